Source: an optimization exercise on an open RTL-to-GDS flow (aim: small area). Production flows keep margins and buffers that such runs may drop. Function was checked by simulation only, so behaviour that the tests miss may differ from the original. Runs are listed by start time; runs that overlapped did not see each other's results, and the first one shown may already differ from the original design. The series may have gaps, and a smaller design here may also do less where the tests do not look. Power and IR drop assume default switching activity.

===== design/flow/config.mk =====
export PLATFORM = sky130hd
export DESIGN_NAME = regfile_mp_sb
export DESIGN_NICKNAME = regfile_mp_sb
export VERILOG_FILES = /design/flow/design.v
export SDC_FILE = /design/flow/constraint.sdc
export NUM_CORES = 4
export LEC_CHECK = 0
export CAP_MARGIN = 20
export CORE_MARGIN = 2
export CORE_UTILIZATION = 30
export SETUP_SLACK_MARGIN = 0.3
export SLEW_MARGIN = 20
export SYNTH_HIERARCHICAL = 1
export SYNTH_MINIMUM_KEEP_SIZE = 0

===== design/flow/constraint.sdc =====
create_clock -name core_clock -period 6.0 [get_ports {clk}]
set_input_delay 1.2000 -clock core_clock [delete_from_list [all_inputs] [get_ports {clk}]]
set_output_delay 1.2000 -clock core_clock [all_outputs]
set_load 0.01 [all_outputs]

===== design/flow/design.v =====
package regfile_pkg;
  localparam int DEF_DATA_W = 32;
  localparam int DEF_NREGS  = 32;
  localparam int DEF_NRD    = 2;
  localparam int DEF_NWR    = 2;
  localparam int MAX_WR     = 16;
  function automatic int hi_match(input logic [MAX_WR-1:0] match);
    hi_match = 0;
    for (int i = 0; i < MAX_WR; i++) begin
      if (match[i]) hi_match = i;
    end
  endfunction
endpackage
module regfile_aoi222 (
  input  logic a1, b1, a2, b2, a3, b3,
  output logic y
);
  assign y = ~((a1 & b1) | (a2 & b2) | (a3 & b3));
endmodule
module regfile_scoreboard #(
  parameter int NREGS    = 32,
  parameter int NWR      = 2,
  parameter int ZERO_REG = 1,
  parameter int AW       = $clog2(NREGS)
) (
  input  logic [NWR-1:0]    wb_en,
  input  logic [NWR*AW-1:0] wb_idx,
  input  logic              claim_en,
  input  logic [AW-1:0]     claim_idx,
  input  logic              flush,
  input  logic [NREGS-1:0]  busy,
  output logic              claim_ready,
  output logic [NREGS-1:0]  busy_nxt
);
  logic claim_zero;
  assign claim_zero  = (ZERO_REG != 0) && (claim_idx == '0);
  assign claim_ready = (claim_zero || !busy[claim_idx]) && !flush;
  always_comb begin
    busy_nxt = busy;
    for (int w = 0; w < NWR; w++) begin
      if (wb_en[w]) busy_nxt[wb_idx[w*AW +: AW]] = 1'b0;
    end
    if (flush) begin
      busy_nxt = '0;
    end else if (claim_en && claim_ready && !claim_zero) begin
      busy_nxt[claim_idx] = 1'b1;
    end
    if (ZERO_REG != 0) busy_nxt[0] = 1'b0;
  end
endmodule
module regfile_mp_sb #(
  parameter int DATA_W   = regfile_pkg::DEF_DATA_W,
  parameter int NREGS    = regfile_pkg::DEF_NREGS,
  parameter int NRD      = regfile_pkg::DEF_NRD,
  parameter int NWR      = regfile_pkg::DEF_NWR,
  parameter int ZERO_REG = 1,
  parameter int AW       = $clog2(NREGS)
) (
  input  logic                  clk,
  input  logic                  rst_n,
  input  logic [NWR-1:0]        wb_en,
  input  logic [NWR*AW-1:0]     wb_idx,
  input  logic [NWR*DATA_W-1:0] wb_data,
  input  logic [NRD*AW-1:0]     rd_idx,
  output logic [NRD*DATA_W-1:0] rd_data,
  output logic [NRD-1:0]        rd_busy,
  input  logic                  claim_en,
  input  logic [AW-1:0]         claim_idx,
  output logic                  claim_ready,
  input  logic                  flush
);
  logic [NREGS-1:0] busy, busy_nxt;
  regfile_scoreboard #(
    .NREGS    (NREGS),
    .NWR      (NWR),
    .ZERO_REG (ZERO_REG),
    .AW       (AW)
  ) u_scoreboard (
    .wb_en       (wb_en),
    .wb_idx      (wb_idx),
    .claim_en    (claim_en),
    .claim_idx   (claim_idx),
    .flush       (flush),
    .busy        (busy),
    .claim_ready (claim_ready),
    .busy_nxt    (busy_nxt)
  );
  always_ff @(posedge clk or negedge rst_n) begin
    if (!rst_n) busy <= '0;
    else        busy <= busy_nxt;
  end
  logic phase;
  always_ff @(posedge clk or negedge rst_n) begin
    if (!rst_n) phase <= 1'b0;
    else        phase <= ~phase;
  end
  logic [DATA_W-1:0] x0, x1;
  assign x0 = wb_data[0*DATA_W +: DATA_W] ^ {DATA_W{phase}};
  assign x1 = wb_data[1*DATA_W +: DATA_W] ^ {DATA_W{phase}};
  logic [NREGS-1:0] hit0, hit1, sel0, sel1, hold;
  always_comb begin
    for (int k = 0; k < NREGS; k++) begin
      hit0[k] = wb_en[0] && (wb_idx[0*AW +: AW] == AW'(k));
      hit1[k] = wb_en[1] && (wb_idx[1*AW +: AW] == AW'(k));
    end
    sel1 = hit1;
    sel0 = hit0 & ~hit1;
    hold = ~(hit0 | hit1);
  end
  logic [DATA_W-1:0] q [NREGS];
  logic [NREGS-1:0]  valid;
  assign q[0]     = '0;
  assign valid[0] = 1'b0;
  for (genvar k = 1; k < NREGS; k++) begin : g_reg
    logic [DATA_W-1:0] d;
    logic [DATA_W-1:0] r;
    for (genvar b = 0; b < DATA_W; b++) begin : g_bit
      regfile_aoi222 u_nxt (
        .a1(sel1[k]), .b1(x1[b]),
        .a2(sel0[k]), .b2(x0[b]),
        .a3(hold[k]), .b3(r[b]),
        .y (d[b])
      );
    end
    always_ff @(posedge clk) r <= d;
    assign q[k] = r;
    always_ff @(posedge clk or negedge rst_n) begin
      if (!rst_n) valid[k] <= 1'b0;
      else        valid[k] <= valid[k] | hit0[k] | hit1[k];
    end
  end
  localparam int NGRP = (NREGS - 1) / 3;    
  for (genvar rp = 0; rp < NRD; rp++) begin : g_rd
    logic [AW-1:0]    idx;
    logic [NREGS-1:0] sel;
    logic             tv;
    assign idx = rd_idx[rp*AW +: AW];
    always_comb begin
      for (int k = 0; k < NREGS; k++) sel[k] = (idx == AW'(k)) && valid[k];
    end
    assign tv = |sel & phase;
    for (genvar b = 0; b < DATA_W; b++) begin : g_bit
      logic [NGRP-1:0] yg;
      logic            yl;
      for (genvar g = 0; g < NGRP; g++) begin : g_grp
        regfile_aoi222 u_and_or (
          .a1(sel[3*g+1]), .b1(q[3*g+1][b]),
          .a2(sel[3*g+2]), .b2(q[3*g+2][b]),
          .a3(sel[3*g+3]), .b3(q[3*g+3][b]),
          .y (yg[g])
        );
      end
      always_comb begin
        yl = 1'b1;
        for (int k = 3*NGRP + 1; k < NREGS; k++) yl = yl & ~(sel[k] & q[k][b]);
      end
      assign rd_data[rp*DATA_W + b] = ~(&{yg, yl}) ^ tv;
    end
    assign rd_busy[rp] = busy[idx];
  end
endmodule

===== design/flow/run.sh =====
#!/bin/bash
# synth_recipe.tcl (not shown) runs the flow's synth.tcl, then flattens the netlist and writes it again
# the make line also repeats each setting of config.mk as NAME=value (left out here)
make -C /OpenROAD-flow-scripts/flow DESIGN_CONFIG=/design/flow/config.mk WORK_HOME=/design/flow/orfs CLKGATE_MAP_FILE= SYNTH_SCRIPT=/design/flow/synth_recipe.tcl finish

==> impl_summary.log, run 1 <==
[metrics] Final min period: 5910 ps
[metrics] Crit. End Element: output pin
[metrics] floorplan die width: ~390 um
[metrics] area share of fa/ha/maj cells after synthesis: less than 1%
[metrics] Design Power: 22.9 mW
[metrics] first-pass GRT wire length: about 360000 um
[metrics] number of instances in the synthesized netlist: around 3700
[metrics] DRC Markers: 0
[metrics] hold bufs inserted after CTS: 0
[metrics] fraction of the mapped netlist area in compound gates: around 40%
[metrics] internal power consumption: 15.6 mW
[metrics] transition time at the pin with the least slew margin: around 1200 ps
[metrics] chip height: 390 um
[metrics] Remaining Overflow, GRT: 0
[metrics] via count normalized by instance count: 8.22
[metrics] main flop type after synthesis: dfxtp_1
[metrics] H-tree depth: 3
[metrics] YS warnings: 10
[metrics] Inst Count DP: 6208
[metrics] maximum net fanout on the critical path: 21
[metrics] sum of negative setup slack: 0 ps
[metrics] DIE AREA: 152000 um^2
[metrics] multiplexer share of the synthesized area: 1.44%
[metrics] Leak Pwr: 20.7 nW
[metrics] share of Yosys cell area claimed by the top area cell type: 44.3%
[metrics] post-synthesis share of cell area spent on xor and xnor gates: 2.62%
[metrics] main combinational cell family by area after synthesis: compound AO/OA/AOI/OAI gates
[metrics] number of ports placed on the die boundary: 162
[metrics] critical path endpoint: rd_data[49]
[metrics] initial core utilization: 30.3%
[metrics] Setup WS post-layout: 89.5 ps
[metrics] worst path arrival time: 4710 ps
[metrics] endpoints failing setup: 0
[metrics] Synth-to-Final Area Change: 31.1%
[metrics] placeable core region: 148000 um^2
[metrics] crit path kind: in -> out
[metrics] length of the first detailed-routing pass in iterations: 23
[metrics] final cell count without fillers: 6445
[metrics] count of flip-flops with a built-in enable after synthesis: 0
[metrics] post-placement worst setup slack: -770 ps
[metrics] cell area after technology mapping: 44800 um^2
[metrics] relative contribution of sequential cells to total power: a little under half
[metrics] clock share of power: 30.4%
[metrics] top post-synthesis cells by area: dfxtp_1 44%, a222oi_1 36%, dfrtp_1 3.6%
[metrics] fraction of synthesis flops using an asynchronous set or reset pin: 6.06%
[metrics] VDD IR-drop max: ~0.00027 V
[metrics] share of synthesized cell area in and, or, nand and nor gates: under 10%
[metrics] class of the tightest hold or removal check: reg -> reg
[metrics] switching share of power: between 30% and 40%
[metrics] total global routing track utilization: 31.9%
[metrics] share of synthesized area occupied by flip-flops and latches: 47.9%
[metrics] Final #Nets: 4531
[metrics] cell depth of the worst flop-to-flop path: 4
[metrics] count of port buffers added during placement: 161
[metrics] via count of the first global-routing pass: 49400
[metrics] Skew-Pair Late Insertion Delay: 740 ps
[metrics] row count: 141
[metrics] number of clock buffers inserted by TritonCTS: about 110
[metrics] startpoint of the most critical setup path: rd_idx[9]
[metrics] clk sinks: approximately 1100
[metrics] Power Dens Cells: between 300 and 400 nW/um^2
[metrics] combinational share of power: 21.8%
[metrics] required time of the critical path: 4800 ps
[metrics] clk root buf: clkbuf_16
[metrics] Clock Path Buffers: 3
[metrics] unrepaired setup endpoints after global routing: yes
[metrics] worst slew margin relative to its limit: 18.7%
[metrics] maximum number of pins on one net before global-route repair: 65
[metrics] clk_skew: 31.8 ps
[metrics] number of violations reported at the end of detailed-routing iteration 0: 19100
[metrics] FMAX: 169 MHz
[metrics] Hold Vio Cnt, Final: 0
[metrics] end of the worst register-to-register path: g_reg[30].r[10]$_DFF_P_
[metrics] number of fill cells in the layout: 14100
[metrics] WL per Instance: 40.4 um
[metrics] detailed-route via count: 53000
[metrics] worst flop-to-flop path startpoint: phase$_DFF_PN0_
[metrics] DP Wirelength: 157000 um
[metrics] share of post-route cells with drive strength above 1: 22.1%
[metrics] clock slew at reported path FFs: approximately 60 ps
[metrics] reg-to-reg slack, setup: 2770 ps
[metrics] Unique masters post-synth: 58
[metrics] Period Utilization, post-route: a little over nine tenths
[metrics] antenna violation net count after detailed routing: 0
[metrics] net count after synthesis: 3828
[metrics] NetSw: 7.28 mW
[metrics] final-report max-slew violation count: 0
[metrics] mean post-synth cell area: 12.0 um^2
[metrics] library cell with the largest summed area after synthesis: dfxtp_1
[metrics] CTS tree: built
[metrics] startpoint kind of the worst setup timing path: primary input
[metrics] Max Cap Violations: 0
[metrics] run status: finished clean
[metrics] post-synthesis register bit count: approximately 1100
[metrics] placer's final routability congestion estimate: 1.01
[metrics] final WL: about 260000 um
[metrics] number of antenna violations at the first check in global routing: 7
-- per-stage QoR --
stage | cell area [um^2] | hold WS, ps | util (%)
global route | 58700 | 493 | 39.7
finish | 58700 | 483 | 39.7
floorplan | 44800 | 445 | -
global placement | 53900 | 458 | 36.4
CTS | 58100 | 481 | 39.3
detailed placement | 53900 | 468 | 36.4
-- logic make-up (layout without fill, tap and decap cells) --
family | count (synthesis) | in the layout
AOI/OAI and AO/OA | 1795 | 1795
DFF | 1056 | 1056
and+or+nand+nor | 604 | 604
xor gates and xnor gates | 134 | 134
buffers and inverters | 78 | 870
muxes | 39 | 39
adders and majority gates | 13 | 13
other | 1 | 4
-- placed cells by master, fill, tap and decap left out, types with 63 or more instances in the layout --
cell type / count
buf_4: 401
a222oi_1: 1632
xor2_2: 68
buf_12: 69
clkdlybuf4s50_1: 99
dfxtp_1: 992
nand4_1: 132
dfrtp_1: 63
nand2_1: 103
clkbuf_16: 114
-- synthesized netlist by cell type, types with 5 or more instances --
master,count
dfxtp_1,992
a21oi_1,5
ha_1,13
buf_1,7
nand3_1,19
mux4_2,20
and3_1,62
a31oi_1,5
nand2b_1,7
inv_1,14
nor3b_1,9
xor2_1,129
and3b_1,6
clkbuf_1,38
and2_1,5
dfrtp_1,64
nand2_1,104
a2111oi_0,67
nor2b_1,49
a22oi_1,5
buf_6,10
a222oi_1,1632
nor2_1,106
buf_2,8
mux2i_1,16
xnor2_1,5
o31ai_1,31
nor3_1,42
nand4_1,132
nor4_1,7
nand3b_1,5
or3_1,33
o221ai_1,31
-- sequential cells by signal, indices dropped and copies added (netlist names) --
signal and cells:
busy 32, g.r 992, phase 1, valid 31
-- per-layer routing --
layer  track usage, %  vias to the layer above  wire, um
met5            0.734                        -       240
met4             19.6                       12     20200
met3             14.0                     1336     47600
met2             45.6                     5664    105000
met1             39.0                    25800     87400
li1                 -                    20200         -
-- final cells by class --
type,count,area [um^2],area share [%]
Inverter,14,52.6,0.0895
Timing Repair Buffer,657,6370,10.8
Tap cell,1930,2410,4.11
Antenna cell,3,7.51,0.0128
Clock inverter,39,375,0.639
Sequential cell,1056,21500,36.5
Clock buffer,160,3200,5.45
Multi-Input combinational cell,2586,24900,42.3
-- how the worst min path moves through the flow --
| stage | depth (start not counted) | end | slack (ps) | start |
|---|---|---|---|---|
| floorplan | 1 | valid[1]$_DFF_PN0_ | 440 | valid[1]$_DFF_PN0_ |
| global placement | 1 | g_reg[31].r[22]$_DFF_P_ | 460 | g_reg[31].r[22]$_DFF_P_ |
| finish | 1 | g_reg[20].r[4]$_DFF_P_ | 480 | g_reg[20].r[4]$_DFF_P_ |
| detailed placement | 1 | g_reg[31].r[31]$_DFF_P_ | 470 | g_reg[31].r[31]$_DFF_P_ |
| global route | 1 | g_reg[29].r[22]$_DFF_P_ | 490 | g_reg[29].r[22]$_DFF_P_ |
| CTS | 1 | g_reg[31].r[20]$_DFF_P_ | 480 | g_reg[31].r[20]$_DFF_P_ |
-- per-module statistics from Yosys, one instance, submodules excluded, excerpt --
| module | area [um^2] | flip-flops and latches |
|---|---|---|
| regfile_aoi222 | 10.0 | 0 |
| regfile_mp_sb | 26700 | 1056 |
-- worst max-delay path, stage by stage --
cell and delay, ps:
clkdlybuf4s50_1 500, buf_12 150, and3b_2 250, and3_4 220, buf_12 170, a222oi_1 460
nand4_1 430, a2111oi_1 410, buf_4 190, xor2_1 140, clkdlybuf4s50_1 550
-- power groups by stage --
stage               logic (mW)  registers (mW)  clock network (mW)
floorplan                 2.62            10.4                   0
global placement          4.61            10.8                   0
detailed placement        4.73            10.9                   0
CTS                       4.79            10.8                6.91
global route              5.23            11.1                7.20
finish                    4.99            10.9                6.95
-- what timing repair did --
| item | 4_1_cts | 5_1_grt |
|---|---|---|
| gates cloned | 1 | 5 |
| setup buffers | 12 | 14 |
| gates resized for setup | 209 | 86 |
| setup endpoints to repair | 64 | 58 |
| pin swaps | 57 | 49 |
==> inputs of run 2 (changes only) <==
--- a/design/flow/design.v
+++ b/design/flow/design.v
@@ -20,30 +20,18 @@
 module regfile_scoreboard #(
-  parameter int NREGS    = 32,
-  parameter int NWR      = 2,
-  parameter int ZERO_REG = 1,
-  parameter int AW       = $clog2(NREGS)
+  parameter int NREGS = 32
 ) (
-  input  logic [NWR-1:0]    wb_en,
-  input  logic [NWR*AW-1:0] wb_idx,
-  input  logic              claim_en,
-  input  logic [AW-1:0]     claim_idx,
-  input  logic              flush,
-  input  logic [NREGS-1:0]  busy,
-  output logic              claim_ready,
-  output logic [NREGS-1:0]  busy_nxt
+  input  logic [NREGS-1:1] busy,
+  input  logic [NREGS-1:1] hold,       
+  input  logic [NREGS-1:1] claim_dec,  
+  input  logic             claim_en,
+  input  logic             flush,
+  output logic             claim_ready,
+  output logic [NREGS-1:1] busy_nxt
 );
-  logic claim_zero;
-  assign claim_zero  = (ZERO_REG != 0) && (claim_idx == '0);
-  assign claim_ready = (claim_zero || !busy[claim_idx]) && !flush;
+  logic claim_busy;
+  assign claim_busy  = |(claim_dec & busy);
+  assign claim_ready = !claim_busy && !flush;
   always_comb begin
-    busy_nxt = busy;
-    for (int w = 0; w < NWR; w++) begin
-      if (wb_en[w]) busy_nxt[wb_idx[w*AW +: AW]] = 1'b0;
-    end
-    if (flush) begin
-      busy_nxt = '0;
-    end else if (claim_en && claim_ready && !claim_zero) begin
-      busy_nxt[claim_idx] = 1'b1;
-    end
-    if (ZERO_REG != 0) busy_nxt[0] = 1'b0;
+    for (int k = 1; k < NREGS; k++)
+      busy_nxt[k] = !flush && ((claim_dec[k] && claim_en && !claim_busy) || (busy[k] && hold[k]));
   end
@@ -71,15 +59,22 @@
 );
-  logic [NREGS-1:0] busy, busy_nxt;
+  logic [NREGS-1:1] hit0, hit1, sel0, sel1, hold, claim_dec;
+  always_comb begin
+    for (int k = 1; k < NREGS; k++) begin
+      hit0[k]      = wb_en[0] && (wb_idx[0*AW +: AW] == AW'(k));
+      hit1[k]      = wb_en[1] && (wb_idx[1*AW +: AW] == AW'(k));
+      claim_dec[k] = (claim_idx == AW'(k));
+    end
+    sel1 = hit1;
+    sel0 = hit0 & ~hit1;
+    hold = ~(hit0 | hit1);
+  end
+  logic [NREGS-1:1] busy, busy_nxt;
   regfile_scoreboard #(
-    .NREGS    (NREGS),
-    .NWR      (NWR),
-    .ZERO_REG (ZERO_REG),
-    .AW       (AW)
+    .NREGS (NREGS)
   ) u_scoreboard (
-    .wb_en       (wb_en),
-    .wb_idx      (wb_idx),
+    .busy        (busy),
+    .hold        (hold),
+    .claim_dec   (claim_dec),
     .claim_en    (claim_en),
-    .claim_idx   (claim_idx),
     .flush       (flush),
-    .busy        (busy),
     .claim_ready (claim_ready),
@@ -99,16 +94,5 @@
   assign x1 = wb_data[1*DATA_W +: DATA_W] ^ {DATA_W{phase}};
-  logic [NREGS-1:0] hit0, hit1, sel0, sel1, hold;
-  always_comb begin
-    for (int k = 0; k < NREGS; k++) begin
-      hit0[k] = wb_en[0] && (wb_idx[0*AW +: AW] == AW'(k));
-      hit1[k] = wb_en[1] && (wb_idx[1*AW +: AW] == AW'(k));
-    end
-    sel1 = hit1;
-    sel0 = hit0 & ~hit1;
-    hold = ~(hit0 | hit1);
-  end
   logic [DATA_W-1:0] q [NREGS];
-  logic [NREGS-1:0]  valid;
-  assign q[0]     = '0;
-  assign valid[0] = 1'b0;
+  logic [NREGS-1:1]  valid;
+  assign q[0] = '0;
   for (genvar k = 1; k < NREGS; k++) begin : g_reg
@@ -128,3 +112,3 @@
       if (!rst_n) valid[k] <= 1'b0;
-      else        valid[k] <= valid[k] | hit0[k] | hit1[k];
+      else        valid[k] <= valid[k] | ~hold[k];
     end
@@ -134,2 +118,3 @@
     logic [AW-1:0]    idx;
+    logic [NREGS-1:1] dec;
     logic [NREGS-1:0] sel;
@@ -138,5 +123,6 @@
     always_comb begin
-      for (int k = 0; k < NREGS; k++) sel[k] = (idx == AW'(k)) && valid[k];
+      for (int k = 1; k < NREGS; k++) dec[k] = (idx == AW'(k));
     end
-    assign tv = |sel & phase;
+    assign sel = {dec & valid, 1'b0};
+    assign tv  = |sel & phase;
     for (genvar b = 0; b < DATA_W; b++) begin : g_bit
@@ -158,3 +144,3 @@
     end
-    assign rd_busy[rp] = busy[idx];
+    assign rd_busy[rp] = |(dec & busy);
   end
==> design/flow/flow/run.sh (new file) <==
#!/bin/bash
# The standard layout (standard.sh) with a few options changed through
# ORFS's own variables:
#  * port buffers are the smallest buffer (buf_1) instead of a 4-stage delay
#    buffer;
#  * clock tree synthesis inserts no dummy loads and uses clkbuf_8 only;
#  * the largest buffers, inverters and gates (drive 8 and up, and the
#    4x XOR/XNOR) are added to the don't-use list, so the resizer builds
#    trees of small buffers for the high-fanout select and data nets.
# Everything else (synthesis script, floorplan, power grid, taps, routing) is
# the standard flow. Its output goes to standard.log; ORFS keeps each step's
# log under orfs/logs/.
set -euo pipefail
export BUFFER_PORTS_ARGS="-buffer_cell sky130_fd_sc_hd__buf_1"
export CTS_ARGS="-sink_clustering_enable -repair_clock_nets -dont_use_dummy_load -sink_clustering_size 14 -sink_clustering_max_diameter 50 -buf_list {sky130_fd_sc_hd__clkbuf_8}"
# The platform's own list, then the extra cells.
platform="probe_p_8 probec_p_8 lpflow_bleeder_1
  lpflow_clkbufkapwr_1 lpflow_clkbufkapwr_16 lpflow_clkbufkapwr_2 lpflow_clkbufkapwr_4 lpflow_clkbufkapwr_8
  lpflow_clkinvkapwr_1 lpflow_clkinvkapwr_16 lpflow_clkinvkapwr_2 lpflow_clkinvkapwr_4 lpflow_clkinvkapwr_8
  lpflow_decapkapwr_12 lpflow_decapkapwr_3 lpflow_decapkapwr_4 lpflow_decapkapwr_6 lpflow_decapkapwr_8
  lpflow_inputiso0n_1 lpflow_inputiso0p_1 lpflow_inputiso1n_1 lpflow_inputiso1p_1 lpflow_inputisolatch_1
  lpflow_isobufsrc_1 lpflow_isobufsrc_16 lpflow_isobufsrc_2 lpflow_isobufsrc_4 lpflow_isobufsrc_8
  lpflow_isobufsrckapwr_16 lpflow_lsbuf_lh_hl_isowell_tap_1 lpflow_lsbuf_lh_hl_isowell_tap_2
  lpflow_lsbuf_lh_hl_isowell_tap_4 lpflow_lsbuf_lh_isowell_4 lpflow_lsbuf_lh_isowell_tap_1
  lpflow_lsbuf_lh_isowell_tap_2 lpflow_lsbuf_lh_isowell_tap_4"
extra="buf_8 buf_12 buf_16 bufbuf_8 bufbuf_16 bufinv_8 bufinv_16 clkbuf_16 clkinv_8 clkinv_16
  ebufn_8 einvn_8 einvp_8 inv_8 inv_12 inv_16 mux2_8 nand2_8 nor2_8 xor2_4 xnor2_4"
dont_use=""
for c in $platform $extra; do dont_use="$dont_use sky130_fd_sc_hd__$c"; done
bash standard.sh "DONT_USE_CELLS=${dont_use# }" finish > standard.log 2>&1
==> design/flow/standard.sh (new file) <==
#!/bin/bash
# synth_recipe.tcl (not shown) runs the flow's synth.tcl, then flattens the netlist and writes it again
# the make line also repeats each setting of config.mk as NAME=value (left out here)
make -C /OpenROAD-flow-scripts/flow DESIGN_CONFIG=/design/flow/config.mk WORK_HOME=/design/flow/orfs CLKGATE_MAP_FILE= SYNTH_SCRIPT=/design/flow/synth_recipe.tcl "${@:-finish}"
--- a/design/flow/config.mk
+++ b/design/flow/config.mk
@@ -9,4 +9,8 @@
 export CORE_MARGIN = 2
-export CORE_UTILIZATION = 30
-export SETUP_SLACK_MARGIN = 0.3
+export CORE_UTILIZATION = 35
+export CTS_BUF_LIST = sky130_fd_sc_hd__clkbuf_8
+export CTS_CLUSTER_DIAMETER = 50
+export CTS_CLUSTER_SIZE = 14
+export PLACE_DENSITY = 0.6
+export SETUP_SLACK_MARGIN = 0.2
 export SLEW_MARGIN = 20
removed: design/flow/run.sh
==> impl_summary.log, run 2 <==
[metrics] Remaining Overflow, GRT: 0
[metrics] final WL: 248000 um
[metrics] via count of the first global-routing pass: 47600
[metrics] most flop-heavy register: g.r
[metrics] Buffers & Inverters on Critical Path: 5
[metrics] Hold Vio Cnt, Final: 0
[metrics] DP Wirelength: 155000 um
[metrics] DRC Markers: 0
[metrics] maximum number of pins on one net before global-route repair: 59
[metrics] Clock Path Buffers: 3
[metrics] run status: finished clean
[metrics] Unique masters post-synth: 53
[metrics] YS warnings: 10
[metrics] most common library cell in the layout ignoring fill and taps: a222oi_1
[metrics] Largest stage delay, worst path: 680 ps
[metrics] share of post-route cells with drive strength above 1: 17.5%
[metrics] cell depth of the worst flop-to-flop path: 4
[metrics] placeable core region: 125000 um^2
[metrics] number of violations reported at the end of detailed-routing iteration 0: between 15000 and 20000
[metrics] critical-path cell list: buf_1 -> nor2b_1 -> buf_2 -> and3_1 -> buf_2 -> a222oi_1 -> nand2_1 -> a2111oi_2 -> buf_2 -> xor2_1 -> buf_1
[metrics] number of ports placed on the die boundary: ~160
[metrics] count of flip-flops with a built-in enable after synthesis: 0
[metrics] Period Utilization, post-route: a little over nine tenths
[metrics] detailed-route via count: between 50000 and 60000
[metrics] crit path kind: in -> out
[metrics] Post-CTS Setup Repair Bufs: 0
[metrics] library cell contributing the largest single delay on the critical path: a2111oi_2
[metrics] library cell with the largest summed area after synthesis: dfxtp_1
[metrics] number of flip-flops in the largest register: 992
[metrics] Top Registers: g.r (992), busy (31), valid (31)
[metrics] DIE AREA: 129000 um^2
[metrics] first-pass GRT wire length: 348000 um
[metrics] cell count along the critical path: 11
[metrics] share of synthesized cell area in and, or, nand and nor gates: 7.85%
[metrics] fraction of synthesis flops using an asynchronous set or reset pin: 5.97%
[metrics] worst slew margin relative to its limit: 15.2%
[metrics] fraction of the mapped netlist area in compound gates: 40.0%
[metrics] WL per Instance: 41.8 um
[metrics] initial core utilization: 35.2%
[metrics] row count: 130
[metrics] CTS tree: built
[metrics] share of Yosys cell area claimed by the top area cell type: 44.9%
[metrics] Final min period: 5870 ps
[metrics] Skew-Pair Late Insertion Delay: 880 ps
[metrics] Post-Layout Inst Area: 51500 um^2
[metrics] required time of the critical path: roughly 4800 ps
[metrics] most used cells in the layout excluding fill and tap cells: 1632 x a222oi_1, 992 x dfxtp_1, 317 x buf_2
[metrics] Max Cap Violations: 0
[metrics] total global routing track utilization: 36.1%
[metrics] main combinational cell family by area after synthesis: compound AO/OA/AOI/OAI gates
[metrics] worst path arrival time: 4670 ps
[metrics] FMAX: 170 MHz
[metrics] chip height: 359 um
[metrics] transition time at the pin with the least slew margin: 1270 ps
[metrics] startpoint kind of the worst setup timing path: primary input
[metrics] length of the first detailed-routing pass in iterations: 17
[metrics] cell area after placement: 49600 um^2
[metrics] post-synthesis share of cell area spent on xor and xnor gates: 2.54%
[metrics] clock slew at reported path FFs: 70 ps
[metrics] Final #Nets: 4386
[metrics] top post-synthesis cells by area: dfxtp_1 45%, a222oi_1 37%, dfrtp_1 3.6%
[metrics] via count normalized by instance count: 8.64
[metrics] number of antenna violations at the first check in global routing: 7
[metrics] number of clock buffers inserted by TritonCTS: 116
[metrics] placer's final routability congestion estimate: between 1 and 1.5
[metrics] count of port buffers added during placement: 161
[metrics] post-synthesis register bit count: 1055
[metrics] unrepaired setup endpoints after global routing: yes
[metrics] mean post-synth cell area: 11.9 um^2
[metrics] list of most frequent post-synthesis cells: 1632 x a222oi_1, 992 x dfxtp_1, 136 x nand4_1, 129 x nor2_1, 128 x xor2_1
[metrics] VDD IR-drop max: around 0.00020 V
[metrics] number of instances in the synthesized netlist: 3718
[metrics] final-report max-slew violation count: 0
[metrics] Crit. End Element: output pin
[metrics] endpoints failing setup: 0
[metrics] cell type with the highest occurrence count on the critical path: buf_2
[metrics] class of the tightest hold or removal check: in -> async
[metrics] Hold Slack: 225 ps
[metrics] family of cells with the greatest summed delay on the critical path: buffers and inverters
[metrics] main flop type after synthesis: dfxtp_1
[metrics] clk_skew: 99.3 ps
[metrics] area share of fa/ha/maj cells after synthesis: 0%
[metrics] multiplexer share of the synthesized area: less than 1%
[metrics] top-count cell post-synth: a222oi_1
[metrics] hold bufs inserted after CTS: 0
[metrics] clk sinks: 1055
[metrics] Power Dens Cells: approximately 380 nW/um^2
[metrics] clk root buf: clkbuf_8
[metrics] antenna violation net count after detailed routing: 0
[metrics] floorplan die width: 359 um
[metrics] Leak Pwr: between 15 and 20 nW
[metrics] cell area after technology mapping: 44200 um^2
[metrics] net count after synthesis: 3813
[metrics] share of synthesized area occupied by flip-flops and latches: 48.5%
[metrics] maximum net fanout on the critical path: 18
[metrics] Synth-to-Final Area Change: 16.6%
[metrics] H-tree depth: 3
[run 2: cell count changes in the layout (fill, tap and decap cells not counted), sizes merged, moves of 13 or more]
cell           before  now
clkdlybuf4s50      99    0
nand3b              5   38
mux4               20    1
ha                 13    0
o31ai              31    2
dlymetal6s2s       14    0
o21ai               5   44
clkbuf            169  125
nand2             104  123
dlygate4sd2        26    0
o221ai             31    0
clkinv             24    0
nor2b              49   15
nor2              107  129
[run 2: layout make-up]
cell class	count	area, um^2
Antenna cell	5	12.5
Timing Repair Buffer	521	2550
Sequential cell	1055	21400
Fill cell	12200	73900
Clock buffer	116	1600
Inverter	12	45.0
Tap cell	1650	2060
Multi-Input combinational cell	2585	23800
[run 2: worst paths after layout]
check	from	end	slack, ps
max in group asynchronous	rst_n	busy[27]$_DFF_PN0_	4670
max reg2reg	phase$_DFF_PN0_	g_reg[3].r[9]$_DFF_P_	2360
max	rd_idx[0]	rd_data[11]	130
min reg2reg	g_reg[23].r[4]$_DFF_P_	g_reg[23].r[4]$_DFF_P_	480
min in group core_clock	g_reg[23].r[4]$_DFF_P_	g_reg[23].r[4]$_DFF_P_	480
min	rst_n	phase$_DFF_PN0_	220
[run 2: cell families (layout without fill, tap and decap cells)]
| logic type | Yosys count | in the layout |
|---|---|---|
| xor gates and xnor gates | 128 | 128 |
| AOI/OAI and AO/OA | 1794 | 1794 |
| muxes | 13 | 13 |
| other | 0 | 5 |
| and+or+nand+nor | 650 | 650 |
| DFF | 1055 | 1055 |
| buffers and inverters | 78 | 649 |
[run 2: metal layers]
layer / share of wire [%] / track usage, % / vias up
met3: 18 / 13.5 / 1069
met4: 8.1 / 23.9 / 9
li1: - / - / 19700
met1: 35 / 47.3 / 24900
met5: 0.041 / 0.296 / -
met2: 38 / 48.8 / 5681
[run 2: repair_timing]
action	4_1_cts	5_1_grt
resized for setup	24	44
pin swaps	2	7
setup endpoints to repair	40	58
[run 2: worst reg2reg max path: cells and delay by family, from the launching register on]
family | cells | cell delay (ps)
buffers and inverters | 2 | 1330
DFF | 1 | 1060
AOI/OAI and AO/OA | 1 | 140
xor gates and xnor gates | 1 | 990
[run 2: Yosys stat by module, one instance, submodules excluded, excerpt]
| module | area (um^2) | times used | cells |
|---|---|---|---|
| regfile_aoi222 | 10.0 | 1632 | 1 |
| regfile_mp_sb | 27000 | 1 | 1962 |
[run 2: through the flow]
step | util, % | setup slack (ps) | power (mW) | instances | TNS (ps)
2_1_floorplan | - | 910 | 13.0 | 3718 | 0
3_5_place_dp | 39.6 | -107 | 14.9 | 5818 | -179
6_report | 41.1 | 129 | 19.3 | 5944 | 0
4_1_cts | 40.9 | 216 | 19.0 | 5934 | 0
5_1_grt | 41.1 | 95.0 | 20.0 | 5943 | 0
3_3_place_gp | 39.6 | -858 | 14.7 | 5818 | -1560
[run 2: report_power, final]
group | switching [mW] | internal (mW)
sequential | 1.71 | 9.18
clock | 2.54 | 1.70
combinational | 2.27 | 1.94
==> inputs of run 3 (changes only) <==
--- a/design/flow/design.v
+++ b/design/flow/design.v
@@ -18,2 +18,17 @@
   assign y = ~((a1 & b1) | (a2 & b2) | (a3 & b3));
+endmodule
+module regfile_nand2 (input logic a, b, output logic y);
+  assign y = ~(a & b);
+endmodule
+module regfile_nand3 (input logic a, b, c, output logic y);
+  assign y = ~(a & b & c);
+endmodule
+module regfile_nand4 (input logic a, b, c, d, output logic y);
+  assign y = ~(a & b & c & d);
+endmodule
+module regfile_or3 (input logic a, b, c, output logic y);
+  assign y = a | b | c;
+endmodule
+module regfile_xor2 (input logic a, b, output logic y);
+  assign y = a ^ b;
 endmodule
@@ -129,3 +144,2 @@
       logic [NGRP-1:0] yg;
-      logic            yl;
       for (genvar g = 0; g < NGRP; g++) begin : g_grp
@@ -138,7 +152,9 @@
       end
-      always_comb begin
-        yl = 1'b1;
-        for (int k = 3*NGRP + 1; k < NREGS; k++) yl = yl & ~(sel[k] & q[k][b]);
-      end
-      assign rd_data[rp*DATA_W + b] = ~(&{yg, yl}) ^ tv;
+      logic yl, p0, p1, p2, o;
+      regfile_nand2 u_yl (.a(sel[31]), .b(q[31][b]), .y(yl));
+      regfile_nand4 u_p0 (.a(yg[0]), .b(yg[1]), .c(yg[2]), .d(yg[3]), .y(p0));
+      regfile_nand4 u_p1 (.a(yg[4]), .b(yg[5]), .c(yg[6]), .d(yg[7]), .y(p1));
+      regfile_nand3 u_p2 (.a(yg[8]), .b(yg[9]), .c(yl), .y(p2));
+      regfile_or3   u_or (.a(p0), .b(p1), .c(p2), .y(o));
+      regfile_xor2  u_o  (.a(o), .b(tv), .y(rd_data[rp*DATA_W + b]));
     end
==> impl_summary.log, run 3 <==
[metrics] run status: finished clean
[metrics] most flop-heavy register: g.r
[metrics] share of synthesized area occupied by flip-flops and latches: 48.3%
[metrics] final-report max-slew violation count: 0
[metrics] placeable core region: 126000 um^2
[metrics] critical path endpoint: rd_data[23]
[metrics] share of Yosys cell area claimed by the top area cell type: 44.7%
[metrics] via count normalized by instance count: between 8 and 9
[metrics] multi-input logic area: around 24000 um^2
[metrics] total global routing track utilization: roughly 36%
[metrics] VDD IR-drop max: slightly above 0.0002 V
[metrics] worst slew margin relative to its limit: 15.1%
[metrics] worst flop-to-flop path startpoint: phase$_DFF_PN0_
[metrics] Max Cap Violations: 0
[metrics] YS warnings: 10
[metrics] register area: 21400 um^2
[metrics] top-count cell post-synth: a222oi_1
[metrics] most common library cell in the layout ignoring fill and taps: a222oi_1
[metrics] DRC Markers: 0
[metrics] Final #Nets: 4415
[metrics] Leak Pwr: around 18 nW
[metrics] Final min period: between 5000 and 6000 ps
[metrics] placer's final routability congestion estimate: 1.06
[metrics] WL per Instance: about 42 um
[metrics] sum of negative setup slack: 0 ps
[metrics] cell area after technology mapping: 44400 um^2
[metrics] Synth-to-Final Area Change: 15.9%
[metrics] Hold Vio Cnt, Final: 0
[metrics] Setup WS post-layout: between 90 and 100 ps
[metrics] crit path kind: in -> out
[metrics] floorplan die width: between 300 and 400 um
[metrics] length of the first detailed-routing pass in iterations: 28
[metrics] Crit. End Element: output pin
[metrics] number of fill cells in the layout: roughly 12000
[metrics] cell area after placement: 49800 um^2
[metrics] final cell count without fillers: 5975
[metrics] Top Registers: g.r (992), busy (31), valid (31)
[metrics] DIE AREA: approximately 130000 um^2
[metrics] Design Power: 19.3 mW
[metrics] first-pass GRT wire length: 351000 um
[metrics] clk_skew: ~130 ps
[metrics] H-tree depth: 3
[metrics] Util after Layout: 40.9%
[metrics] unrepaired setup endpoints after global routing: yes
[metrics] top post-synthesis cells by area: dfxtp_1 45%, a222oi_1 37%, dfrtp_1 3.6%
[metrics] number of antenna violations at the first check in global routing: 9
[metrics] Most Crowded Layer GR: met2
[metrics] initial core utilization: 35.3%
[metrics] Unique masters post-synth: 64
[metrics] share of post-route cells with drive strength above 1: approximately 16%
[metrics] reg-to-reg slack, setup: 2330 ps
[metrics] clk root buf: clkbuf_8
[metrics] Power Dens Cells: roughly 370 nW/um^2
[metrics] count of flip-flops with a built-in enable after synthesis: 0
[metrics] required time of the critical path: 4800 ps
[metrics] end of the worst register-to-register path: g_reg[20].r[6]$_DFF_P_
[metrics] post-synthesis register bit count: 1055
[metrics] met2 Track Usage GR: between 40 and 50%
[metrics] most used cells in the layout excluding fill and tap cells: 1632 x a222oi_1, 992 x dfxtp_1, 259 x buf_2
[metrics] main flop type after synthesis: dfxtp_1
[metrics] antenna violation net count after detailed routing: 0
[metrics] number of clock buffers inserted by TritonCTS: roughly 110
[metrics] Period Utilization, post-route: 98.5%
[metrics] net count after synthesis: 3877
[metrics] startpoint of the most critical setup path: rd_idx[4]
[metrics] maximum number of pins on one net before global-route repair: 40
[metrics] post-placement worst setup slack: -186 ps
[metrics] Skew-Pair Late Insertion Delay: between 800 and 900 ps
[metrics] FMAX: 169 MHz
[metrics] transition time at the pin with the least slew margin: 1270 ps
[metrics] number of ports placed on the die boundary: 162
[metrics] Clock Path Buffers: 3
[metrics] class of the tightest hold or removal check: in -> async
[metrics] worst path arrival time: 4710 ps
[metrics] via count of the first global-routing pass: ~48000
[metrics] count of port buffers added during placement: 161
[metrics] endpoints failing setup: 0
[metrics] DP Wirelength: 157000 um
[metrics] Remaining Overflow, GRT: 0
[metrics] maximum net fanout on the critical path: 12
[metrics] startpoint kind of the worst setup timing path: primary input
[metrics] clk sinks: 1055
[metrics] number of instances in the synthesized netlist: 3782
[metrics] row count: 130
[metrics] clock slew at reported path FFs: 80 ps
[metrics] final WL: around 250000 um
[metrics] Post-CTS Setup Repair Bufs: 0
[metrics] fraction of synthesis flops using an asynchronous set or reset pin: around 6.0%
[metrics] library cell with the largest summed area after synthesis: dfxtp_1
[metrics] grt met1 use: 47.2%
[metrics] Inst Count DP: roughly 5900
[metrics] detailed-route via count: 52400
[metrics] Hold Slack: 403 ps
[metrics] Post-Layout Inst Area: about 51000 um^2
[metrics] number of flip-flops in the largest register: between 900 and 1000
[metrics] number of violations reported at the end of detailed-routing iteration 0: 20000
[metrics] cell depth of the worst flop-to-flop path: 4
[metrics] GR Layer Usage met3: 15.4%
[metrics] list of most frequent post-synthesis cells: 1632 x a222oi_1, 992 x dfxtp_1, 136 x nor2_1, 133 x nand4_1, 128 x xor2_1
[metrics] CTS tree: built
[metrics] mean post-synth cell area: between 10 and 15 um^2
[metrics] chip height: ~360 um
[run 3: worst max-delay path, cell delays in order]
cell,delay (ps)
buf_1,400
nor3b_4,630
and3_2,690
buf_2,340
a222oi_1,110
nand4_1,330
or3_4,210
xor2_2,410
buf_2,210
buf_1,150
[run 3: cell type report]
| class | count | area share, % |
|---|---|---|
| sequential | 1055 | 41.7 |
| antenna | 7 | 0.0340 |
| clock buffer | 112 | 3.00 |
| tap | 1650 | 4.01 |
| timing repair buffer | 483 | 4.67 |
| inverter | 5 | 0.0365 |
| multi-input combinational | 2663 | 46.6 |
[run 3: logic make-up after synthesis]
logic type	count (synthesis)	synth area share, %
AOI/OAI and AO/OA	1733	38.6
DFF	1055	48.3
and+or+nand+nor	786	9.52
xor gates and xnor gates	128	2.53
buffers and inverters	65	0.640
muxes	15	0.386
[run 3: power by group]
group | switching [mW] | internal, mW
Sequential | 1.76 | 9.18
Clock | 2.54 | 1.64
Combinational | 2.26 | 1.88
Total | 6.56 | 12.7
[run 3: per-module statistics from Yosys, one instance, submodules excluded, excerpt]
module	copies in the design	flops+latches	cell area (um^2)	cells
regfile_xor2	64	0	8.76	1
regfile_nand3	64	0	5.00	1
regfile_mp_sb	1	1055	24900	1642
regfile_nand4	128	0	6.26	1
regfile_aoi222	1632	0	10.0	1
regfile_nand2	64	0	3.75	1
regfile_or3	64	0	6.26	1
[run 3: worst min-delay path by stage]
stage,startpoint,endpoint,cells after the start
CTS,rst_n,valid[25]$_DFF_PN0_,1
global route,rst_n,valid[27]$_DFF_PN0_,1
detailed placement,g_reg[16].r[20]$_DFF_P_,g_reg[16].r[20]$_DFF_P_,1
floorplan,valid[3]$_DFF_PN0_,valid[3]$_DFF_PN0_,1
global placement,g_reg[25].r[27]$_DFF_P_,g_reg[25].r[27]$_DFF_P_,1
finish,rst_n,valid[25]$_DFF_PN0_,1
[run 3: repair_timing]
action,4_1_cts,5_1_grt
resized for setup,6,13
setup endpoints to repair,4,58
gates cloned,0,1
hold buffers,0,0
pin swaps,0,2
hold endpoints to repair,0,0
[run 3: layer usage]
metal | vias up | share of wire, %
met4 | 10 | 8.8
met2 | 5933 | 38
li1 | 19800 | -
met1 | 25300 | 35
met3 | 1282 | 19
met5 | - | 0.026
==> inputs of run 4 (changes only) <==
--- a/design/flow/flow/run.sh
+++ b/design/flow/flow/run.sh
@@ -5,3 +5,3 @@
 #    buffer;
-#  * clock tree synthesis inserts no dummy loads and uses clkbuf_8 only;
+#  * clock tree synthesis inserts no dummy loads and uses clkbuf_4 only;
 #  * the largest buffers, inverters and gates (drive 8 and up, and the
@@ -14,3 +14,3 @@
 export BUFFER_PORTS_ARGS="-buffer_cell sky130_fd_sc_hd__buf_1"
-export CTS_ARGS="-sink_clustering_enable -repair_clock_nets -dont_use_dummy_load -sink_clustering_size 14 -sink_clustering_max_diameter 50 -buf_list {sky130_fd_sc_hd__clkbuf_8}"
+export CTS_ARGS="-sink_clustering_enable -repair_clock_nets -dont_use_dummy_load -sink_clustering_size 7 -sink_clustering_max_diameter 40 -buf_list {sky130_fd_sc_hd__clkbuf_4}"
 # The platform's own list, then the extra cells.
--- a/design/flow/config.mk
+++ b/design/flow/config.mk
@@ -10,5 +10,5 @@
 export CORE_UTILIZATION = 35
-export CTS_BUF_LIST = sky130_fd_sc_hd__clkbuf_8
-export CTS_CLUSTER_DIAMETER = 50
-export CTS_CLUSTER_SIZE = 14
+export CTS_BUF_LIST = sky130_fd_sc_hd__clkbuf_4
+export CTS_CLUSTER_DIAMETER = 40
+export CTS_CLUSTER_SIZE = 7
 export PLACE_DENSITY = 0.6
==> impl_summary.log, run 4 <==
[metrics] first-pass GRT wire length: 353000 um
[metrics] share of synthesized cell area in and, or, nand and nor gates: 9.52%
[metrics] number of instances in the synthesized netlist: 3782
[metrics] via count of the first global-routing pass: 48300
[metrics] area share of fa/ha/maj cells after synthesis: 0%
[metrics] total global routing track utilization: 36.7%
[metrics] via count normalized by instance count: 8.74
[metrics] Clock Path Buffers: 3
[metrics] number of flip-flops in the largest register: 992
[metrics] final WL: 254000 um
[metrics] Remaining Overflow, GRT: 0
[metrics] unrepaired setup endpoints after global routing: no
[metrics] Post-CTS Setup Repair Bufs: 0
[metrics] placeable core region: 126000 um^2
[metrics] startpoint of the most critical setup path: rd_idx[9]
[metrics] antenna violation net count after detailed routing: 0
[metrics] class of the tightest hold or removal check: in -> async
[metrics] main combinational cell family by area after synthesis: compound AO/OA/AOI/OAI gates
[metrics] placer's final routability congestion estimate: 1.06
[metrics] post-synthesis register bit count: 1055
[metrics] hold bufs inserted after CTS: 0
[metrics] maximum number of pins on one net before global-route repair: 40
[metrics] detailed-route via count: 52900
[metrics] Inst Count DP: slightly below 6000
[metrics] chip height: ~360 um
[metrics] Final min period: between 5000 and 6000 ps
[metrics] clk root buf: clkbuf_4
[metrics] library cell with the largest summed area after synthesis: dfxtp_1
[metrics] maximum net fanout on the critical path: 21
[metrics] fraction of the mapped netlist area in compound gates: 38.6%
[metrics] net count after synthesis: 3877
[metrics] cell area after technology mapping: 44400 um^2
[metrics] cell area after placement: 49800 um^2
[metrics] number of violations reported at the end of detailed-routing iteration 0: 20300
[metrics] final-report max-slew violation count: 0
[metrics] Hold Slack: around 38 ps
[metrics] most flop-heavy register: g.r
[metrics] Setup WS post-layout: 105 ps
[metrics] reg-to-reg slack, setup: 2410 ps
[metrics] end of the worst register-to-register path: g_reg[18].r[22]$_DFF_P_
[metrics] most common library cell in the layout ignoring fill and taps: a222oi_1
[metrics] WL per Instance: 42.1 um
[metrics] worst flop-to-flop path startpoint: phase$_DFF_PN0_
[metrics] length of the first detailed-routing pass in iterations: 22
[metrics] DP Wirelength: between 150000 and 200000 um
[metrics] number of ports placed on the die boundary: about 160
[metrics] post-placement worst setup slack: -186 ps
[metrics] number of fill cells in the layout: 12300
[metrics] worst slew margin relative to its limit: about 17%
[metrics] most used cells in the layout excluding fill and tap cells: 1632 x a222oi_1, 992 x dfxtp_1, 258 x buf_2
[metrics] Top Registers: g.r (992), busy (31), valid (31)
[metrics] Design Power: 19.1 mW
[metrics] H-tree depth: 4
[metrics] number of clock buffers inserted by TritonCTS: 181
[metrics] endpoints failing setup: 0
[metrics] critical path endpoint: rd_data[58]
[metrics] DIE AREA: 130000 um^2
[metrics] DRC Markers: 0
[metrics] sum of negative setup slack: 0 ps
[metrics] Power Dens Cells: roughly 370 nW/um^2
[metrics] crit path kind: in -> out
[metrics] multiplexer share of the synthesized area: less than 1%
[metrics] post-synthesis share of cell area spent on xor and xnor gates: 2.53%
[metrics] VDD IR-drop max: 0.000238 V
[metrics] transition time at the pin with the least slew margin: 1250 ps
[metrics] Unique masters post-synth: 64
[metrics] cell depth of the worst flop-to-flop path: 4
[metrics] startpoint kind of the worst setup timing path: primary input
[metrics] share of synthesized area occupied by flip-flops and latches: 48.3%
[metrics] Max Cap Violations: 0
[metrics] count of flip-flops with a built-in enable after synthesis: 0
[metrics] Final #Nets: 4481
[metrics] clk_skew: ~90 ps
[metrics] clk sinks: 1055
[metrics] Crit. End Element: output pin
[metrics] Skew-Pair Late Insertion Delay: between 1000 and 1500 ps
[metrics] share of Yosys cell area claimed by the top area cell type: 44.7%
[metrics] count of port buffers added during placement: approximately 160
[metrics] top-count cell post-synth: a222oi_1
[metrics] Hold Vio Cnt, Final: 0
[metrics] number of antenna violations at the first check in global routing: 9
[metrics] final cell count without fillers: about 6000
[metrics] initial core utilization: 35.3%
[metrics] main flop type after synthesis: dfxtp_1
[metrics] floorplan die width: between 300 and 400 um
[metrics] Leak Pwr: 17.8 nW
[metrics] clock slew at reported path FFs: about 80 ps
[metrics] worst path arrival time: 4700 ps
[metrics] required time of the critical path: 4800 ps
[metrics] Post-Layout Inst Area: 51300 um^2
[metrics] Period Utilization, post-route: 98.3%
[metrics] run status: finished clean
[metrics] Synth-to-Final Area Change: 15.5%
[metrics] CTS tree: built
[metrics] fraction of synthesis flops using an asynchronous set or reset pin: 5.97%
[metrics] row count: 130
[metrics] Util after Layout: 40.8%
[metrics] share of post-route cells with drive strength above 1: 17.7%
[metrics] top post-synthesis cells by area: dfxtp_1 45%, a222oi_1 37%, dfrtp_1 3.6%
[metrics] YS warnings: 10
[metrics] FMAX: 170 MHz
[metrics] list of most frequent post-synthesis cells: 1632 x a222oi_1, 992 x dfxtp_1, 136 x nor2_1, 133 x nand4_1, 128 x xor2_1
[metrics] mean post-synth cell area: between 10 and 15 um^2
==> run 4: cell counts after synthesis <==
Identical to the previous run, type by type.
==> run 4: timing repair <==
item / in CTS / in global routing
cloned: 0 / 1
setup endpoints to repair: 4 / 57
pin swaps: 0 / 6
resized for setup: 6 / 13
==> run 4: cell type report <==
type                            count  area [um^2]  share of cell area (%)
Clock buffer                      181         1360                    2.65
Antenna cell                       15         37.5                  0.0732
Inverter                            5         18.8                  0.0366
Sequential cell                  1055        21400                    41.8
Tap cell                         1650         2060                    4.03
Timing Repair Buffer              480         2370                    4.63
Multi-Input combinational cell   2663        24000                    46.8
==> run 4: per-module statistics from Yosys, one instance, submodules excluded, excerpt <==
module	area (um^2)	cells inside
regfile_mp_sb	24900	1642
regfile_aoi222	10.0	1
regfile_xor2	8.76	1
regfile_nand4	6.26	1
regfile_or3	6.26	1
regfile_nand3	5.00	1
regfile_nand2	3.75	1
==> run 4: cells by family (layout without fill, tap and decap cells) <==
| logic type | count (synthesis) | in the layout |
|---|---|---|
| xor gates and xnor gates | 128 | 128 |
| buffers and inverters | 65 | 666 |
| and+or+nand+nor | 786 | 787 |
| AOI/OAI and AO/OA | 1733 | 1733 |
| DFF | 1055 | 1055 |
| other | 0 | 15 |
| muxes | 15 | 15 |
==> run 4: layer usage <==
| layer | GRT usage, % | part of all wire (%) |
|---|---|---|
| met4 | 24.6 | 8.6 |
| met1 | 47.3 | 34 |
| met2 | 48.6 | 38 |
| met3 | 16.2 | 19 |
| met5 | 0.185 | 0.022 |
==> run 4: worst max-delay path, stage by stage <==
cell,delay (ps)
buf_1,370
and3b_1,360
and3_4,440
or4_1,610
nand4b_1,190
o31a_2,570
buf_2,210
xor2_1,510
buf_1,210
==> run 4: worst min-delay path by stage <==
stage | start | end
floorplan | valid[3]$_DFF_PN0_ | valid[3]$_DFF_PN0_
global placement | g_reg[25].r[27]$_DFF_P_ | g_reg[25].r[27]$_DFF_P_
detailed placement | g_reg[16].r[20]$_DFF_P_ | g_reg[16].r[20]$_DFF_P_
CTS | rst_n | busy[19]$_DFF_PN0_
global route | rst_n | valid[25]$_DFF_PN0_
finish | rst_n | valid[25]$_DFF_PN0_
==> run 4: power by group <==
group | internal, mW | switching (mW)
combinational | 1.88 | 2.26
clock | 1.37 | 2.62
sequential | 9.17 | 1.76
total | 12.4 | 6.65
==> inputs of run 5 (changes only) <==
--- a/design/flow/flow/run.sh
+++ b/design/flow/flow/run.sh
@@ -6,5 +6,6 @@
 #  * clock tree synthesis inserts no dummy loads and uses clkbuf_4 only;
-#  * the largest buffers, inverters and gates (drive 8 and up, and the
-#    4x XOR/XNOR) are added to the don't-use list, so the resizer builds
-#    trees of small buffers for the high-fanout select and data nets.
+#  * the largest buffers, inverters and gates (drive 8 and up, the 2x/4x
+#    XOR/XNOR and the 4x NAND/NOR/AND/OR) are added to the don't-use list,
+#    so the resizer drives the high-fanout select and data nets with small
+#    gates and buffers.
 # Everything else (synthesis script, floorplan, power grid, taps, routing) is
@@ -26,3 +27,4 @@
 extra="buf_8 buf_12 buf_16 bufbuf_8 bufbuf_16 bufinv_8 bufinv_16 clkbuf_16 clkinv_8 clkinv_16
-  ebufn_8 einvn_8 einvp_8 inv_8 inv_12 inv_16 mux2_8 nand2_8 nor2_8 xor2_4 xnor2_4"
+  ebufn_8 einvn_8 einvp_8 inv_8 inv_12 inv_16 mux2_8 nand2_8 nor2_8 xor2_4 xnor2_4
+  xor2_2 xnor2_2 nor2_4 nand2_4 nor3_4 nand3_4 and3_4 or3_4 and2_4 or2_4"
 dont_use=""
==> impl_summary.log, run 5 <==
[metrics] run status: finished clean
[metrics] top post-synthesis cells by area: dfxtp_1 45%, a222oi_1 37%, dfrtp_1 3.6%
[metrics] worst path arrival time: 4740 ps
[metrics] WL per Instance: between 40 and 50 um
[metrics] Final #Nets: ~4500
[metrics] VDD IR-drop max: 0.000224 V
[metrics] chip height: 360 um
[metrics] antenna violation net count after detailed routing: 0
[metrics] YS warnings: 10
[metrics] number of fill cells in the layout: 12400
[metrics] Hold Vio Cnt, Final: 0
[metrics] total global routing track utilization: 35.8%
[metrics] placer's final routability congestion estimate: ~1.0
[metrics] net count after synthesis: 3877
[metrics] required time of the critical path: around 4800 ps
[metrics] unrepaired setup endpoints after global routing: yes
[metrics] hold bufs inserted after CTS: 0
[metrics] length of the first detailed-routing pass in iterations: 19
[metrics] row count: 130
[metrics] CTS tree: built
[metrics] most used cells in the layout excluding fill and tap cells: 1632 x a222oi_1, 992 x dfxtp_1, 278 x buf_2
[metrics] first-pass GRT wire length: 347000 um
[metrics] transition time at the pin with the least slew margin: 1300 ps
[metrics] startpoint kind of the worst setup timing path: primary input
[metrics] worst slew margin relative to its limit: a little over an eighth
[metrics] Crit. End Element: output pin
[metrics] share of synthesized area occupied by flip-flops and latches: 48.3%
[metrics] Setup WS post-layout: 61.4 ps
[metrics] Synth-to-Final Area Change: 13.7%
[metrics] final WL: 247000 um
[metrics] Power Dens Cells: 377 nW/um^2
[metrics] mean post-synth cell area: 11.7 um^2
[metrics] Final min period: 5940 ps
[metrics] family of cells with the greatest summed delay on the critical path: simple AND/OR/NAND/NOR gates
[metrics] post-synthesis register bit count: 1055
[metrics] clk_skew: 138 ps
[metrics] Hold Slack: 123 ps
[metrics] post-placement worst setup slack: -160 ps
[metrics] initial core utilization: between 30% and 40%
[metrics] cell area after placement: 48900 um^2
[metrics] clk sinks: 1055
[metrics] final-report max-slew violation count: 0
[metrics] NetSw: around 6.6 mW
[metrics] number of flip-flops in the largest register: 992
[metrics] clk root buf: clkbuf_4
[metrics] DRC Markers: 0
[metrics] floorplan die width: 360 um
[metrics] most flop-heavy register: g.r
[metrics] Period Utilization, post-route: 99.0%
[metrics] Top Registers: g.r (992), busy (31), valid (31)
[metrics] Buffers & Inverters on Critical Path: 5
[metrics] final cell count without fillers: just over 6000
[metrics] number of violations reported at the end of detailed-routing iteration 0: between 15000 and 20000
[metrics] number of antenna violations at the first check in global routing: 9
[metrics] via count of the first global-routing pass: 47700
[metrics] critical-path cell list: buf_1 -> buf_2 -> and2_2 -> buf_2 -> and3_2 -> buf_4 -> a222oi_1 -> nand4_1 -> or3_1 -> xor2_1 -> buf_1
[metrics] cell area after technology mapping: 44400 um^2
[metrics] main flop type after synthesis: dfxtp_1
[metrics] Skew-Pair Late Insertion Delay: approximately 1300 ps
[metrics] placeable core region: 126000 um^2
[metrics] DIE AREA: 130000 um^2
[metrics] Max Cap Violations: 0
[metrics] Design Power: 19.0 mW
[metrics] share of post-route cells with drive strength above 1: 16.4%
[metrics] maximum net fanout on the critical path: 10
[metrics] detailed-route via count: ~52000
[metrics] fraction of synthesis flops using an asynchronous set or reset pin: around 6.0%
[metrics] Remaining Overflow, GRT: 0
[metrics] combinational share of power: 21.5%
[metrics] clock slew at reported path FFs: 80 ps
[metrics] count of flip-flops with a built-in enable after synthesis: 0
[metrics] relative contribution of sequential cells to total power: a little under three fifths
[metrics] library cell contributing the largest single delay on the critical path: xor2_1
[metrics] top-count cell post-synth: a222oi_1
[metrics] FMAX: 168 MHz
[metrics] most common library cell in the layout ignoring fill and taps: a222oi_1
[metrics] crit path kind: in -> out
[metrics] maximum number of pins on one net before global-route repair: 45
[metrics] count of port buffers added during placement: 161
[metrics] Unique masters post-synth: between 60 and 70
[metrics] endpoints failing setup: 0
[metrics] share of Yosys cell area claimed by the top area cell type: between 40% and 50%
[metrics] Leak Pwr: 17.6 nW
[metrics] Post-Layout Inst Area: a little over 50000 um^2
[metrics] switching share of power: 34.8%
[metrics] sum of negative setup slack: 0 ps
[metrics] Clock Path Buffers: 3
[metrics] Inst Count DP: 5853
[metrics] clock share of power: 21.0%
[metrics] via count normalized by instance count: 8.65
[metrics] Largest stage delay, worst path: 630 ps
[metrics] number of instances in the synthesized netlist: 3782
[metrics] number of ports placed on the die boundary: 162
[metrics] Util after Layout: between 40% and 50%
[metrics] library cell with the largest summed area after synthesis: dfxtp_1
[metrics] class of the tightest hold or removal check: in -> async
[metrics] number of clock buffers inserted by TritonCTS: 181
[metrics] H-tree depth: 4
[metrics] list of most frequent post-synthesis cells: 1632 x a222oi_1, 992 x dfxtp_1, 136 x nor2_1, 133 x nand4_1, 128 x xor2_1
[metrics] DP Wirelength: 155000 um
[metrics] internal power consumption: 12.4 mW
[run 5: cell types whose count changed in the layout (fill, tap and decap cells not counted), sizes merged]
cell    delta
and3       -1
buf       +12
clkbuf     +1
diode      -3
[run 5: per-module statistics from Yosys (local to each module, per instance), excerpt]
module,times used,flops+latches
regfile_xor2,64,0
regfile_aoi222,1632,0
regfile_nand2,64,0
regfile_or3,64,0
regfile_nand3,64,0
regfile_mp_sb,1,1055
regfile_nand4,128,0
[run 5: power groups by stage]
stage	registers (mW)	logic, mW	clock network, mW
2_1_floorplan	10.5	2.60	0
3_3_place_gp	10.9	3.81	0
3_5_place_dp	11.0	3.91	0
4_1_cts	10.8	3.92	3.96
5_1_grt	11.1	4.26	4.28
6_report	10.9	4.09	4.00
[run 5: final cells by class]
cell class	instances	area, um^2	area share (%)
multi-input cells	2662	23100	45.8
repair buffers	493	2450	4.87
inverters	5	18.8	0.0372
diodes	12	30.0	0.0595
clock buffers	181	1360	2.69
flip-flops and latches	1055	21400	42.5
well taps	1650	2060	4.09
[run 5: worst register-to-register path, cell delays in order, from the launching register on]
cell and delay (ps):
dfrtp_4 940, buf_2 730, xor2_1 220, buf_2 680, a222oi_1 320
[run 5: path summary, 6_finish.rpt]
kind,startpoint,to,slack [ps],depth (start not counted)
max,rd_idx[2],rd_data[16],60,11
min,rst_n,valid[31]$_DFF_PN0_,120,1
max reg2reg,phase$_DFF_PN0_,g_reg[15].r[26]$_DFF_P_,2930,4
min reg2reg,g_reg[29].r[8]$_DFF_P_,g_reg[29].r[8]$_DFF_P_,480,1
max in group asynchronous,rst_n,valid[6]$_DFF_PN0_,4770,2
min in group core_clock,wb_data[30],g_reg[12].r[30]$_DFF_P_,460,3
[run 5: logic make-up (layout without fill, tap and decap cells)]
group	after synthesis	in the layout	share of synthesized area [%]
buffers and inverters	65	679	0.631
xor gates and xnor gates	128	128	2.53
muxes	15	15	0.386
other	0	12	0
and+or+nand+nor	786	786	9.51
AOI/OAI and AO/OA	1733	1733	38.7
DFF	1055	1055	48.3
[run 5: timing repair]
item / 4_1_cts / 5_1_grt
pin swaps: 3 / 2
setup buffers: 3 / 0
resized for setup: 11 / 4
gates cloned: 0 / 0
setup endpoints to repair: 4 / 14
[run 5: per-layer routing]
| metal | global-route usage, % | up-vias | part of all wire (%) |
|---|---|---|---|
| met1 | 47.6 | 25300 | 35 |
| met5 | 0.370 | - | 0.019 |
| met3 | 13.7 | 1027 | 19 |
| met2 | 48.1 | 5968 | 38 |
| li1 | - | 20100 | - |
| met4 | 22.6 | 4 | 7.4 |
==> inputs of run 6 (changes only) <==
--- a/design/flow/flow/run.sh
+++ b/design/flow/flow/run.sh
@@ -15,3 +15,3 @@
 export BUFFER_PORTS_ARGS="-buffer_cell sky130_fd_sc_hd__buf_1"
-export CTS_ARGS="-sink_clustering_enable -repair_clock_nets -dont_use_dummy_load -sink_clustering_size 7 -sink_clustering_max_diameter 40 -buf_list {sky130_fd_sc_hd__clkbuf_4}"
+export CTS_ARGS="-sink_clustering_enable -repair_clock_nets -dont_use_dummy_load -sink_clustering_size 9 -sink_clustering_max_diameter 45 -buf_list {sky130_fd_sc_hd__clkbuf_4}"
 # The platform's own list, then the extra cells.
--- a/design/flow/config.mk
+++ b/design/flow/config.mk
@@ -11,5 +11,5 @@
 export CTS_BUF_LIST = sky130_fd_sc_hd__clkbuf_4
-export CTS_CLUSTER_DIAMETER = 40
-export CTS_CLUSTER_SIZE = 7
-export PLACE_DENSITY = 0.6
+export CTS_CLUSTER_DIAMETER = 45
+export CTS_CLUSTER_SIZE = 9
+export PLACE_DENSITY = 0.68
 export SETUP_SLACK_MARGIN = 0.2
==> impl_summary.log, run 6 <==
[metrics] FMAX: 170 MHz
[metrics] fraction of synthesis flops using an asynchronous set or reset pin: 5.97%
[metrics] WL per Instance: 40.8 um
[metrics] clk sinks: between 1000 and 1500
[metrics] main flop type after synthesis: dfxtp_1
[metrics] Clock Path Buffers: 3
[metrics] Final #Nets: 4516
[metrics] top post-synthesis cells by area: dfxtp_1 45%, a222oi_1 37%, dfrtp_1 3.6%
[metrics] class of the tightest hold or removal check: in -> async
[metrics] cell type with the highest occurrence count on the critical path: buf_1
[metrics] initial core utilization: 35.3%
[metrics] placer's final routability congestion estimate: 1.02
[metrics] CTS tree: built
[metrics] top-count cell post-synth: a222oi_1
[metrics] Design Power: 18.7 mW
[metrics] clk root buf: clkbuf_4
[metrics] chip height: 360 um
[metrics] run status: finished clean
[metrics] Unique masters post-synth: between 60 and 70
[metrics] switching share of power: a little over a third
[metrics] reg-to-reg slack, setup: 2330 ps
[metrics] clock share of power: a little under 20%
[metrics] DIE AREA: approximately 130000 um^2
[metrics] first-pass GRT wire length: 344000 um
[metrics] number of fill cells in the layout: about 12000
[metrics] Synth-to-Final Area Change: 14.0%
[metrics] share of synthesized area occupied by flip-flops and latches: 48.3%
[metrics] family of cells with the greatest summed delay on the critical path: simple AND/OR/NAND/NOR gates
[metrics] Crit. End Element: output pin
[metrics] count of port buffers added during placement: between 150 and 200
[metrics] maximum net fanout on the critical path: 32
[metrics] DP Wirelength: 150000 um
[metrics] Buffers & Inverters on Critical Path: 4
[metrics] via count of the first global-routing pass: 48000
[metrics] sum of negative setup slack: 0 ps
[metrics] unrepaired setup endpoints after global routing: yes
[metrics] Hold Vio Cnt, Final: 0
[metrics] crit path kind: in -> out
[metrics] worst slew margin relative to its limit: roughly 4.3%
[metrics] maximum number of pins on one net before global-route repair: 37
[metrics] mean post-synth cell area: 11.7 um^2
[metrics] list of most frequent post-synthesis cells: 1632 x a222oi_1, 992 x dfxtp_1, 136 x nor2_1, 133 x nand4_1, 128 x xor2_1
[metrics] worst path arrival time: ~4700 ps
[metrics] number of flip-flops in the largest register: just under 1000
[metrics] YS warnings: 10
[metrics] post-synthesis register bit count: about 1100
[metrics] library cell contributing the largest single delay on the critical path: and3_2
[metrics] Remaining Overflow, GRT: 0
[metrics] number of antenna violations at the first check in global routing: 21
[metrics] floorplan die width: approximately 360 um
[metrics] most used cells in the layout excluding fill and tap cells: 1632 x a222oi_1, 992 x dfxtp_1, 312 x buf_2
[metrics] placeable core region: 126000 um^2
[metrics] via count normalized by instance count: 8.77
[metrics] detailed-route via count: ~53000
[metrics] count of flip-flops with a built-in enable after synthesis: 0
[metrics] Skew-Pair Late Insertion Delay: 1240 ps
[metrics] number of ports placed on the die boundary: 162
[metrics] Top Registers: g.r (992), busy (31), valid (31)
[metrics] VDD IR-drop max: 0.000212 V
[metrics] row count: 130
[metrics] Power Dens Cells: 371 nW/um^2
[metrics] number of clock buffers inserted by TritonCTS: 145
[metrics] NetSw: 6.57 mW
[metrics] most common library cell in the layout ignoring fill and taps: a222oi_1
[metrics] final-report max-slew violation count: 0
[metrics] combinational share of power: around 22%
[metrics] Largest stage delay, worst path: roughly 870 ps
[metrics] hold bufs inserted after CTS: 0
[metrics] number of violations reported at the end of detailed-routing iteration 0: 22400
[metrics] relative contribution of sequential cells to total power: between 50% and 60%
[metrics] clock slew at reported path FFs: 100 ps
[metrics] cell area after technology mapping: 44400 um^2
[metrics] Final min period: 5880 ps
[metrics] internal power consumption: approximately 12 mW
[metrics] transition time at the pin with the least slew margin: approximately 1400 ps
[metrics] library cell with the largest summed area after synthesis: dfxtp_1
[metrics] final WL: 249000 um
[metrics] H-tree depth: 4
[metrics] DRC Markers: 0
[metrics] clk_skew: 138 ps
[metrics] number of instances in the synthesized netlist: between 3000 and 4000
[metrics] critical-path cell list: buf_1 -> nor2b_1 -> buf_4 -> and3_2 -> a222oi_1 -> nand4_1 -> or3_1 -> xor2_1 -> buf_2 -> buf_1
[metrics] length of the first detailed-routing pass in iterations: 22
[metrics] Leak Pwr: 17.8 nW
[metrics] antenna violation net count after detailed routing: 0
[metrics] share of Yosys cell area claimed by the top area cell type: ~45%
[metrics] required time of the critical path: approximately 4800 ps
[metrics] startpoint kind of the worst setup timing path: primary input
[metrics] total global routing track utilization: 35.5%
[metrics] Period Utilization, post-route: 97.9%
[metrics] most flop-heavy register: g.r
[metrics] Max Cap Violations: 0
[metrics] net count after synthesis: 3877
[metrics] share of post-route cells with drive strength above 1: 16.8%
[metrics] endpoints failing setup: 0
-- run 6: cell counts after synthesis --
No cell type changed its count.
-- run 6: per-module statistics from Yosys, one instance, submodules excluded, excerpt --
module,flip-flops and latches,area (um^2)
regfile_xor2,0,8.76
regfile_nand2,0,3.75
regfile_nand4,0,6.26
regfile_mp_sb,1055,24900
regfile_aoi222,0,10.0
regfile_or3,0,6.26
regfile_nand3,0,5.00
-- run 6: worst reg2reg max path: cells and delay by family, from the launching register on --
family,cells,cell delay [ps]
AO/OA/AOI/OAI,1,210
XOR/XNOR,1,990
buffers and inverters,2,1500
flip-flops,1,840
-- run 6: kinds of logic after synthesis --
group,Yosys count,share of synthesized area (%)
xor+xnor,128,2.53
simple gates,786,9.51
buf+inv,65,0.631
compound gates,1733,38.7
flops,1055,48.3
mux,15,0.386
-- run 6: final cells by class --
cell class	count	area (um^2)	area share, %
Clock buffer	145	1090	2.15
Timing Repair Buffer	548	2780	5.50
Sequential cell	1055	21400	42.4
Multi-Input combinational cell	2666	23100	45.8
Inverter	5	18.8	0.0371
Tap cell	1650	2060	4.08
Antenna cell	20	50.0	0.0989
-- run 6: repair_timing --
action                                  4_1_cts  5_1_grt
setup buffers                                 0       49
pin swaps                                     4       15
endpoints found under the setup margin        3       30
hold endpoints to repair                      0        0
cloned                                        2        4
resized for setup                             5       25
-- run 6: final timing paths --
kind / startpoint / cells after the start / end
worst min register to register: g_reg[8].r[22]$_DFF_P_ / 1 / g_reg[8].r[22]$_DFF_P_
worst min-delay path: rst_n / 1 / valid[30]$_DFF_PN0_
max in group asynchronous: rst_n / 2 / valid[4]$_DFF_PN0_
worst max-delay path: rd_idx[2] / 10 / rd_data[23]
worst max register to register: phase$_DFF_PN0_ / 4 / g_reg[13].r[7]$_DFF_P_
min in group core_clock: g_reg[8].r[22]$_DFF_P_ / 1 / g_reg[8].r[22]$_DFF_P_
-- run 6: through the flow --
step                worst slack (ps)  hold WS (ps)  cells  utilization, %  instance area, um^2
finish                           125           211   6089            40.2                50600
global placement                97.0           463   5860            39.0                49000
CTS                              182           202   6013            39.9                50200
detailed placement               149           471   5866            39.0                49100
global route                     190           268   6079            40.2                50600
floorplan                        560           445   3782               -                44400
-- run 6: routing by layer --
| layer | track usage, % | share of wire [%] | up-vias |
|---|---|---|---|
| li1 | - | - | 20200 |
| met1 | 45.4 | 34 | 25500 |
| met5 | 1.41 | 0.25 | - |
| met3 | 15.3 | 20 | 1412 |
| met4 | 24.1 | 9.2 | 29 |
| met2 | 47.3 | 37 | 6346 |
-- run 6: power groups by stage --
| stage | Sequential [mW] | Combinational, mW | Clock (mW) |
|---|---|---|---|
| 2_1_floorplan | 10.5 | 2.60 | 0 |
| 3_3_place_gp | 10.8 | 3.86 | 0 |
| 3_5_place_dp | 10.9 | 3.96 | 0 |
| 4_1_cts | 10.8 | 3.98 | 3.56 |
| 5_1_grt | 11.1 | 4.37 | 3.83 |
| 6_report | 10.9 | 4.20 | 3.62 |

-- port drivers added, routing unchanged --
In the flow no input, the clock included, has a driving cell. The finished layouts below were timed again as built, in two steps. Step 1 sets driving cells, clkbuf_16 on the clock port and buf_2 on the other inputs (assumed; they add their load-dependent delay and slew). Step 2 moves the port delays by t, midway between the first and last clock arrival at a register: inputs arrive t later, outputs are due t later. That takes back most of the time a late clock gives input paths. Three values: ideal ports, drivers, drivers and shift; two values: the first two.
run | shift t [ns] | setup slack, ns | hold slack, ns | slew at the worst register clock pin (ns)
run 1 | 0.797 | 0.090 / 0.061 / 0.061 | 0.483 / 0.483 / 0.483 | 0.07 / 0.07
run 2 | 0.895 | 0.129 / 0.099 / 0.099 | 0.225 / 0.167 / 0.480 | 0.10 / 0.10
run 3 | 0.896 | 0.092 / 0.060 / 0.060 | 0.403 / 0.351 / 0.485 | 0.10 / 0.10
run 4 | 1.282 | 0.105 / 0.079 / 0.079 | 0.038 / -0.013 / 0.485 | 0.09 / 0.09
run 5 | 1.252 | 0.061 / 0.019 / 0.019 | 0.123 / 0.079 / 0.485 | 0.10 / 0.10
run 6 | 1.220 | 0.125 / 0.071 / 0.071 | 0.211 / 0.162 / 0.487 | 0.12 / 0.12
After both steps setup and hold are still met in every run listed. For run 6, which loses most, drivers alone change the setup slack by -0.054 ns; drivers and shift together by -0.054 ns.
